Context: an optimization exercise on an open-source flow, tuned for small area, a short achievable clock period and few clock cycles. The choices shown serve that exercise and are no tape-out recipe. Only simulation tests tie the RTL to the original design; equivalence was not proved. Order is by start time. A run may have started before the one above it ended, and the first run may already hold edits. Some runs may be left out. An edit can pass the tests and still lose a function that they never use. No activity file was given, so power comes from the tool's default toggle rates.

**flow/design.v**
```verilog
package dcache_pkg;
  localparam int LINES_DEF  = 64;
  localparam int ADDR_W_DEF = 32;
  localparam int DATA_W_DEF = 32;
  localparam int IDX_W      = $clog2(LINES_DEF);
  localparam int TAG_W      = ADDR_W_DEF - IDX_W - 2;
  typedef enum logic [1:0] {
    IDLE,
    RFILL,
    WRITE,
    WDONE
  } state_t;
  function automatic logic [IDX_W-1:0] idx_of(
    input logic [ADDR_W_DEF-1:0] a
  );
    idx_of = a[2 +: IDX_W];
  endfunction
  function automatic logic [TAG_W-1:0] tag_of(
    input logic [ADDR_W_DEF-1:0] a
  );
    tag_of = a[ADDR_W_DEF-1 -: TAG_W];
  endfunction
  function automatic logic [1:0] off_of(
    input logic [ADDR_W_DEF-1:0] a
  );
    off_of = a[1:0];
  endfunction
  function automatic logic [ADDR_W_DEF-1:0] word_addr(
    input logic [ADDR_W_DEF-1:0] a
  );
    word_addr = {a[ADDR_W_DEF-1:2], 2'b00};
  endfunction
endpackage
module dcache_array
#(
  parameter int LINES  = 64,
  parameter int TAG_W  = 24,
  parameter int DATA_W = 32
) (
  input  logic                     clk,
  input  logic                     rst,
  input  logic [$clog2(LINES)-1:0] idx,
  input  logic                     we,
  input  logic [TAG_W-1:0]         wtag,
  input  logic [DATA_W-1:0]        wdata,
  output logic                     valid,
  output logic [TAG_W-1:0]         tag,
  output logic [DATA_W-1:0]        data
);
  logic [LINES-1:0]  valid_q;
  logic [TAG_W-1:0]  tag_q  [LINES];
  logic [DATA_W-1:0] data_q [LINES];
  assign valid = valid_q[idx];
  assign tag   = tag_q[idx];
  assign data  = data_q[idx];
  always_ff @(posedge clk) begin
    if (rst) begin
      valid_q <= '0;
    end else if (we) begin
      valid_q[idx] <= 1'b1;
    end
  end
  always_ff @(posedge clk) begin
    if (we) begin
      tag_q[idx]  <= wtag;
      data_q[idx] <= wdata;
    end
  end
endmodule
module data_cache_ctrl
#(
  parameter int LINES  = 64,
  parameter int ADDR_W = 32,
  parameter int DATA_W = 32
) (
  input  logic              clk,
  input  logic              rst,
  input  logic              MemRead,
  input  logic              MemWrite,
  input  logic [ADDR_W-1:0] addr,
  input  logic [DATA_W-1:0] wdata,
  output logic [DATA_W-1:0] rdata,
  output logic              stall,
  output logic              mem_rd_en,
  output logic              mem_wr_en,
  output logic [ADDR_W-1:0] mem_addr,
  output logic [DATA_W-1:0] mem_wdata,
  input  logic [DATA_W-1:0] mem_rdata,
  input  logic              mem_ready
);
  localparam int IW = $clog2(LINES);
  localparam int TW = ADDR_W - IW - 2;
  logic [IW-1:0]     idx;
  logic [TW-1:0]     tag;
  logic              line_valid;
  logic [TW-1:0]     line_tag;
  logic [DATA_W-1:0] line_data;
  logic              hit;
  logic              rd_req;
  logic              arr_we;
  logic [DATA_W-1:0] arr_wdata;
  logic              unused_off;
  assign idx        = addr[2 +: IW];
  assign tag        = addr[ADDR_W-1 -: TW];
  assign unused_off = ^addr[1:0];
  assign hit        = line_valid && (line_tag == tag);
  assign rd_req    = MemRead && !MemWrite && !hit;
  assign mem_rd_en = rd_req;
  assign mem_wr_en = MemWrite;
  assign mem_addr  = {addr[ADDR_W-1:2], 2'b00};
  assign mem_wdata = wdata;
  assign stall     = (rd_req || MemWrite) && !mem_ready;
  assign rdata     = hit ? line_data : mem_rdata;
  assign arr_we    = !rst && mem_ready && (rd_req || (MemWrite && hit));
  assign arr_wdata = MemWrite ? wdata : mem_rdata;
  dcache_array #(
    .LINES  (LINES),
    .TAG_W  (TW),
    .DATA_W (DATA_W)
  ) u_array (
    .clk   (clk),
    .rst   (rst),
    .idx   (idx),
    .we    (arr_we),
    .wtag  (tag),
    .wdata (arr_wdata),
    .valid (line_valid),
    .tag   (line_tag),
    .data  (line_data)
  );
endmodule
```
**flow/run.sh**
```bash
#!/bin/bash
# synth_recipe.tcl (not shown) runs the flow's synth.tcl, then flattens the netlist and writes it again
# the make line also repeats each setting of config.mk as NAME=value (left out here)
make -C /OpenROAD-flow-scripts/flow DESIGN_CONFIG=/design/flow/config.mk WORK_HOME=/design/flow/orfs CLKGATE_MAP_FILE= SYNTH_SCRIPT=/design/flow/synth_recipe.tcl finish
```
**flow/constraint.sdc**
```tcl
create_clock -name core_clock -period 9.0 [get_ports {clk}]
set_input_delay 1.8000 -clock core_clock [delete_from_list [all_inputs] [get_ports {clk}]]
set_output_delay 1.8000 -clock core_clock [all_outputs]
set_load 0.01 [all_outputs]
```
**flow/config.mk**
```make
export PLATFORM = sky130hd
export DESIGN_NAME = data_cache_ctrl
export DESIGN_NICKNAME = data_cache_ctrl
export VERILOG_FILES = /design/flow/design.v
export SDC_FILE = /design/flow/constraint.sdc
export NUM_CORES = 4
export LEC_CHECK = 0
export CAP_MARGIN = 20
export CORE_MARGIN = 2
export CORE_UTILIZATION = 35
export SETUP_SLACK_MARGIN = 0.3
export SLEW_MARGIN = 20
```
==> results_dict.tcl, run 1 <==
set metrics [dict create \
    cts_root_buf "clkbuf_16" \
    drt_pre_antenna_iters 6 \
    cts_clk_pin_slew_worst_paths_ps 60 \
    final_max_slew_viol_count 0 \
    pre_cts_worst_setup_slack_ps -53.0 \
    worstReg2RegStart "u_array.tag_q[14][9]" \
    top_layer_used "met5" \
    grt.total_usage 0.236 \
    postSynthAreaPerCell_sq_um 18.3 \
    drive_above_1_share 0.190 \
    hold_path_end "u_array.valid_q[45]" \
    grt_setup_unrepaired "no" \
    critical-path-top-cell-by-count "buf_4" \
    cp_data_required_time_ps 7200 \
    worst_setup_path_end_kind "primary output" \
    num_io_pins 200 \
    grt_pass1_vias 80000 \
    die_outline_area_sq_mm 0.404 \
    antenna_found_initial 25 \
    cts_made_buffers 347 \
    avgRoutedWirePerCell_um 36.1 \
    grt_first_pass_wirelength_um 670000 \
    max_stage_delay_ps 1020 \
    synth.lib_cells_used.distinct 88 \
    netlist_area_before_placement_sq_mm 0.140 \
    detailroute.wirelength.met3_um 53200 \
    holdPathStages 1 \
    outcome "no timing/DRC/antenna violations" \
    yosysWarnings 1 \
    timing.critical_path.slowest_stage_cell "nor3b_2" \
    tritoncts "done" \
    vdd_drop_max_uv 176 \
    rrSetupSlack_ps 2470 \
    fp.dieH_um 636 \
    finalWeightedCongestion 0.870 \
    critical_path_arrival_ps 6940 \
    nets 8320 \
    detail-route-antenna-nets 0 \
    finalWorstSetupSlack_ps 262 \
    power_per_cell_area_mw_per_mm2 215 \
    post_drt_via_cell_ratio 6.11 \
    holdWs_ps 459 \
    startpoint_type "primary input" \
    finalWorstPathRequiredPeriod_ps 8740 \
    fillerInstances 34700 \
    cells_traversed_along_the_worst_timing_path "buf_4 > nor3b_2 > a22oi_1 > o211a_1 > and3_1 > nor4b_2 > buf_4 > nand4_1 > or4_4 > buf_12 > o21ai_0 > clkdlybuf4s50_1" \
    finalHoldViolCount 0 \
    holdCritPathClass "reg -> reg" \
    worstMarginPinSlew_ps 1170 \
    ffs_w_async_s_r_synth 0 \
    layout_worst_path_cycle_share 0.971 \
    synthCells 7632 \
    synth_flop_cell "edfxtp_1" \
    clock_tree.htree_level_count 5 \
    insertion_delay_ps 930 \
    drtIter0Drc 14300 \
    post_route_m1_wl_um 181000 \
    floorplan.initialDensity 0.352 \
    remaining_drc_errors 0 \
    maxCapViolCount 0 \
    core_region_area_sq_mm 0.397 \
    cts.sink_count 3648 \
    layout_commonest_cell "edfxtp_1" \
    crit_reg_reg_endpoint "u_array.tag_q[3][18]" \
    global_route.overflow_total 0 \
    placement_rows 231 \
    routed-wl-met2_um 233000 \
    io_buffers 195 \
    grt_max_degree 90 \
    routed_wirelength_um 497000 \
    sequential_fraction_of_the_synthesis_area 0.780 \
    detailroute.via_count 84200 \
    synth_enable_flop_cells 3584 \
    maxSlewHeadroom 0.217 \
    cts_max_path_buffers 4 \
    setup_total_negative_slack_ps 0 \
    worst-setup-path-type "in -> out" \
    hold_path_startpoint "u_array.valid_q[45]" \
    postSynthRegisterBits 3648 \
    report.power.total_w 0.0354 \
    rr_worst_depth 15 \
    clock_skew_ps 71.4 \
    max_freq_mhz 114 \
    static-leakage-power_nw 51.7 \
    holdBufCountCts 0 \
    die_width_um 636 \
    setup-violations-final 0 \
    detailed_place_hpwl_um 286000 \
    critPathMaxFanout 55 \
    final_cell_mix "3584 x edfxtp_1, 582 x a22oi_1, 418 x buf_4, 398 x mux2i_1, 359 x clkbuf_16" \
    layout-area-overhead-vs-synth_pct 17.7 \
]
layer usage:
layer  up-vias  global-route usage
met5         -                   0
met4         8               0.124
met3      1167              0.0454
met2      5949               0.379
met1     44000               0.305
li1      33000                   -
final cells by class:
type                       instances  area, sq um  share of cell area
antenna                           32         80.1            0.000487
clock buffer                     422         9220              0.0561
clock inverter                   200         1870              0.0114
inverter                           5         27.5            0.000167
multi-input combinational       3387        28400               0.173
sequential                      3648       109000               0.662
tap                             5242         6560              0.0399
timing repair buffer             826         9290              0.0565
logic make-up (layout without fill, tap and decap cells):
kind of cell / Yosys count / in the layout / share of synthesized area
flip-flops: 3648 / 3648 / 0.780
AO/OA/AOI/OAI: 1761 / 1761 / 0.0921
AND/OR/NAND/NOR: 866 / 866 / 0.0328
multiplexers: 742 / 742 / 0.0731
buffers and inverters: 598 / 1453 / 0.0209
XOR/XNOR: 12 / 12 / 0.000753
adder cells (fa/ha/maj): 4 / 4 / 0.000358
other: 1 / 34 / 0.0000269
flip-flops by register name (all words and copies together) (netlist names):
name / count
u_array.valid_q: 64
u_array.tag_q: 1536
u_array.data_q: 2048
Yosys cell counts, types with 64 or more instances:
cell type | count | area share
nand4_1 | 88 | 0.0039
a221oi_1 | 261 | 0.016
nor4_1 | 102 | 0.0046
o22ai_1 | 150 | 0.0067
clkbuf_1 | 292 | 0.0079
a22oi_1 | 582 | 0.031
mux4_2 | 209 | 0.034
dfxtp_1 | 64 | 0.0092
buf_2 | 91 | 0.0033
nor3_1 | 89 | 0.0032
nand2_1 | 144 | 0.0039
edfxtp_1 | 3584 | 0.77
buf_1 | 80 | 0.0022
buf_4 | 111 | 0.0060
mux2i_1 | 399 | 0.029
a22o_1 | 105 | 0.0066
o21ai_0 | 153 | 0.0055
a21oi_1 | 200 | 0.0072
mux2_2 | 125 | 0.010
nor2_1 | 220 | 0.0059
how the worst max path moves through the flow:
stage                       endpoint  cells past startpoint  slack [ps]     from
5_1_grt                    rdata[10]                     14         310  addr[2]
3_5_place_dp   u_array.tag_q[53][21]                     20         -50  addr[2]
6_report                   rdata[10]                     12         260  addr[5]
2_1_floorplan  u_array.data_q[16][0]                     17       -1950  addr[2]
4_1_cts                    rdata[10]                     12         300  addr[6]
3_3_place_gp    u_array.tag_q[3][14]                     19         -70  addr[2]
what timing repair did:
item,in CTS,in global routing
setup buffers,0,4
pin swaps,0,0
endpoints found under the setup margin,34,21
gates resized for setup,3,5
per-stage QoR:
stage / cell area, sq um / util / cells
after floorplan: 140000 / - / 7633
after global placement: 153000 / 0.386 / 13100
after detailed placement: 153000 / 0.386 / 13100
after CTS: 164000 / 0.414 / 13700
after global routing: 164000 / 0.414 / 13700
final: 164000 / 0.415 / 13800
critical path, delay by kind of cell:
family,cells,cell delay (ps)
AOI/OAI and AO/OA,3,1050
buffers and inverters,4,1450
and+or+nand+nor,5,2550
power breakdown:
| part | leakage, nW | switching (W) | internal, W |
|---|---|---|---|
| Clock | 5.43 | 0.00631 | 0.00826 |
| Combinational | 13.5 | 0.00145 | 0.000608 |
| Sequential | 32.7 | 0.00000523 | 0.0187 |
Testbench counts, summed over its fixed seeds: cycles 25,169.
==> inputs of run 2 (changes only) <==
--- a/flow/design.v
+++ b/flow/design.v
@@ -41,28 +41,47 @@
   input  logic                     rst,
   input  logic [$clog2(LINES)-1:0] idx,
-  input  logic                     we,
-  input  logic [TAG_W-1:0]         wtag,
+  input  logic [TAG_W-1:0]         ctag,    
+  input  logic                     fill,    
+  input  logic                     upd,     
   input  logic [DATA_W-1:0]        wdata,
-  output logic                     valid,
-  output logic [TAG_W-1:0]         tag,
+  output logic                     hit,
   output logic [DATA_W-1:0]        data
 );
+  localparam int IW = $clog2(LINES);
+  logic [LINES-1:0]  sel;
+  logic [LINES-1:0]  line_hit;
   logic [LINES-1:0]  valid_q;
   logic [TAG_W-1:0]  tag_q  [LINES];
   logic [DATA_W-1:0] data_q [LINES];
-  assign valid = valid_q[idx];
-  assign tag   = tag_q[idx];
-  assign data  = data_q[idx];
-  always_ff @(posedge clk) begin
-    if (rst) begin
-      valid_q <= '0;
-    end else if (we) begin
-      valid_q[idx] <= 1'b1;
+  always_comb begin
+    for (int i = 0; i < LINES; i++) begin
+      sel[i]      = (idx == i[IW-1:0]);
+      line_hit[i] = sel[i] && valid_q[i] && (tag_q[i] == ctag);
+    end
+  end
+  assign hit = |line_hit;
+  always_comb begin
+    data = '0;
+    for (int i = 0; i < LINES; i++) begin
+      data = data | ({DATA_W{sel[i]}} & data_q[i]);
     end
   end
   always_ff @(posedge clk) begin
-    if (we) begin
-      tag_q[idx]  <= wtag;
-      data_q[idx] <= wdata;
+    for (int i = 0; i < LINES; i++) begin
+      if (rst) begin
+        valid_q[i] <= 1'b0;
+      end else if (fill && sel[i]) begin
+        valid_q[i] <= 1'b1;
+      end
+    end
+  end
+  always_ff @(posedge clk) begin
+    for (int i = 0; i < LINES; i++) begin
+      if (fill && sel[i]) begin
+        tag_q[i] <= ctag;
+      end
+      if ((fill && sel[i]) || (upd && line_hit[i])) begin
+        data_q[i] <= wdata;
+      end
     end
   end
@@ -93,10 +112,9 @@
   logic [IW-1:0]     idx;
   logic [TW-1:0]     tag;
-  logic              line_valid;
-  logic [TW-1:0]     line_tag;
+  logic              hit;
   logic [DATA_W-1:0] line_data;
-  logic              hit;
   logic              rd_req;
-  logic              arr_we;
+  logic              fill;
+  logic              upd;
   logic [DATA_W-1:0] arr_wdata;
   logic              unused_off;
@@ -104,5 +122,4 @@
   assign tag        = addr[ADDR_W-1 -: TW];
   assign unused_off = ^addr[1:0];
-  assign hit        = line_valid && (line_tag == tag);
   assign rd_req    = MemRead && !MemWrite && !hit;
   assign mem_rd_en = rd_req;
@@ -112,5 +129,6 @@
   assign stall     = (rd_req || MemWrite) && !mem_ready;
   assign rdata     = hit ? line_data : mem_rdata;
-  assign arr_we    = !rst && mem_ready && (rd_req || (MemWrite && hit));
+  assign fill      = !rst && mem_ready && rd_req;
+  assign upd       = !rst && mem_ready && MemWrite;
   assign arr_wdata = MemWrite ? wdata : mem_rdata;
   dcache_array #(
@@ -122,9 +140,9 @@
     .rst   (rst),
     .idx   (idx),
-    .we    (arr_we),
-    .wtag  (tag),
+    .ctag  (tag),
+    .fill  (fill),
+    .upd   (upd),
     .wdata (arr_wdata),
-    .valid (line_valid),
-    .tag   (line_tag),
+    .hit   (hit),
     .data  (line_data)
   );
--- a/flow/config.mk
+++ b/flow/config.mk
@@ -9,4 +9,4 @@
 export CORE_MARGIN = 2
 export CORE_UTILIZATION = 35
-export SETUP_SLACK_MARGIN = 0.3
+export SETUP_SLACK_MARGIN = 3.0
 export SLEW_MARGIN = 20
==> results_dict.tcl, run 2 <==
set metrics [dict create \
    outcome "no timing/DRC/antenna violations" \
    grt.total_usage 0.256 \
    power_per_cell_area_mw_per_mm2 207 \
    grt_busiest_layer "met2" \
    cts_max_path_buffers 4 \
    power.share.sequential 0.517 \
    fillerInstances 34600 \
    antenna_found_initial 37 \
    core_region_area_sq_mm 0.403 \
    tritoncts "done" \
    holdCritPathClass "reg -> reg" \
    floorplan.initialDensity 0.352 \
    maxCapViolCount 0 \
    netlist_area_before_placement_sq_mm 0.142 \
    synth.lib_cells_used.distinct 50 \
    synth_flop_cell "edfxtp_1" \
    finalWeightedCongestion 0.855 \
    grt_pass1_vias 82300 \
    synth_area_leaders "edfxtp_1 76%, xnor2_1 6.8%, xor2_1 2.7%, a22o_1 2.3%, a221oi_1 2.3%" \
    grt_max_degree 82 \
    static-leakage-power_nw 55.4 \
    synth_enable_flop_cells 3584 \
    sw_frac_of_total 0.219 \
    startpoint_type "primary input" \
    global_route.overflow_total 0 \
    critPathMaxFanout 10 \
    setup.worst_path.start "addr[7]" \
    cts_root_buf "clkbuf_16" \
    placed_cells 13800 \
    drtIter0Drc 16400 \
    sequential_fraction_of_the_synthesis_area 0.768 \
    pre_cts_worst_setup_slack_ps 416 \
    layout_commonest_cell "edfxtp_1" \
    drt_pre_antenna_iters 7 \
    grt.met2_usage 0.402 \
    post_drt_via_cell_ratio 6.01 \
    finalHoldViolCount 0 \
    detailed_place_hpwl_um 285000 \
    critical_path_arrival_ps 5350 \
    synthCells 8109 \
    postSynthRegisterBits 3648 \
    finalWorstPathRequiredPeriod_ps 7150 \
    insertion_delay_ps 1040 \
    final_core_area_utilization 0.435 \
    worstReg2RegStart "u_array.tag_q[34][11]" \
    use_met1 0.333 \
    netlist.area_leader.share 0.759 \
    max_freq_mhz 140 \
    layout_worst_path_cycle_share 0.795 \
    layout-area-overhead-vs-synth_pct 23.6 \
    largestRegisters "u_array.data_q x2048, u_array.tag_q x1536, u_array.valid_q x64" \
    fp.dieH_um 641 \
    nets 9288 \
    finalWorstSetupSlack_ps 1850 \
    die_width_um 641 \
    largest_reg_flops 2048 \
    synth.largest_area_cell "edfxtp_1" \
    grt_first_pass_wirelength_um 719000 \
    top_register "u_array.data_q" \
    cts_clk_pin_slew_worst_paths_ps 60 \
    num_io_pins 200 \
    setup_total_negative_slack_ps 0 \
    cp_data_required_time_ps 7200 \
    power_switching_w 0.00794 \
    placement_rows 233 \
    share_clk_of_total_power 0.428 \
    detailroute.via_count 89700 \
    maxSlewHeadroom 0.104 \
    p_comb_frac 0.055 \
    cts.sink_count 3648 \
    yosysWarnings 3 \
    clock_tree.htree_level_count 5 \
    setup-violations-final 0 \
    remaining_drc_errors 0 \
    post-synth-top-count-cell "edfxtp_1" \
    io_buffers 195 \
    hold_path_startpoint "u_array.valid_q[48]" \
    worst-setup-path-type "in -> out" \
    worst_setup_path_end_kind "primary output" \
    avgRoutedWirePerCell_um 37.8 \
    worstMarginPinSlew_ps 1340 \
    ffs_w_async_s_r_synth 0 \
    yosys-top-cells-count "3584 x edfxtp_1, 1099 x xnor2_1, 447 x nand4_1" \
    rrSetupSlack_ps 4110 \
    drive_above_1_share 0.210 \
    postSynthAreaPerCell_sq_um 17.5 \
    intPower_w 0.0283 \
    final_cell_mix "3584 x edfxtp_1, 1095 x xnor2_1, 659 x buf_4, 447 x nand4_1, 429 x xor2_1" \
    post_layout_instance_count_excluding_filler_cells 14900 \
    cts_made_buffers 369 \
    grt_use_met3 0.0624 \
    detail-route-antenna-nets 0 \
    clock_skew_ps 152 \
    die_outline_area_sq_mm 0.410 \
    final_max_slew_viol_count 0 \
    routed_wirelength_um 565000 \
    vdd_drop_max_uv 157 \
    grt_setup_unrepaired "yes" \
]
-- run 2: cell types whose count changed after synthesis, sizes merged, moves of 112 or more --
cell and change:
mux2i -399, a21oi -200, o21ai -138, a22o +270, nand4 +360, xor2 +430
a22oi -301, mux4 -209, xnor2 +1093, a221oi +112
-- run 2: repair_timing --
| item | CTS | global route |
|---|---|---|
| gates resized for setup | 339 | 196 |
| setup endpoints to repair | 3610 | 34 |
| cloned | 35 | 46 |
| setup buffers | 156 | 231 |
| pin swaps | 62 | 49 |
| hold buffers | 0 | 0 |
-- run 2: power by group through the flow --
stage	combinational (W)	sequential [W]	clock (W)
final	0.00200	0.0187	0.0155
after global routing	0.00206	0.0187	0.0161
after CTS	0.00177	0.0188	0.0155
after detailed placement	0.00157	0.0191	0
after global placement	0.00154	0.0191	0
after floorplan	0.000768	0.0191	0
-- run 2: layout make-up --
cell class / instances / area (sq um) / area share
antenna: 31 / 77.6 / 0.000442
clock buffer: 456 / 9820 / 0.0560
clock inverter: 213 / 2160 / 0.0123
inverter: 66 / 248 / 0.00141
multi-input combinational: 3882 / 33100 / 0.189
sequential: 3648 / 109000 / 0.621
tap: 5405 / 6760 / 0.0386
timing repair buffer: 1220 / 14300 / 0.0815
-- run 2: cell families after synthesis --
| family | count (synthesis) | synth area share |
|---|---|---|
| DFF | 3648 | 0.768 |
| other | 1 | 0.0000264 |
| buffers and inverters | 580 | 0.0203 |
| and+or+nand+nor | 1119 | 0.0446 |
| AOI/OAI and AO/OA | 1162 | 0.0672 |
| muxes | 64 | 0.00532 |
| xor gates and xnor gates | 1535 | 0.0948 |
-- run 2: worst max-delay path, stage by stage --
cell	delay, ps
buf_8	130
clkbuf_16	190
nand4_1	170
buf_4	220
nor2_4	160
buf_4	300
a22o_1	230
a221oi_1	240
nand4_1	410
or4_1	630
mux2_1	360
clkdlybuf4s50_1	490
-- run 2: metal layers --
metal | share of wire | routed length [um]
met1 | 0.35 | 196000
met2 | 0.45 | 257000
met3 | 0.13 | 75800
met4 | 0.062 | 35300
met5 | 0.00068 | 385
-- run 2: through the flow --
stage,area (sq um),hold slack [ps],total power (W)
6_report,175000,466,0.0363
3_5_place_dp,155000,456,0.0207
3_3_place_gp,155000,450,0.0207
2_1_floorplan,142000,433,0.0199
5_1_grt,175000,487,0.0370
4_1_cts,171000,465,0.0360
-- run 2: worst paths after layout --
kind         cells after the start                     to
min reg2reg                      2    u_array.valid_q[48]
max reg2reg                     14  u_array.data_q[3][21]
max                             12               rdata[9]
min                              2    u_array.valid_q[48]
Testbench counts for the RTL of run 2, summed over its fixed seeds: cycles 25,169.
==> inputs of run 3 (changes only) <==
==> flow/flow/run.sh (new file) <==
#!/bin/bash
set -o pipefail
export BUFFER_PORTS_ARGS="-buffer_cell sky130_fd_sc_hd__buf_4"
cp standard.sh standard_sh.txt
bash standard.sh > standard.log 2>&1
==> flow/standard.sh (new file) <==
#!/bin/bash
# synth_recipe.tcl (not shown) runs the flow's synth.tcl, then flattens the netlist and writes it again
# the make line also repeats each setting of config.mk as NAME=value (left out here)
make -C /OpenROAD-flow-scripts/flow DESIGN_CONFIG=/design/flow/config.mk WORK_HOME=/design/flow/orfs CLKGATE_MAP_FILE= SYNTH_SCRIPT=/design/flow/synth_recipe.tcl "${@:-finish}"
--- a/flow/config.mk
+++ b/flow/config.mk
@@ -8,5 +8,7 @@
 export CAP_MARGIN = 20
 export CORE_MARGIN = 2
-export CORE_UTILIZATION = 35
-export SETUP_SLACK_MARGIN = 3.0
+export CORE_UTILIZATION = 50
+export CTS_CLUSTER_DIAMETER = 60
+export CTS_CLUSTER_SIZE = 25
+export SETUP_SLACK_MARGIN = 2.0
 export SLEW_MARGIN = 20
removed: flow/run.sh
==> results_dict.tcl, run 3 <==
set metrics [dict create \
    rr_worst_depth 15 \
    io_buffers 195 \
    worstMarginPinSlew_ps 1280 \
    post_drt_via_cell_ratio 6.83 \
    cts_root_buf "clkbuf_16" \
    largestRegisters "u_array.data_q x2048, u_array.tag_q x1536, u_array.valid_q x64" \
    finalWorstSetupSlack_ps 1890 \
    die_width_um 537 \
    grt.total_usage 0.347 \
    routed_wirelength_um 517000 \
    cts_max_path_buffers 4 \
    layout_worst_path_cycle_share 0.790 \
    power_per_cell_area_mw_per_mm2 198 \
    fp.dieH_um 537 \
    layout-area-overhead-vs-synth_pct 14.5 \
    static-leakage-power_nw 50.2 \
    cp_num_buf_inv 5 \
    drtIter0Drc 15800 \
    yosysWarnings 3 \
    global_route.overflow_total 0 \
    clock_tree.htree_level_count 4 \
    synth.lib_cells_used.distinct 50 \
    synth.largest_area_cell "edfxtp_1" \
    synth_enable_flop_cells 3584 \
    synth_flop_cell "edfxtp_1" \
    grt_setup_unrepaired "yes" \
    critical-path-top-cell-by-count "buf_4" \
    holdCritPathClass "reg -> reg" \
    detailed_place_hpwl_um 281000 \
    netlist.area_leader.share 0.759 \
    detail-route-antenna-nets 0 \
    maxCapViolCount 0 \
    layout_commonest_cell "edfxtp_1" \
    num_io_pins 200 \
    cts.sink_count 3648 \
    grt_first_pass_wirelength_um 680000 \
    die_outline_area_sq_mm 0.288 \
    yosys-top-cells-count "3584 x edfxtp_1, 1099 x xnor2_1, 447 x nand4_1" \
    antenna_found_initial 37 \
    worst-setup-path-type "in -> out" \
    critPathMaxFanout 25 \
    fillerInstances 21200 \
    holdBufCountCts 0 \
    maxSlewHeadroom 0.148 \
    startpoint_type "primary input" \
    cp_data_required_time_ps 7200 \
    portion_of_netlist_area_occupied_by_mux_cells 0.00532 \
    setup_total_negative_slack_ps 0 \
    postSynthAreaPerCell_sq_um 17.5 \
    max_stage_delay_ps 380 \
    tritoncts "done" \
    sequential_fraction_of_the_synthesis_area 0.768 \
    finalHoldViolCount 0 \
    drive_above_1_share 0.173 \
    synth_area_leaders "edfxtp_1 76%, xnor2_1 6.8%, xor2_1 2.7%, a22o_1 2.3%, a221oi_1 2.3%" \
    final_cell_mix "3584 x edfxtp_1, 1099 x xnor2_1, 595 x buf_4, 447 x nand4_1, 436 x xor2_1" \
    remaining_drc_errors 0 \
    crit_reg_reg_endpoint "u_array.data_q[34][7]" \
    path_delay_family "buffers and inverters" \
    post-synth-top-count-cell "edfxtp_1" \
    rrSetupSlack_ps 3990 \
    post_layout_instance_count_excluding_filler_cells 12600 \
    worst_setup_path_end_kind "primary output" \
    drt_pre_antenna_iters 8 \
    post_synthesis_share_of_cell_area_spent_on_and_or_nand_and_nor_gates 0.0446 \
    ffs_w_async_s_r_synth 0 \
    synth-adder-area-share 0 \
    placed_cells 12100 \
    critical_path_arrival_ps 5310 \
    cts_clk_pin_slew_worst_paths_ps 90 \
    placement_rows 195 \
    largest_reg_flops 2048 \
    largest_family_of_logic_cells_by_synthesized_area "XOR/XNOR gates" \
    core_region_area_sq_mm 0.282 \
    finalWeightedCongestion 0.867 \
    vdd_drop_max_uv 181 \
    pre_cts_worst_setup_slack_ps 979 \
    avgRoutedWirePerCell_um 41.2 \
    setup-violations-final 0 \
    holdPathStages 2 \
    holdWs_ps 469 \
    top_register "u_array.data_q" \
    cts_made_buffers 228 \
    netlist_area_before_placement_sq_mm 0.142 \
    insertion_delay_ps 990 \
    synthCells 8109 \
    final_max_slew_viol_count 0 \
    hold_path_end "u_array.valid_q[48]" \
    postSynthRegisterBits 3648 \
    synth_xor_xnor_area_share 0.0948 \
    timing.critical_path.depth 13 \
    finalWorstPathRequiredPeriod_ps 7110 \
    grt_max_degree 65 \
    synth_compound_area_frac 0.0672 \
    timing.critical_path.slowest_stage_cell "buf_4" \
    max_freq_mhz 141 \
    floorplan.initialDensity 0.503 \
    hold_path_startpoint "u_array.valid_q[48]" \
    clock_skew_ps 105 \
    outcome "no timing/DRC/antenna violations" \
    cells_traversed_along_the_worst_timing_path "buf_4 > nand2b_4 > buf_12 > nor2_4 > buf_4 > buf_4 > a22o_1 > a221oi_1 > nand3_1 > nor4_1 > nand2_2 > mux2_1 > buf_4" \
    final_core_area_utilization 0.575 \
    nets 8730 \
    grt_pass1_vias 79400 \
    detailroute.via_count 85800 \
    worstReg2RegStart "u_array.tag_q[7][12]" \
]
run 3: changes by cell type in the layout (fill, tap and decap cells not counted), moves of 23 or more:
| cell | delta |
|---|---|
| clkinv_2 | -36 |
| nor4_1 | +23 |
| buf_12 | -44 |
| clkinv_1 | -74 |
| inv_6 | +26 |
| clkbuf_8 | -23 |
| clkdlybuf4s50_1 | -156 |
| buf_4 | -64 |
| clkbuf_16 | -167 |
| buf_16 | -30 |
| buf_6 | -58 |
| clkbuf_1 | -62 |
run 3: power breakdown:
part	total (W)	internal (W)	switching, W	leakage, nW
sequential	0.0187	0.0187	0.00000642	32.7
clock	0.0118	0.00548	0.00633	3.85
combinational	0.00163	0.000505	0.00113	13.6
run 3: kinds of logic (layout without fill, tap and decap cells):
logic type                count (synthesis)  after routing
AOI/OAI and AO/OA                      1162           1162
xor gates and xnor gates               1535           1535
buffers and inverters                   580           1283
DFF                                    3648           3648
muxes                                    64             64
other                                     1             15
and+or+nand+nor                        1119           1120
run 3: worst min-delay path, delay by kind of cell, from the launching register on:
kind            cells  cell delay [ps]
flops               1              310
buf+inv             1               60
compound gates      1               60
run 3: worst max-delay path by stage:
stage,start,end,slack (ps)
floorplan,addr[5],u_array.data_q[48][0],2160
global placement,addr[28],mem_rd_en,920
detailed placement,addr[28],mem_rd_en,980
CTS,addr[4],rdata[11],2000
global route,addr[8],rdata[7],2000
finish,addr[3],rdata[28],1890
run 3: final cells by class:
class,count,area (sq um),share of cell area
Sequential cell,3648,109000,0.670
Multi-Input combinational cell,3883,32200,0.198
Timing Repair Buffer,802,8350,0.0514
Clock buffer,237,5800,0.0357
Tap cell,3743,4680,0.0288
Clock inverter,178,2210,0.0136
Inverter,66,248,0.00153
Antenna cell,13,32.5,0.000200
run 3: routing by layer:
layer / global-route usage / vias to the layer above / routed length, um
li1: - / 33200 / -
met2: 0.524 / 6889 / 230000
met5: 0 / - / 117
met3: 0.0860 / 1432 / 71000
met4: 0.159 / 18 / 29400
met1: 0.476 / 44400 / 187000
run 3: repair_timing:
action | 4_1_cts | 5_1_grt
gates cloned | 7 | 11
endpoints found under the hold margin | 0 | 0
pin swaps | 22 | 12
setup buffers | 40 | 12
gates resized for setup | 144 | 52
setup endpoints to repair | 34 | 33
run 3: metrics by stage:
| stage | area [sq um] | power [W] |
|---|---|---|
| 3_3_place_gp | 152000 | 0.0206 |
| 6_report | 162000 | 0.0322 |
| 3_5_place_dp | 152000 | 0.0206 |
| 2_1_floorplan | 142000 | 0.0199 |
| 5_1_grt | 162000 | 0.0328 |
| 4_1_cts | 162000 | 0.0321 |
==> inputs of run 4 (changes only) <==
--- a/flow/design.v
+++ b/flow/design.v
@@ -49,4 +49,10 @@
 );
   localparam int IW = $clog2(LINES);
+  localparam int LW = IW / 2;             
+  localparam int HW = IW - LW;            
+  localparam int NL = 1 << LW;            
+  localparam int NG = 1 << HW;            
+  logic [NL-1:0]     sel_lo;
+  logic [NG-1:0]     sel_hi;
   logic [LINES-1:0]  sel;
   logic [LINES-1:0]  line_hit;
@@ -54,7 +60,10 @@
   logic [TAG_W-1:0]  tag_q  [LINES];
   logic [DATA_W-1:0] data_q [LINES];
+  logic [DATA_W-1:0] grp    [NG];
   always_comb begin
+    for (int k = 0; k < NL; k++) sel_lo[k] = (idx[LW-1:0] == k[LW-1:0]);
+    for (int j = 0; j < NG; j++) sel_hi[j] = (idx[IW-1:LW] == j[HW-1:0]);
     for (int i = 0; i < LINES; i++) begin
-      sel[i]      = (idx == i[IW-1:0]);
+      sel[i]      = sel_hi[i / NL] && sel_lo[i % NL];
       line_hit[i] = sel[i] && valid_q[i] && (tag_q[i] == ctag);
     end
@@ -63,6 +72,10 @@
   always_comb begin
     data = '0;
-    for (int i = 0; i < LINES; i++) begin
-      data = data | ({DATA_W{sel[i]}} & data_q[i]);
+    for (int j = 0; j < NG; j++) begin
+      grp[j] = '0;
+      for (int k = 0; k < NL; k++) begin
+        grp[j] = grp[j] | ({DATA_W{sel_lo[k]}} & data_q[j*NL + k]);
+      end
+      data = data | ({DATA_W{sel_hi[j]}} & grp[j]);
     end
   end
--- a/flow/config.mk
+++ b/flow/config.mk
@@ -11,4 +11,4 @@
 export CTS_CLUSTER_DIAMETER = 60
 export CTS_CLUSTER_SIZE = 25
-export SETUP_SLACK_MARGIN = 2.0
+export SETUP_SLACK_MARGIN = 2.4
 export SLEW_MARGIN = 20
==> results_dict.tcl, run 4 <==
set metrics [dict create \
    synth.lib_cells_used.distinct 44 \
    holdCritPathClass "reg -> reg" \
    maxSlewHeadroom 0.264 \
    holdBufCountCts 0 \
    max_stage_delay_ps 500 \
    insertion_delay_ps 960 \
    drtIter0Drc 11600 \
    cts_root_buf "clkbuf_16" \
    grt_setup_unrepaired "yes" \
    num_io_pins 200 \
    synth_enable_flop_cells 3584 \
    core_region_area_sq_mm 0.283 \
    die_width_um 537 \
    power_per_cell_area_mw_per_mm2 199 \
    timing.critical_path.slowest_stage_cell "nand4_1" \
    synth-adder-area-share 0 \
    layout-area-overhead-vs-synth_pct 15.8 \
    setup_total_negative_slack_ps 0 \
    yosys-top-cells-count "3584 x edfxtp_1, 844 x a22oi_1, 815 x xnor2_1" \
    final_max_slew_viol_count 0 \
    remaining_drc_errors 0 \
    critPathMaxFanout 29 \
    final_cell_mix "3584 x edfxtp_1, 844 x a22oi_1, 812 x xnor2_1, 721 x xor2_1, 608 x buf_4" \
    detailed_place_hpwl_um 227000 \
    grt.total_usage 0.312 \
    clock_tree.htree_level_count 4 \
    fp.dieH_um 537 \
    cts_max_path_buffers 4 \
    vdd_drop_max_uv 213 \
    layout_commonest_cell "edfxtp_1" \
    worst-setup-path-type "in -> out" \
    critical-path-top-cell-by-count "nand4_1" \
    synth_area_leaders "edfxtp_1 76%, xnor2_1 5.0%, a22oi_1 4.5%, xor2_1 4.4%, nand4_1 1.6%" \
    grt_pass1_vias 78400 \
    layout_worst_path_cycle_share 0.772 \
    static-leakage-power_nw 50.5 \
    synth_compound_area_frac 0.0747 \
    post_drt_via_cell_ratio 6.44 \
    netlist.area_leader.share 0.756 \
    floorplan.initialDensity 0.504 \
    synth.largest_area_cell "edfxtp_1" \
    sequential_fraction_of_the_synthesis_area 0.765 \
    routed_wirelength_um 462000 \
    largest_reg_flops 2048 \
    grt_first_pass_wirelength_um 627000 \
    avgRoutedWirePerCell_um 36.3 \
    io_buffers 195 \
    finalHoldViolCount 0 \
    antenna_found_initial 16 \
    fillerInstances 21200 \
    portion_of_netlist_area_occupied_by_mux_cells 0.00499 \
    grt_max_degree 109 \
    largestRegisters "u_array.data_q x2048, u_array.tag_q x1536, u_array.valid_q x64" \
    yosysWarnings 4 \
    top_register "u_array.data_q" \
    post_synthesis_share_of_cell_area_spent_on_and_or_nand_and_nor_gates 0.0365 \
    max_freq_mhz 144 \
    cells_traversed_along_the_worst_timing_path "clkbuf_16 > xnor2_1 > nand4_1 > nor4_1 > nand4_1 > buf_4 > nand4_1 > nor4_2 > buf_4 > nand4_1 > buf_12 > buf_12 > buf_16 > mux2_4 > buf_6" \
    ffs_w_async_s_r_synth 0 \
    global_route.overflow_total 0 \
    critical_path_arrival_ps 5140 \
    postSynthRegisterBits 3648 \
    cts_made_buffers 231 \
    cts_clk_pin_slew_worst_paths_ps 90 \
    detailroute.via_count 82000 \
    worstMarginPinSlew_ps 1100 \
    post_layout_instance_count_excluding_filler_cells 12700 \
    tritoncts "done" \
    cts.sink_count 3648 \
    nets 8885 \
    startpoint_type "primary input" \
    outcome "no timing/DRC/antenna violations" \
    postSynthAreaPerCell_sq_um 17.4 \
    drt_pre_antenna_iters 5 \
    netlist_area_before_placement_sq_mm 0.142 \
    placement_rows 195 \
    cp_data_required_time_ps 7200 \
    placed_cells 12000 \
    drive_above_1_share 0.180 \
    finalWeightedCongestion 0.796 \
    setup-violations-final 0 \
    post-synth-top-count-cell "edfxtp_1" \
    synthCells 8165 \
    clock_skew_ps 68.9 \
    die_outline_area_sq_mm 0.289 \
    maxCapViolCount 0 \
    synth_flop_cell "edfxtp_1" \
    finalWorstPathRequiredPeriod_ps 6940 \
    synth_xor_xnor_area_share 0.0946 \
    worst_setup_path_end_kind "primary output" \
    largest_family_of_logic_cells_by_synthesized_area "XOR/XNOR gates" \
    detail-route-antenna-nets 0 \
]
## run 4: critical path, delay by kind of cell
family        cells  cell delay, ps
buf+inv           7            1230
simple gates      6            1360
mux               1             310
xor+xnor          1             250
## run 4: final timing paths
kind,slack (ps),end,start,depth (start not counted)
max,2060,rdata[14],addr[15],15
max reg2reg,4220,u_array.data_q[63][15],u_array.tag_q[23][14],14
min reg2reg,480,u_array.valid_q[0],u_array.valid_q[0],2
min,480,u_array.valid_q[0],u_array.valid_q[0],2
## run 4: layout make-up
| cell class | instances | area (sq um) | share of cell area |
|---|---|---|---|
| Sequential cell | 3648 | 109000 | 0.661 |
| Timing Repair Buffer | 939 | 11100 | 0.0672 |
| Multi-Input combinational cell | 3900 | 31600 | 0.192 |
| Inverter | 64 | 240 | 0.00146 |
| Tap cell | 3743 | 4680 | 0.0284 |
| Clock inverter | 185 | 2300 | 0.0140 |
| Antenna cell | 9 | 22.5 | 0.000137 |
| Clock buffer | 244 | 5910 | 0.0359 |
## run 4: cells by family after synthesis
logic type / Yosys count
xor+xnor: 1536
mux: 63
simple gates: 889
other cells: 1
compound gates: 1410
flops: 3648
buf+inv: 618
## run 4: per-layer routing
metal | GRT usage | up-vias | wire [um] | part of all wire
met2 | 0.513 | 4499 | 222000 | 0.48
met5 | 0 | - | 44 | 0.000095
met1 | 0.431 | 43200 | 181000 | 0.39
li1 | - | 33700 | - | -
met3 | 0.0443 | 722 | 41200 | 0.089
met4 | 0.103 | 6 | 17400 | 0.038
## run 4: what timing repair did
action	4_1_cts	5_1_grt
endpoints found under the setup margin	34	34
gates cloned	51	8
gates resized for setup	190	44
setup buffers	129	93
pin swaps	49	28
## run 4: report_power, final
group          switching (W)  internal [W]  leakage, nW
Sequential        0.00000642        0.0187         32.7
Clock                0.00629       0.00566         3.97
Combinational        0.00139      0.000675         13.8
## run 4: stage by stage
step	hold WS [ps]	util	total power, W	instance area (sq um)	setup WS (ps)
after floorplan	451	-	0.0201	142000	2700
after global placement	465	0.538	0.0208	152000	1270
after detailed placement	465	0.538	0.0209	152000	1240
after CTS	477	0.578	0.0327	163000	2260
after global routing	493	0.583	0.0335	165000	2070
final	480	0.583	0.0327	165000	2060
Testbench counts for the RTL of run 4, summed over its fixed seeds: cycles 25,169.
==> inputs of run 5 (changes only) <==
--- a/flow/design.v
+++ b/flow/design.v
@@ -49,10 +49,4 @@
 );
   localparam int IW = $clog2(LINES);
-  localparam int LW = IW / 2;             
-  localparam int HW = IW - LW;            
-  localparam int NL = 1 << LW;            
-  localparam int NG = 1 << HW;            
-  logic [NL-1:0]     sel_lo;
-  logic [NG-1:0]     sel_hi;
   logic [LINES-1:0]  sel;
   logic [LINES-1:0]  line_hit;
@@ -60,10 +54,7 @@
   logic [TAG_W-1:0]  tag_q  [LINES];
   logic [DATA_W-1:0] data_q [LINES];
-  logic [DATA_W-1:0] grp    [NG];
   always_comb begin
-    for (int k = 0; k < NL; k++) sel_lo[k] = (idx[LW-1:0] == k[LW-1:0]);
-    for (int j = 0; j < NG; j++) sel_hi[j] = (idx[IW-1:LW] == j[HW-1:0]);
     for (int i = 0; i < LINES; i++) begin
-      sel[i]      = sel_hi[i / NL] && sel_lo[i % NL];
+      sel[i]      = (idx == i[IW-1:0]);
       line_hit[i] = sel[i] && valid_q[i] && (tag_q[i] == ctag);
     end
@@ -72,10 +63,6 @@
   always_comb begin
     data = '0;
-    for (int j = 0; j < NG; j++) begin
-      grp[j] = '0;
-      for (int k = 0; k < NL; k++) begin
-        grp[j] = grp[j] | ({DATA_W{sel_lo[k]}} & data_q[j*NL + k]);
-      end
-      data = data | ({DATA_W{sel_hi[j]}} & grp[j]);
+    for (int i = 0; i < LINES; i++) begin
+      data = data | ({DATA_W{sel[i]}} & data_q[i]);
     end
   end
--- a/flow/config.mk
+++ b/flow/config.mk
@@ -8,7 +8,8 @@
 export CAP_MARGIN = 20
 export CORE_MARGIN = 2
-export CORE_UTILIZATION = 50
+export CORE_UTILIZATION = 60
 export CTS_CLUSTER_DIAMETER = 60
 export CTS_CLUSTER_SIZE = 25
-export SETUP_SLACK_MARGIN = 2.4
+export PLACE_DENSITY = 0.7
+export SETUP_SLACK_MARGIN = 2.0
 export SLEW_MARGIN = 20
==> results_dict.tcl, run 5 <==
set metrics [dict create \
    outcome "no timing/DRC/antenna violations" \
    synthCells 8109 \
    max_freq_mhz 140 \
    detailed_place_hpwl_um 265000 \
    layout_worst_path_cycle_share 0.796 \
    cts_made_buffers 196 \
    synth_flop_cell "edfxtp_1" \
    insertion_delay_ps 960 \
    critPathMaxFanout 23 \
    clock_tree.htree_level_count 4 \
    holdWs_ps 464 \
    pre_cts_worst_setup_slack_ps 1110 \
    ff_latch_area_sq_mm 0.109 \
    grt_max_degree 67 \
    nets 8657 \
    worst_setup_path_end_kind "primary output" \
    drt_pre_antenna_iters 10 \
    sequential_fraction_of_the_synthesis_area 0.768 \
    die_width_um 490 \
    detailroute.via_count 87600 \
    detail-route-antenna-nets 0 \
    io_buffers 195 \
    multi_input_comb_area_sq_mm 0.0322 \
    max_stage_delay_ps 570 \
    remaining_drc_errors 0 \
    final_cell_mix "3584 x edfxtp_1, 1096 x xnor2_1, 574 x buf_4, 447 x nand4_1, 435 x xor2_1" \
    holdBufCountCts 0 \
    static-leakage-power_nw 49.3 \
    cp_data_required_time_ps 7200 \
    synth.largest_area_cell "edfxtp_1" \
    top_layer_used "met5" \
    finalWorstSetupSlack_ps 1830 \
    power_per_cell_area_mw_per_mm2 193 \
    tritoncts "done" \
    post_route_m1_wl_um 163000 \
    yosys-top-cells-count "3584 x edfxtp_1, 1099 x xnor2_1, 447 x nand4_1" \
    post_drt_via_cell_ratio 7.38 \
    startpoint_type "primary input" \
    grt_setup_unrepaired "yes" \
    synth.lib_cells_used.distinct 50 \
    vdd_drop_max_uv 214 \
    floorplan.initialDensity 0.603 \
    maxCapViolCount 0 \
    global_route.overflow_total 0 \
    cts.sink_count 3648 \
    yosysWarnings 3 \
    netlist.area_leader.share 0.759 \
    worst-setup-path-type "in -> out" \
    finalWorstPathRequiredPeriod_ps 7170 \
    postSynthRegisterBits 3648 \
    final_core_area_utilization 0.681 \
    detailroute.wirelength.met3_um 84500 \
    clock_skew_ps 112 \
    holdCritPathClass "reg -> reg" \
    grt_first_pass_wirelength_um 655000 \
    placed_cell_area_sq_mm 0.151 \
    fillerInstances 15100 \
    post-synth-top-count-cell "edfxtp_1" \
    top_register "u_array.data_q" \
    finalInstanceArea_sq_mm 0.160 \
    core_region_area_sq_mm 0.235 \
    worstMarginPinSlew_ps 1340 \
    grt.total_usage 0.397 \
    cts_max_path_buffers 3 \
    fp.dieH_um 490 \
    postSynthAreaPerCell_sq_um 17.5 \
    drtIter0Drc 17200 \
    critical-path-top-cell-by-count "buf_4" \
    routed_wirelength_um 499000 \
    cts_clk_pin_slew_worst_paths_ps 90 \
    die_outline_area_sq_mm 0.240 \
    layout-area-overhead-vs-synth_pct 12.9 \
    setup-violations-final 0 \
    critical_path_arrival_ps 5370 \
    cells_traversed_along_the_worst_timing_path "buf_6 > nor2b_1 > nand3b_1 > buf_4 > buf_4 > nor4_1 > nand4_1 > nand4_1 > nor3_2 > nand4_4 > buf_12 > clkbuf_16 > mux2_1 > buf_4" \
    layout_commonest_cell "edfxtp_1" \
    timing.critical_path.slowest_stage_cell "nor4_1" \
    synth_enable_flop_cells 3584 \
    drive_above_1_share 0.160 \
    avgRoutedWirePerCell_um 42.0 \
    finalHoldViolCount 0 \
    ffs_w_async_s_r_synth 0 \
    num_io_pins 200 \
    largestRegisters "u_array.data_q x2048, u_array.tag_q x1536, u_array.valid_q x64" \
    placement_rows 178 \
    synth_area_leaders "edfxtp_1 76%, xnor2_1 6.8%, xor2_1 2.7%, a22o_1 2.3%, a221oi_1 2.3%" \
    grt_pass1_vias 80300 \
    setup_total_negative_slack_ps 0 \
    cts_root_buf "clkbuf_16" \
    antenna_found_initial 33 \
    maxSlewHeadroom 0.106 \
    final_max_slew_viol_count 0 \
    largest_reg_flops 2048 \
    netlist_area_before_placement_sq_mm 0.142 \
    routed-wl-met2_um 214000 \
    finalWeightedCongestion 0.888 \
]
run 5: cell count changes after synthesis, sizes merged, moves of 53 or more:
| cell | change |
|---|---|
| a221oi | +283 |
| a22o | +285 |
| a22oi | -563 |
| a31oi | -91 |
| a41oi | -135 |
| buf | -53 |
| nand3 | +79 |
| nand4 | +89 |
| nor2 | +55 |
| nor4 | -78 |
| xnor2 | +284 |
| xor2 | -285 |
run 5: layout make-up:
type,count,share of cell area
Multi-Input combinational cell,3882,0.201
Antenna cell,29,0.000453
Sequential cell,3648,0.680
Timing Repair Buffer,762,0.0505
Tap cell,3150,0.0246
Inverter,66,0.00155
Clock buffer,212,0.0311
Clock inverter,127,0.0110
run 5: path summary, 6_finish.rpt:
kind              slack [ps]  cells after the start                  start                      to
setup / recovery        1830                     14                addr[5]                rdata[5]
hold / removal           460                      2    u_array.valid_q[25]     u_array.valid_q[25]
setup reg to reg        3840                     14  u_array.tag_q[61][15]  u_array.data_q[54][31]
hold reg to reg          460                      2    u_array.valid_q[25]     u_array.valid_q[25]
run 5: power breakdown:
group / internal (W) / leakage (nW) / switching (W)
Sequential: 0.0187 / 32.7 / 0.00000661
Clock: 0.00469 / 3.23 / 0.00586
Combinational: 0.000520 / 13.4 / 0.00113
run 5: repair_timing:
item / in CTS / in global routing
setup buffers: 50 / 55
pin swaps: 21 / 18
cloned: 9 / 17
setup endpoints to repair: 34 / 34
gates resized for setup: 138 / 48
run 5: worst max-delay path, delay by kind of cell:
kind          cells  cell delay (ps)
simple gates      7             1950
buf+inv           6             1210
mux               1              340
run 5: layer usage:
metal / vias to the layer above / global-route usage
met3: 2100 / 0.126
met4: 16 / 0.219
met5: - / 0.00476
li1: 33000 / -
met1: 43900 / 0.531
met2: 8615 / 0.582
run 5: logic make-up (layout without fill, tap and decap cells):
group,Yosys count,after routing,synth area share
multiplexers,64,64,0.00532
flip-flops,3648,3648,0.768
buffers and inverters,580,1167,0.0203
AND/OR/NAND/NOR,1119,1119,0.0446
AO/OA/AOI/OAI,1162,1162,0.0672
XOR/XNOR,1535,1535,0.0948
other,1,31,0.0000264
run 5: stage by stage:
step                std cells  total power [W]
floorplan                8110           0.0199
global placement        11400           0.0206
detailed placement      11400           0.0206
CTS                     11800           0.0308
global route            11900           0.0315
finish                  11900           0.0309
Testbench counts for the RTL of run 5, summed over its fixed seeds: cycles 25,169.
==> inputs of run 6 (changes only) <==
--- a/flow/design.v
+++ b/flow/design.v
@@ -49,4 +49,10 @@
 );
   localparam int IW = $clog2(LINES);
+  localparam int LW = IW / 2;             
+  localparam int HW = IW - LW;            
+  localparam int NL = 1 << LW;            
+  localparam int NG = 1 << HW;            
+  logic [NL-1:0]     sel_lo;
+  logic [NG-1:0]     sel_hi;
   logic [LINES-1:0]  sel;
   logic [LINES-1:0]  line_hit;
@@ -54,7 +60,10 @@
   logic [TAG_W-1:0]  tag_q  [LINES];
   logic [DATA_W-1:0] data_q [LINES];
+  logic [DATA_W-1:0] grp    [NG];
   always_comb begin
+    for (int k = 0; k < NL; k++) sel_lo[k] = (idx[LW-1:0] == k[LW-1:0]);
+    for (int j = 0; j < NG; j++) sel_hi[j] = (idx[IW-1:LW] == j[HW-1:0]);
     for (int i = 0; i < LINES; i++) begin
-      sel[i]      = (idx == i[IW-1:0]);
+      sel[i]      = sel_hi[i / NL] && sel_lo[i % NL];
       line_hit[i] = sel[i] && valid_q[i] && (tag_q[i] == ctag);
     end
@@ -63,6 +72,10 @@
   always_comb begin
     data = '0;
-    for (int i = 0; i < LINES; i++) begin
-      data = data | ({DATA_W{sel[i]}} & data_q[i]);
+    for (int j = 0; j < NG; j++) begin
+      grp[j] = '0;
+      for (int k = 0; k < NL; k++) begin
+        grp[j] = grp[j] | ({DATA_W{sel_lo[k]}} & data_q[j*NL + k]);
+      end
+      data = data | ({DATA_W{sel_hi[j]}} & grp[j]);
     end
   end
@@ -78,8 +91,6 @@
   always_ff @(posedge clk) begin
     for (int i = 0; i < LINES; i++) begin
-      if (fill && sel[i]) begin
-        tag_q[i] <= ctag;
-      end
       if ((fill && sel[i]) || (upd && line_hit[i])) begin
+        tag_q[i]  <= ctag;
         data_q[i] <= wdata;
       end
--- a/flow/config.mk
+++ b/flow/config.mk
@@ -12,4 +12,4 @@
 export CTS_CLUSTER_SIZE = 25
 export PLACE_DENSITY = 0.7
-export SETUP_SLACK_MARGIN = 2.0
+export SETUP_SLACK_MARGIN = 2.2
 export SLEW_MARGIN = 20
==> results_dict.tcl, run 6 <==
set metrics [dict create \
    outcome "no timing/DRC/antenna violations" \
    yosysWarnings 4 \
    ffs_w_async_s_r_synth 0 \
    largest_family_of_logic_cells_by_synthesized_area "XOR/XNOR gates" \
    sw_frac_of_total 0.227 \
    cp_data_required_time_ps 7200 \
    io_buffers 195 \
    cts_root_buf "clkbuf_16" \
    detailroute.via_count 82100 \
    avgRoutedWirePerCell_um 36.7 \
    detailed_place_hpwl_um 224000 \
    cts_made_buffers 197 \
    sequential_fraction_of_the_synthesis_area 0.769 \
    power_per_cell_area_mw_per_mm2 194 \
    rr_worst_depth 14 \
    power.share.sequential 0.605 \
    setup_total_negative_slack_ps 0 \
    drt_pre_antenna_iters 6 \
    maxSlewHeadroom 0.151 \
    hold_path_startpoint "u_array.valid_q[14]" \
    grt_first_pass_wirelength_um 588000 \
    power_switching_w 0.00702 \
    synthCells 8084 \
    tritoncts "done" \
    post_drt_via_cell_ratio 6.93 \
    holdPathStages 2 \
    max_freq_mhz 145 \
    finalWorstPathRequiredPeriod_ps 6900 \
    detail-route-antenna-nets 0 \
    die_width_um 490 \
    finalHoldViolCount 0 \
    insertion_delay_ps 920 \
    largest_reg_flops 2048 \
    layout_commonest_cell "edfxtp_1" \
    remaining_drc_errors 0 \
    setup-violations-final 0 \
    cts_max_path_buffers 3 \
    worst_setup_path_end_kind "primary output" \
    placement_rows 178 \
    final_cell_mix "3584 x edfxtp_1, 855 x xnor2_1, 782 x a22oi_1, 674 x xor2_1, 570 x buf_4" \
    fp.dieH_um 490 \
    nets 8655 \
    static-leakage-power_nw 48.9 \
    clock_skew_ps 62.9 \
    worstReg2RegStart "u_array.tag_q[53][10]" \
    synth_area_leaders "edfxtp_1 76%, xnor2_1 5.3%, xor2_1 4.2%, a22oi_1 4.1%, nand4_1 1.7%" \
    grt_pass1_vias 77400 \
    final_max_slew_viol_count 0 \
    crit_reg_reg_endpoint "u_array.data_q[17][19]" \
    worst-setup-path-type "in -> out" \
    postSynthAreaPerCell_sq_um 17.5 \
    synth_flop_cell "edfxtp_1" \
    core_region_area_sq_mm 0.235 \
    largestRegisters "u_array.data_q x2048, u_array.tag_q x1536, u_array.valid_q x64" \
    critPathMaxFanout 17 \
    portion_of_netlist_area_occupied_by_mux_cells 0.00525 \
    netlist.area_leader.share 0.760 \
    global_route.overflow_total 0 \
    cts_clk_pin_slew_worst_paths_ps 80 \
    synth-adder-area-share 0 \
    layout-area-overhead-vs-synth_pct 12.9 \
    routed_wirelength_um 435000 \
    clock_tree.htree_level_count 4 \
    synth.lib_cells_used.distinct 40 \
    grt_max_degree 101 \
    grt_setup_unrepaired "yes" \
    netlist_area_before_placement_sq_mm 0.142 \
    floorplan.initialDensity 0.603 \
    maxCapViolCount 0 \
    synth_xor_xnor_area_share 0.0950 \
    drtIter0Drc 13300 \
    grt.total_usage 0.346 \
    vdd_drop_max_uv 240 \
    hold_path_end "u_array.valid_q[14]" \
    holdCritPathClass "reg -> reg" \
    critical_path_arrival_ps 5100 \
    p_comb_frac 0.062 \
    layout_worst_path_cycle_share 0.767 \
    finalInstanceArea_sq_mm 0.160 \
    worstMarginPinSlew_ps 1270 \
    synth_compound_area_frac 0.0745 \
    postSynthRegisterBits 3648 \
    startpoint_type "primary input" \
    rrSetupSlack_ps 4080 \
    synth.largest_area_cell "edfxtp_1" \
    post-synth-top-count-cell "edfxtp_1" \
    fillerInstances 15200 \
    synth_enable_flop_cells 3584 \
    antenna_found_initial 9 \
    drive_above_1_share 0.156 \
    finalWeightedCongestion 0.855 \
    cts.sink_count 3648 \
    placed_cell_area_sq_mm 0.150 \
    intPower_w 0.0239 \
    die_outline_area_sq_mm 0.240 \
    yosys-top-cells-count "3584 x edfxtp_1, 856 x xnor2_1, 782 x a22oi_1" \
    share_clk_of_total_power 0.333 \
    post_synthesis_share_of_cell_area_spent_on_and_or_nand_and_nor_gates 0.0361 \
    num_io_pins 200 \
    top_register "u_array.data_q" \
]
==> run 6: how the worst max path moves through the flow <==
stage | startpoint | endpoint | slack, ps
after detailed placement | addr[4] | rdata[19] | 1270
after global placement | addr[4] | rdata[19] | 1270
after CTS | addr[27] | rdata[20] | 2140
final | addr[3] | rdata[9] | 2100
after floorplan | addr[30] | u_array.data_q[59][0] | 240
after global routing | addr[2] | rdata[3] | 2080
==> run 6: power groups by stage <==
stage          Combinational, W  Clock, W  Sequential, W
6_report                0.00193    0.0103         0.0187
5_1_grt                 0.00201    0.0109         0.0187
4_1_cts                 0.00181    0.0103         0.0187
3_5_place_dp            0.00172         0         0.0191
3_3_place_gp            0.00168         0         0.0191
2_1_floorplan          0.000930         0         0.0191
==> run 6: timing repair <==
item                                    CTS  global route
endpoints found under the setup margin   34            34
resized for setup                       172           101
setup buffers                           119            63
pin swaps                                57            40
cloned                                   12            19
hold buffers                              0             0
==> run 6: cell families (layout without fill, tap and decap cells) <==
family	after synthesis	after routing
other	1	6
AO/OA/AOI/OAI	1409	1409
multiplexers	64	64
flip-flops	3648	3648
AND/OR/NAND/NOR	866	867
buffers and inverters	560	1171
XOR/XNOR	1536	1536
==> run 6: through the flow <==
stage / cells / setup WS (ps) / total power, W / hold slack [ps] / util
6_report: 11900 / 2100 / 0.0310 / 461 / 0.681
5_1_grt: 11900 / 2080 / 0.0316 / 474 / 0.681
4_1_cts: 11800 / 2140 / 0.0309 / 459 / 0.674
3_5_place_dp: 11300 / 1270 / 0.0208 / 442 / 0.637
3_3_place_gp: 11300 / 1270 / 0.0208 / 437 / 0.637
2_1_floorplan: 8085 / 241 / 0.0200 / 426 / -
==> run 6: per-layer routing <==
metal  wire length (um)  global-route usage  share of wire  vias up
met5                 32                   0       0.000074        -
li1                   -                   -              -    33000
met1             156000               0.483           0.36    42100
met3              55600              0.0687           0.13      911
met2             200000               0.536           0.46     6076
met4              23300               0.148          0.054        4
==> run 6: area by class of cell <==
| type | instances | area (sq um) | area share |
|---|---|---|---|
| Sequential cell | 3648 | 109000 | 0.681 |
| Multi-Input combinational cell | 3878 | 31500 | 0.197 |
| Timing Repair Buffer | 814 | 8920 | 0.0558 |
| Clock buffer | 216 | 5200 | 0.0325 |
| Tap cell | 3150 | 3940 | 0.0246 |
| Clock inverter | 126 | 1390 | 0.00870 |
| Inverter | 15 | 56.3 | 0.000352 |
| Antenna cell | 4 | 10.0 | 0.0000626 |
==> run 6: worst max-delay path: stages <==
cell and delay [ps]:
buf_6 150, and3b_4 510, buf_4 230, nand4_1 80, nor3_1 200, nand4_1 120, buf_4 190, nand4_1 410
nor4b_2 120, and3_4 240, nand2_8 150, bufbuf_16 340, mux2_2 340, buf_4 140
Testbench counts for the RTL of run 6, summed over its fixed seeds: cycles 25,169.
==> inputs of run 7 (changes only) <==
--- a/flow/config.mk
+++ b/flow/config.mk
@@ -8,8 +8,8 @@
 export CAP_MARGIN = 20
 export CORE_MARGIN = 2
-export CORE_UTILIZATION = 60
+export CORE_UTILIZATION = 64
 export CTS_CLUSTER_DIAMETER = 60
 export CTS_CLUSTER_SIZE = 25
-export PLACE_DENSITY = 0.7
+export PLACE_DENSITY = 0.74
 export SETUP_SLACK_MARGIN = 2.2
 export SLEW_MARGIN = 20
==> results_dict.tcl, run 7 <==
set metrics [dict create \
    path_delay_family "simple AND/OR/NAND/NOR gates" \
    synth_area_leaders "edfxtp_1 76%, xnor2_1 5.3%, xor2_1 4.2%, a22oi_1 4.1%, nand4_1 1.7%" \
    holdPathStages 2 \
    placed_cells 11100 \
    ffs_w_async_s_r_synth 0 \
    layout-area-overhead-vs-synth_pct 12.7 \
    remaining_drc_errors 0 \
    rrSetupSlack_ps 3700 \
    grt_first_pass_wirelength_um 588000 \
    detailroute.via_count 82800 \
    grt_setup_unrepaired "yes" \
    io_buffers 195 \
    floorplan.initialDensity 0.644 \
    holdCritPathClass "reg -> reg" \
    grt.total_usage 0.374 \
    yosysWarnings 4 \
    tritoncts "done" \
    largest_reg_flops 2048 \
    worstMarginPinSlew_ps 1280 \
    final_cell_mix "3584 x edfxtp_1, 852 x xnor2_1, 782 x a22oi_1, 676 x xor2_1, 572 x buf_4" \
    core_region_area_sq_mm 0.220 \
    final_max_slew_viol_count 0 \
    rr_worst_depth 13 \
    die_outline_area_sq_mm 0.225 \
    critPathMaxFanout 30 \
    detail-route-antenna-nets 0 \
    grt_max_degree 125 \
    power_per_cell_area_mw_per_mm2 193 \
    post-synth-top-count-cell "edfxtp_1" \
    cts_clk_pin_slew_worst_paths_ps 100 \
    setup.worst_path.start "addr[9]" \
    post_route_m1_wl_um 148000 \
    crit_path_end "rdata[22]" \
    clock_skew_ps 69.1 \
    vdd_drop_max_uv 188 \
    maxCapViolCount 0 \
    top_layer_used "met5" \
    worst-setup-path-type "in -> out" \
    synthCells 8084 \
    maxSlewHeadroom 0.143 \
    drtIter0Drc 14400 \
    largestRegisters "u_array.data_q x2048, u_array.tag_q x1536, u_array.valid_q x64" \
    grt_pass1_vias 78300 \
    critical_path_arrival_ps 5140 \
    cells_traversed_along_the_worst_timing_path "buf_16 > buf_12 > xnor2_2 > nand4_1 > nor4_4 > nand4_1 > nand4_1 > nor4b_2 > and3_4 > nand2_8 > buf_12 > buf_16 > mux2_2 > buf_4" \
    insertion_delay_ps 920 \
    drive_above_1_share 0.154 \
    sequential_fraction_of_the_synthesis_area 0.769 \
    setup_total_negative_slack_ps 0 \
    clock_tree.htree_level_count 4 \
    cts_max_path_buffers 3 \
    global_route.overflow_total 0 \
    synth.largest_area_cell "edfxtp_1" \
    synth_flop_cell "edfxtp_1" \
    drt_pre_antenna_iters 6 \
    outcome "no timing/DRC/antenna violations" \
    die_width_um 474 \
    finalHoldViolCount 0 \
    routed_wirelength_um 430000 \
    synth_enable_flop_cells 3584 \
    fillerInstances 13000 \
    critical-path-top-cell-by-count "nand4_1" \
    fp.dieH_um 474 \
    timing.critical_path.depth 14 \
    cts_root_buf "clkbuf_16" \
    post_drt_via_cell_ratio 7.12 \
    nets 8631 \
    cts_made_buffers 193 \
    finalWorstPathRequiredPeriod_ps 6940 \
    static-leakage-power_nw 48.9 \
    avgRoutedWirePerCell_um 36.9 \
    layout_worst_path_cycle_share 0.771 \
    placement_rows 172 \
    multi_input_comb_area_sq_mm 0.0317 \
    netlist_area_before_placement_sq_mm 0.142 \
    max_freq_mhz 144 \
    antenna_found_initial 15 \
    ff_latch_area_sq_mm 0.109 \
    max_stage_delay_ps 470 \
    holdBufCountCts 0 \
    post_layout_instance_count_excluding_filler_cells 11600 \
    startpoint_type "primary input" \
    cts.sink_count 3648 \
    cp_num_buf_inv 5 \
    synth.lib_cells_used.distinct 40 \
    final_core_area_utilization 0.726 \
    num_io_pins 200 \
    crit_reg_reg_endpoint "u_array.data_q[39][8]" \
    yosys-top-cells-count "3584 x edfxtp_1, 856 x xnor2_1, 782 x a22oi_1" \
    layout_commonest_cell "edfxtp_1" \
    worstReg2RegStart "u_array.tag_q[14][1]" \
    postSynthRegisterBits 3648 \
    routed-wl-met2_um 197000 \
    finalWeightedCongestion 0.865 \
    worst_setup_path_end_kind "primary output" \
    postSynthAreaPerCell_sq_um 17.5 \
    netlist.area_leader.share 0.760 \
    detailroute.wirelength.met3_um 59100 \
    cp_data_required_time_ps 7200 \
    setup-violations-final 0 \
    timing.critical_path.slowest_stage_cell "nand4_1" \
    detailed_place_hpwl_um 221000 \
    top_register "u_array.data_q" \
]
[run 7: cell counts after synthesis]
Identical to the previous run, type by type.
[run 7: metrics by stage]
| stage | setup slack (ps) | instance area (sq um) | total power, W | hold slack, ps |
|---|---|---|---|---|
| after floorplan | 241 | 142000 | 0.0200 | 426 |
| after global placement | 1200 | 149000 | 0.0208 | 440 |
| after detailed placement | 1130 | 149000 | 0.0208 | 448 |
| after CTS | 2200 | 159000 | 0.0306 | 464 |
| after global routing | 2140 | 160000 | 0.0314 | 471 |
| final | 2060 | 160000 | 0.0307 | 463 |
[run 7: cell families after synthesis]
kind of cell | after synthesis | synth area share
DFF | 3648 | 0.769
xor gates and xnor gates | 1536 | 0.0950
AOI/OAI and AO/OA | 1409 | 0.0745
and+or+nand+nor | 866 | 0.0361
buffers and inverters | 560 | 0.0204
muxes | 64 | 0.00525
other | 1 | 0.0000265
[run 7: routing by layer]
layer  track usage  vias up
met5             0        -
met4         0.186        6
met3        0.0819     1168
met2         0.579     6882
met1         0.508    41800
li1              -    33000
[run 7: worst min path at each step]
stage,startpoint,endpoint
CTS,u_array.valid_q[15],u_array.valid_q[15]
global placement,u_array.valid_q[15],u_array.valid_q[15]
floorplan,u_array.valid_q[12],u_array.valid_q[12]
finish,u_array.valid_q[15],u_array.valid_q[15]
detailed placement,u_array.valid_q[15],u_array.valid_q[15]
global route,u_array.valid_q[15],u_array.valid_q[15]
[run 7: where the power goes]
group | total, W | leakage [nW] | switching (W) | internal (W)
logic | 0.00193 | 13.1 | 0.00130 | 0.000634
registers | 0.0187 | 32.7 | 0.00000660 | 0.0187
clock network | 0.0101 | 3.09 | 0.00563 | 0.00444
[run 7: worst min-delay path, cell delays in order, from the launching register on]
cell	delay (ps)
dfxtp_1	320
inv_1	50
a21oi_1	50
[run 7: repair_timing]
| item | 4_1_cts | 5_1_grt |
|---|---|---|
| gates cloned | 27 | 8 |
| pin swaps | 75 | 29 |
| gates resized for setup | 213 | 79 |
| setup endpoints to repair | 34 | 34 |
| setup buffers | 126 | 31 |
[run 7: final cells by class]
| cell class | count | share of cell area |
|---|---|---|
| tap | 2958 | 0.0232 |
| clock inverter | 120 | 0.00920 |
| timing repair buffer | 792 | 0.0555 |
| multi-input combinational | 3880 | 0.198 |
| sequential | 3648 | 0.682 |
| inverter | 15 | 0.000353 |
| antenna | 8 | 0.000125 |
| clock buffer | 212 | 0.0308 |
==> inputs of run 8 (changes only) <==
--- a/flow/config.mk
+++ b/flow/config.mk
@@ -8,8 +8,8 @@
 export CAP_MARGIN = 20
 export CORE_MARGIN = 2
-export CORE_UTILIZATION = 64
-export CTS_CLUSTER_DIAMETER = 60
-export CTS_CLUSTER_SIZE = 25
-export PLACE_DENSITY = 0.74
-export SETUP_SLACK_MARGIN = 2.2
+export CORE_UTILIZATION = 60
+export CTS_CLUSTER_DIAMETER = 65
+export CTS_CLUSTER_SIZE = 28
+export PLACE_DENSITY = 0.7
+export SETUP_SLACK_MARGIN = 2.4
 export SLEW_MARGIN = 20
==> results_dict.tcl, run 8 <==
set metrics [dict create \
    netlist.area_leader.share 0.760 \
    finalWeightedCongestion 0.861 \
    num_io_pins 200 \
    synth_enable_flop_cells 3584 \
    die_outline_area_sq_mm 0.240 \
    finalHoldViolCount 0 \
    core_region_area_sq_mm 0.235 \
    synth_area_leaders "edfxtp_1 76%, xnor2_1 5.3%, xor2_1 4.2%, a22oi_1 4.1%, nand4_1 1.7%" \
    nets 8644 \
    synth_flop_cell "edfxtp_1" \
    grt_max_degree 110 \
    setup.worst_path.start "addr[29]" \
    critPathMaxFanout 39 \
    outcome "no timing/DRC/antenna violations" \
    crit_reg_reg_endpoint "u_array.data_q[55][21]" \
    layout_commonest_cell "edfxtp_1" \
    die_width_um 490 \
    grt.met2_usage 0.531 \
    vdd_drop_max_uv 189 \
    post-synth-top-count-cell "edfxtp_1" \
    rrSetupSlack_ps 3890 \
    holdCritPathClass "reg -> reg" \
    detailroute.via_count 82300 \
    worstReg2RegStart "u_array.tag_q[52][11]" \
    hold_path_startpoint "u_array.valid_q[9]" \
    avgRoutedWirePerCell_um 36.8 \
    cts_made_buffers 182 \
    finalWorstPathRequiredPeriod_ps 6890 \
    maxCapViolCount 0 \
    grt_first_pass_wirelength_um 581000 \
    final_max_slew_viol_count 0 \
    startpoint_type "primary input" \
    insertion_delay_ps 890 \
    max_stage_delay_ps 620 \
    rr_worst_depth 15 \
    postSynthAreaPerCell_sq_um 17.5 \
    maxSlewHeadroom 0.216 \
    yosysWarnings 4 \
    hold_path_end "u_array.valid_q[9]" \
    fp.dieH_um 490 \
    grt.total_usage 0.342 \
    post_drt_via_cell_ratio 6.95 \
    detailed_place_hpwl_um 223000 \
    layout_worst_path_cycle_share 0.765 \
    yosys-top-cells-count "3584 x edfxtp_1, 856 x xnor2_1, 782 x a22oi_1" \
    placement_rows 178 \
    synthCells 8084 \
    sequential_fraction_of_the_synthesis_area 0.769 \
    grt_setup_unrepaired "yes" \
    worstMarginPinSlew_ps 1170 \
    holdPathStages 2 \
    postSynthRegisterBits 3648 \
    netlist_area_before_placement_sq_mm 0.142 \
    cells_traversed_along_the_worst_timing_path "buf_16 > buf_6 > xnor2_1 > nand4_1 > nor4_2 > nand4_1 > nand4_1 > or4_4 > nor4_4 > buf_4 > nand2_8 > buf_12 > clkbuf_16 > mux2_4 > buf_4" \
    cts_max_path_buffers 3 \
    cp_data_required_time_ps 7200 \
    top_register "u_array.data_q" \
    largest_reg_flops 2048 \
    setup-violations-final 0 \
    clock_skew_ps 41.4 \
    largestRegisters "u_array.data_q x2048, u_array.tag_q x1536, u_array.valid_q x64" \
    remaining_drc_errors 0 \
    floorplan.initialDensity 0.603 \
    detail-route-antenna-nets 0 \
    max_freq_mhz 145 \
    holdWs_ps 459 \
    setup_total_negative_slack_ps 0 \
    grt_pass1_vias 77100 \
    final_cell_mix "3584 x edfxtp_1, 855 x xnor2_1, 782 x a22oi_1, 677 x xor2_1, 548 x buf_4" \
    routed_wirelength_um 435000 \
    ffs_w_async_s_r_synth 0 \
    drive_above_1_share 0.155 \
    cts.sink_count 3648 \
    antenna_found_initial 13 \
    worst-setup-path-type "in -> out" \
    use_met1 0.478 \
    io_buffers 195 \
    power_per_cell_area_mw_per_mm2 191 \
    grt_busiest_layer "met2" \
    fillerInstances 15100 \
    cts_clk_pin_slew_worst_paths_ps 90 \
    drtIter0Drc 13800 \
    static-leakage-power_nw 49.0 \
    critical_path_arrival_ps 5090 \
    timing.critical_path.slowest_stage_cell "or4_4" \
    cts_root_buf "clkbuf_16" \
    synth.largest_area_cell "edfxtp_1" \
    tritoncts "done" \
    synth.lib_cells_used.distinct 40 \
    layout-area-overhead-vs-synth_pct 13.1 \
    clock_tree.htree_level_count 4 \
    global_route.overflow_total 0 \
    worst_setup_path_end_kind "primary output" \
    grt_use_met3 0.0671 \
    drt_pre_antenna_iters 6 \
    critical-path-top-cell-by-count "nand4_1" \
]
## run 8: cell counts after synthesis
Identical to the previous run, type by type.
## run 8: how the worst max path moves through the flow
stage	to	slack (ps)	cells after the start
final	rdata[25]	2110	15
after global routing	rdata[25]	2180	17
after CTS	rdata[3]	2120	14
after detailed placement	rdata[22]	920	12
after global placement	rdata[22]	890	12
after floorplan	u_array.data_q[49][0]	1710	13
## run 8: cells by family after synthesis
| kind of cell | share of synthesized area |
|---|---|
| xor gates and xnor gates | 0.0950 |
| AOI/OAI and AO/OA | 0.0745 |
| muxes | 0.00525 |
| and+or+nand+nor | 0.0361 |
| DFF | 0.769 |
| other | 0.0000265 |
| buffers and inverters | 0.0204 |
## run 8: what timing repair did
| action | CTS | global route |
|---|---|---|
| endpoints found under the setup margin | 34 | 34 |
| hold buffers | 0 | 0 |
| pin swaps | 61 | 51 |
| resized for setup | 186 | 139 |
| setup buffers | 122 | 69 |
| cloned | 13 | 28 |
## run 8: per-stage QoR
stage / cells / area (sq um) / util / total power, W / setup WS [ps]
after floorplan: 8085 / 142000 / - / 0.0200 / 1710
after global placement: 11300 / 150000 / 0.637 / 0.0208 / 887
after detailed placement: 11300 / 150000 / 0.637 / 0.0208 / 917
after CTS: 11700 / 158000 / 0.673 / 0.0305 / 2120
after global routing: 11800 / 160000 / 0.682 / 0.0312 / 2180
final: 11800 / 160000 / 0.682 / 0.0306 / 2110
## run 8: per-layer routing
layer | up-vias | part of all wire
li1 | 33000 | -
met5 | - | 0.000097
met3 | 1009 | 0.13
met4 | 6 | 0.053
met2 | 6204 | 0.46
met1 | 42000 | 0.36
## run 8: worst max-delay path, delay by kind of cell
kind	cells	cell delay, ps
XOR/XNOR	1	150
buffers and inverters	6	1140
multiplexers	1	290
AND/OR/NAND/NOR	7	1480
## run 8: layout make-up
class                           instances  area [sq um]  area share
Tap cell                             3150          3940      0.0246
Multi-Input combinational cell       3879         31600       0.197
Timing Repair Buffer                  817          9470      0.0591
Clock buffer                          199          4720      0.0295
Inverter                               15          56.3    0.000351
Clock inverter                        122          1500     0.00933
Antenna cell                            4          10.0   0.0000625
Sequential cell                      3648        109000       0.680
## run 8: power by group
part / switching, W / internal [W] / total [W]
registers: 0.00000648 / 0.0187 / 0.0187
clock network: 0.00568 / 0.00426 / 0.00994
logic: 0.00130 / 0.000641 / 0.00195
==> inputs of run 9 (changes only) <==
--- a/flow/config.mk
+++ b/flow/config.mk
@@ -9,7 +9,7 @@
 export CORE_MARGIN = 2
 export CORE_UTILIZATION = 60
-export CTS_CLUSTER_DIAMETER = 65
-export CTS_CLUSTER_SIZE = 28
+export CTS_CLUSTER_DIAMETER = 60
+export CTS_CLUSTER_SIZE = 25
 export PLACE_DENSITY = 0.7
-export SETUP_SLACK_MARGIN = 2.4
+export SETUP_SLACK_MARGIN = 2.0
 export SLEW_MARGIN = 20
==> results_dict.tcl, run 9 <==
set metrics [dict create \
    synth_area_leaders "edfxtp_1 76%, xnor2_1 5.3%, xor2_1 4.2%, a22oi_1 4.1%, nand4_1 1.7%" \
    cp_data_required_time_ps 7200 \
    pre_cts_worst_setup_slack_ps 1270 \
    nets 8538 \
    remaining_drc_errors 0 \
    worst-setup-path-type "in -> out" \
    layout_worst_path_cycle_share 0.785 \
    rrSetupSlack_ps 4140 \
    hold_path_end "u_array.valid_q[14]" \
    post-synth-top-count-cell "edfxtp_1" \
    critical-path-top-cell-by-count "buf_4" \
    power_per_cell_area_mw_per_mm2 195 \
    static-leakage-power_nw 47.9 \
    worstReg2RegStart "u_array.tag_q[51][9]" \
    post_drt_via_cell_ratio 6.90 \
    maxCapViolCount 0 \
    placement_rows 178 \
    detailed_place_hpwl_um 224000 \
    cts.sink_count 3648 \
    tritoncts "done" \
    startpoint_type "primary input" \
    cts_max_path_buffers 3 \
    detail-route-antenna-nets 0 \
    synthCells 8084 \
    vdd_drop_max_uv 241 \
    worstMarginPinSlew_ps 1200 \
    grt_pass1_vias 77000 \
    postSynthRegisterBits 3648 \
    synth_enable_flop_cells 3584 \
    critical_path_arrival_ps 5260 \
    fillerInstances 15500 \
    drive_above_1_share 0.141 \
    timing.critical_path.slowest_stage_cell "nor4_1" \
    drtIter0Drc 11900 \
    avgRoutedWirePerCell_um 35.2 \
    finalWorstPathRequiredPeriod_ps 7060 \
    synth.lib_cells_used.distinct 40 \
    final_max_slew_viol_count 0 \
    holdBufCountCts 0 \
    cts_made_buffers 197 \
    yosys-top-cells-count "3584 x edfxtp_1, 856 x xnor2_1, 782 x a22oi_1" \
    cells_traversed_along_the_worst_timing_path "buf_4 > and3b_4 > buf_4 > buf_12 > buf_12 > a22o_1 > a221oi_1 > a31oi_1 > nor4_1 > nand2_1 > mux2_4 > buf_4" \
    insertion_delay_ps 920 \
    holdWs_ps 459 \
    largest_reg_flops 2048 \
    floorplan.initialDensity 0.603 \
    synth_flop_cell "edfxtp_1" \
    netlist_area_before_placement_sq_mm 0.142 \
    grt_max_degree 101 \
    setup-violations-final 0 \
    ffs_w_async_s_r_synth 0 \
    cts_root_buf "clkbuf_16" \
    maxSlewHeadroom 0.197 \
    cts_clk_pin_slew_worst_paths_ps 80 \
    postSynthAreaPerCell_sq_um 17.5 \
    fp.dieH_um 490 \
    drt_pre_antenna_iters 6 \
    worst_setup_path_end_kind "primary output" \
    holdPathStages 2 \
    layout-area-overhead-vs-synth_pct 11.3 \
    die_outline_area_sq_mm 0.240 \
    largestRegisters "u_array.data_q x2048, u_array.tag_q x1536, u_array.valid_q x64" \
    layout_commonest_cell "edfxtp_1" \
    holdCritPathClass "reg -> reg" \
    detailroute.via_count 80900 \
    routed_wirelength_um 413000 \
    io_buffers 195 \
    top_register "u_array.data_q" \
    sequential_fraction_of_the_synthesis_area 0.769 \
    max_freq_mhz 142 \
    hold_path_startpoint "u_array.valid_q[14]" \
    grt.total_usage 0.338 \
    max_stage_delay_ps 700 \
    yosysWarnings 4 \
    outcome "no timing/DRC/antenna violations" \
    grt_setup_unrepaired "no" \
    die_width_um 490 \
    final_cell_mix "3584 x edfxtp_1, 856 x xnor2_1, 782 x a22oi_1, 680 x xor2_1, 544 x buf_4" \
    crit_reg_reg_endpoint "u_array.data_q[17][21]" \
    core_region_area_sq_mm 0.235 \
    clock_skew_ps 60.5 \
    clock_tree.htree_level_count 4 \
    finalHoldViolCount 0 \
    setup_total_negative_slack_ps 0 \
    critPathMaxFanout 67 \
    finalWeightedCongestion 0.855 \
    global_route.overflow_total 0 \
    rr_worst_depth 13 \
    grt_first_pass_wirelength_um 578000 \
    num_io_pins 200 \
    netlist.area_leader.share 0.760 \
    antenna_found_initial 10 \
    finalWorstSetupSlack_ps 1940 \
    synth.largest_area_cell "edfxtp_1" \
]
## run 9: cell counts after synthesis
No cell type changed its count.
## run 9: timing repair
item | CTS | global route
resized for setup | 93 | 25
setup endpoints to repair | 34 | 34
setup buffers | 77 | 15
cloned | 2 | 2
endpoints found under the hold margin | 0 | 0
pin swaps | 33 | 15
## run 9: how the worst max path moves through the flow
stage | endpoint | cells past startpoint | start
floorplan | u_array.data_q[59][0] | 12 | addr[30]
global route | stall | 14 | addr[23]
finish | rdata[29] | 12 | addr[3]
global placement | rdata[19] | 11 | addr[4]
CTS | rdata[26] | 12 | addr[19]
detailed placement | rdata[19] | 11 | addr[4]
## run 9: power breakdown
| part | switching [W] | total (W) | internal, W | leakage, nW |
|---|---|---|---|---|
| logic | 0.00123 | 0.00179 | 0.000553 | 11.9 |
| registers | 0.00000645 | 0.0187 | 0.0187 | 32.7 |
| clock network | 0.00569 | 0.0103 | 0.00461 | 3.21 |
| total | 0.00693 | 0.0308 | 0.0239 | 47.9 |
## run 9: per-stage QoR
step / power [W] / util / instances / instance area (sq um)
6_report: 0.0308 / 0.671 / 11700 / 158000
5_1_grt: 0.0315 / 0.671 / 11700 / 158000
4_1_cts: 0.0308 / 0.670 / 11700 / 157000
3_5_place_dp: 0.0208 / 0.637 / 11300 / 150000
3_3_place_gp: 0.0208 / 0.637 / 11300 / 150000
2_1_floorplan: 0.0200 / - / 8085 / 142000
## run 9: layout make-up
class                           instances  area [sq um]  area share
Antenna cell                            3          7.51   0.0000476
Inverter                               15          56.3    0.000357
Clock inverter                        126          1390     0.00882
Tap cell                             3150          3940      0.0250
Multi-Input combinational cell       3878         31300       0.198
Clock buffer                          216          5200      0.0330
Timing Repair Buffer                  697          6930      0.0440
Sequential cell                      3648        109000       0.690
## run 9: critical path: cells and delay by family
family	cells	cell delay [ps]
AOI/OAI and AO/OA	3	650
buffers and inverters	5	1030
muxes	1	320
and+or+nand+nor	3	1280
## run 9: per-layer routing
| metal | global-route usage | vias to the layer above | part of all wire |
|---|---|---|---|
| li1 | - | 32800 | - |
| met1 | 0.477 | 41800 | 0.38 |
| met2 | 0.528 | 5490 | 0.46 |
| met3 | 0.0639 | 839 | 0.12 |
| met4 | 0.133 | 10 | 0.046 |
| met5 | 0 | - | 0.00015 |
## run 9: cells by family (layout without fill, tap and decap cells)
group | count (synthesis) | after routing | share of synthesized area
AND/OR/NAND/NOR | 866 | 867 | 0.0361
XOR/XNOR | 1536 | 1536 | 0.0950
AO/OA/AOI/OAI | 1409 | 1409 | 0.0745
buffers and inverters | 560 | 1054 | 0.0204
flip-flops | 3648 | 3648 | 0.769
multiplexers | 64 | 64 | 0.00525
other | 1 | 5 | 0.0000265
==> inputs of run 10 (changes only) <==
--- a/flow/config.mk
+++ b/flow/config.mk
@@ -6,5 +6,5 @@
 export NUM_CORES = 4
 export LEC_CHECK = 0
-export CAP_MARGIN = 20
+export CAP_MARGIN = 10
 export CORE_MARGIN = 2
 export CORE_UTILIZATION = 60
@@ -12,4 +12,4 @@
 export CTS_CLUSTER_SIZE = 25
 export PLACE_DENSITY = 0.7
-export SETUP_SLACK_MARGIN = 2.0
-export SLEW_MARGIN = 20
+export SETUP_SLACK_MARGIN = 2.2
+export SLEW_MARGIN = 10
==> results_dict.tcl, run 10 <==
set metrics [dict create \
    outcome "no timing/DRC/antenna violations" \
    clock_skew_ps 74.3 \
    detailed_place_hpwl_um 223000 \
    finalWorstPathRequiredPeriod_ps 6930 \
    cp_data_required_time_ps 7200 \
    post-synth-top-count-cell "edfxtp_1" \
    io_buffers 195 \
    postSynthAreaPerCell_sq_um 17.5 \
    startpoint_type "primary input" \
    floorplan.initialDensity 0.603 \
    post_drt_via_cell_ratio 6.93 \
    postSynthRegisterBits 3648 \
    static-leakage-power_nw 48.6 \
    layout-area-overhead-vs-synth_pct 12.4 \
    p_comb_frac 0.061 \
    antenna_found_initial 13 \
    grt_setup_unrepaired "yes" \
    critPathMaxFanout 36 \
    max_freq_mhz 144 \
    synth_flop_cell "edfxtp_1" \
    largestRegisters "u_array.data_q x2048, u_array.tag_q x1536, u_array.valid_q x64" \
    final_max_slew_viol_count 0 \
    final_core_area_utilization 0.678 \
    netlist.area_leader.share 0.760 \
    synth_area_leaders "edfxtp_1 76%, xnor2_1 5.3%, xor2_1 4.2%, a22oi_1 4.1%, nand4_1 1.7%" \
    fp.dieH_um 490 \
    cts_clk_pin_slew_worst_paths_ps 90 \
    finalHoldViolCount 0 \
    hold_path_end "u_array.valid_q[12]" \
    detail-route-antenna-nets 0 \
    critical_path_arrival_ps 5130 \
    die_outline_area_sq_mm 0.240 \
    holdBufCountCts 0 \
    sequential_fraction_of_the_synthesis_area 0.769 \
    grt_max_degree 101 \
    yosys-top-cells-count "3584 x edfxtp_1, 856 x xnor2_1, 782 x a22oi_1" \
    layout_commonest_cell "edfxtp_1" \
    ffs_w_async_s_r_synth 0 \
    synth.largest_area_cell "edfxtp_1" \
    vdd_drop_max_uv 189 \
    power_per_cell_area_mw_per_mm2 194 \
    num_io_pins 200 \
    worst-setup-path-type "in -> out" \
    layout_worst_path_cycle_share 0.769 \
    rrSetupSlack_ps 4040 \
    setup_total_negative_slack_ps 0 \
    maxCapViolCount 0 \
    nets 8605 \
    detailroute.via_count 81800 \
    sw_frac_of_total 0.226 \
    share_clk_of_total_power 0.334 \
    power.share.sequential 0.605 \
    fillerInstances 15200 \
    setup-violations-final 0 \
    synth.lib_cells_used.distinct 40 \
    global_route.overflow_total 0 \
    synthCells 8084 \
    holdCritPathClass "reg -> reg" \
    maxSlewHeadroom 0.183 \
    tritoncts "done" \
    top_register "u_array.data_q" \
    multi_input_comb_area_sq_mm 0.0314 \
    grt_pass1_vias 77500 \
    grt.total_usage 0.344 \
    intPower_w 0.0240 \
    cts_made_buffers 196 \
    insertion_delay_ps 920 \
    largest_reg_flops 2048 \
    synth_enable_flop_cells 3584 \
    avgRoutedWirePerCell_um 36.3 \
    holdPathStages 2 \
    netlist_area_before_placement_sq_mm 0.142 \
    hold_path_startpoint "u_array.valid_q[12]" \
    drive_above_1_share 0.148 \
    rr_worst_depth 16 \
    final_cell_mix "3584 x edfxtp_1, 856 x xnor2_1, 782 x a22oi_1, 675 x xor2_1, 534 x buf_4" \
    cts.sink_count 3648 \
    worstReg2RegStart "u_array.tag_q[51][9]" \
    ff_latch_area_sq_mm 0.109 \
    placement_rows 178 \
    cts_max_path_buffers 3 \
    worstMarginPinSlew_ps 1230 \
    routed_wirelength_um 429000 \
    remaining_drc_errors 0 \
    core_region_area_sq_mm 0.235 \
    worst_setup_path_end_kind "primary output" \
    crit_reg_reg_endpoint "u_array.data_q[17][19]" \
    clock_tree.htree_level_count 4 \
    drtIter0Drc 13000 \
    finalWeightedCongestion 0.855 \
    power_switching_w 0.00698 \
    cts_root_buf "clkbuf_16" \
    drt_pre_antenna_iters 6 \
    yosysWarnings 4 \
    die_width_um 490 \
    grt_first_pass_wirelength_um 586000 \
]
-- run 10: cell types whose count changed in the layout (fill, tap and decap cells not counted), sizes merged, moves of 2 or more --
cell / before / now
inv: 70 / 73
buf: 691 / 739
clkbuf: 221 / 239
clkinvlp: 12 / 10
diode: 3 / 9
bufbuf: 1 / 4
clkinv: 51 / 39
bufinv: 8 / 14
-- run 10: how the worst max path moves through the flow --
| stage | to | from | slack, ps | cells after the start |
|---|---|---|---|---|
| after floorplan | u_array.data_q[59][0] | addr[30] | 240 | 12 |
| after global placement | rdata[19] | addr[4] | 1270 | 11 |
| after detailed placement | rdata[19] | addr[4] | 1270 | 11 |
| after CTS | rdata[20] | addr[28] | 2170 | 13 |
| after global routing | rdata[8] | addr[17] | 2080 | 13 |
| final | rdata[10] | addr[17] | 2070 | 12 |
-- run 10: area by class of cell --
type,count,share of cell area
diodes,9,0.000141
clock buffers,216,0.0316
clock inverters,121,0.00956
inverters,15,0.000354
multi-input cells,3877,0.197
flip-flops and latches,3648,0.684
well taps,3150,0.0247
repair buffers,766,0.0524
-- run 10: cells by family after synthesis --
logic type / count (synthesis) / synth area share
compound gates: 1409 / 0.0745
xor+xnor: 1536 / 0.0950
mux: 64 / 0.00525
flops: 3648 / 0.769
buf+inv: 560 / 0.0204
simple gates: 866 / 0.0361
other cells: 1 / 0.0000265
-- run 10: layer usage --
| metal | GRT usage | part of all wire |
|---|---|---|
| met5 | 0.00198 | 0.00031 |
| met4 | 0.142 | 0.046 |
| met3 | 0.0672 | 0.12 |
| met2 | 0.539 | 0.47 |
| met1 | 0.478 | 0.37 |
-- run 10: metrics by stage --
stage	instances	power (W)	hold WS, ps	worst slack, ps	cell area, sq um
after floorplan	8085	0.0200	426	241	142000
after global routing	11800	0.0316	485	2080	159000
final	11800	0.0309	463	2070	159000
after global placement	11300	0.0208	437	1270	150000
after detailed placement	11300	0.0208	441	1270	150000
after CTS	11700	0.0309	457	2170	158000
-- run 10: power groups by stage --
stage               registers (W)  clock network (W)  logic [W]
finish                     0.0187             0.0103    0.00188
floorplan                  0.0191                  0   0.000930
CTS                        0.0187             0.0103    0.00179
detailed placement         0.0191                  0    0.00172
global route               0.0187             0.0109    0.00197
global placement           0.0191                  0    0.00168
-- run 10: repair_timing --
action,in CTS,in global routing
endpoints found under the setup margin,34,34
gates resized for setup,152,109
pin swaps,47,28
gates cloned,9,16
setup buffers,106,34
-- run 10: worst max-delay path, cell delays in order --
cell	delay (ps)
clkbuf_16	200
xor2_1	300
nor4_4	240
nand4_1	250
or4_4	620
nand4_1	300
nor4_4	80
and3_4	210
nand2_8	190
buf_6	210
mux2_2	360
buf_4	150

[re-timing with driven ports]
In the flow no input, the clock included, has a driving cell. The finished layouts below were timed again as built, in two steps.
Step 1, drivers: a clkbuf_16 drives clk and a buf_2 each remaining input, both assumed.
Step 2 times the ports against the registers' clock, not the clock port: input delays grow and output delays shrink by t, the midpoint of the rising clock arrivals with the driver on.
Slacks: ideal / step 1 / step 2; pairs: ideal / step 1.
run | t (ns) | setup WS [ns] | worst setup path at the end | slew at the worst register clock pin (ns) | cell pins on the clock port's net
run 1 | 1.008 | 0.262 / 0.212 / 0.041 | input to register | 0.07 / 0.07 | 1
run 2 | 1.071 | 1.849 / 1.626 / 1.626 | input to output | 0.07 / 0.07 | 1
run 3 | 1.050 | 1.894 / 1.815 / 1.794 | input to register | 0.10 / 0.10 | 1
run 4 | 1.035 | 2.056 / 1.778 / 1.778 | input to output | 0.10 / 0.10 | 1
run 5 | 1.006 | 1.834 / 1.622 / 1.550 | input to register | 0.10 / 0.10 | 1
run 6 | 0.997 | 2.098 / 1.731 / 1.731 | input to register | 0.10 / 0.10 | 1
run 7 | 0.987 | 2.062 / 1.710 / 1.473 | input to register | 0.10 / 0.10 | 1
run 8 | 0.964 | 2.115 / 1.752 / 1.696 | input to register | 0.11 / 0.11 | 1
run 9 | 0.996 | 1.937 / 1.865 / 1.865 | input to output | 0.10 / 0.10 | 1
run 10 | 0.991 | 2.075 / 1.788 / 1.707 | input to register | 0.10 / 0.10 | 1
After both steps every run listed still meets setup and hold. For run 7, which loses most, drivers alone change the setup slack by -0.352 ns; drivers and shift together by -0.589 ns.
